Source: an optimization exercise on an open RTL-to-GDS flow (aim: small area). Production flows keep margins and buffers that such runs may drop. At most, simulation tests tie the RTL to the original design; equivalence was not proved. Order is by start time. A run may have started before the one above it ended, and the first run may already hold edits. Not every run is shown, and edits may drop behaviour that the tests do not exercise. No functional check of the RTL was part of run 1.

$ cat design/flow/config.mk
export PLATFORM = sky130hd
export DESIGN_NAME = battery_boost_power_sequencer_core
export DESIGN_NICKNAME = battery_boost_power_sequencer_core
export VERILOG_FILES = /design/flow/design.v
export SDC_FILE = /design/flow/constraint.sdc
export NUM_CORES = 4
export LEC_CHECK = 0
export ABC_AREA = 1
export CAP_MARGIN = 20
export CORE_MARGIN = 2
export CORE_UTILIZATION = 40
export SLEW_MARGIN = 20
$ cat design/flow/constraint.sdc
create_clock -name core_clock -period 12.0 [get_ports {clock}]
set_input_delay 2.4000 -clock core_clock [delete_from_list [all_inputs] [get_ports {clock}]]
set_output_delay 2.4000 -clock core_clock [all_outputs]
set_load 0.01 [all_outputs]
$ cat design/flow/design.v
package bbps_pkg;
   localparam int SAMPLES_PER_TICK_DEFAULT = 15;
   localparam int ADC_W      = 10;
   localparam int TIME_W     = 32;
   localparam int CV_W       = 9;
   localparam int PHASE_W    = 3;
   localparam int SUM_W      = 14;
   localparam int CSR_DATA_W = 32;
   localparam int CSR_ADDR_W = 5;
   localparam logic [CV_W-1:0]   CHARGE_FULL_CV_RESET = CV_W'(350);
   localparam logic [CV_W-1:0]   LOW_LIMIT_CV_RESET   = CV_W'(280);
   localparam logic [CV_W-1:0]   DISCONNECT_CV_RESET  = CV_W'(50);
   localparam logic [TIME_W-1:0] STEPUP_TIME_RESET    = TIME_W'(20000);
   localparam logic [TIME_W-1:0] GRACE_TIME_RESET     = TIME_W'(20000);
   localparam logic [ADC_W-1:0]  NO_SUPPLY_CODE_RESET = ADC_W'(1020);
   localparam logic [CV_W-1:0]   NO_SUPPLY_CV = CV_W'(1);
endpackage
module bbps_csr (
   input  logic                                clock,
   input  logic                                reset,
   input  logic                                psel,
   input  logic                                penable,
   input  logic                                pwrite,
   input  logic [bbps_pkg::CSR_ADDR_W-1:0]     paddr,
   input  logic [bbps_pkg::CSR_DATA_W-1:0]     pwdata,
   output logic [bbps_pkg::CSR_DATA_W-1:0]     prdata,
   output logic                                pready,
   output logic [bbps_pkg::CV_W-1:0]           charge_full_cv,
   output logic [bbps_pkg::CV_W-1:0]           low_limit_cv,
   output logic [bbps_pkg::CV_W-1:0]           disconnect_cv,
   output logic [bbps_pkg::TIME_W-1:0]         stepup_time_ms,
   output logic [bbps_pkg::TIME_W-1:0]         grace_time_ms,
   output logic [bbps_pkg::ADC_W-1:0]          no_supply_code
);
   logic [2:0] index;
   logic       write_en;
   assign index    = paddr[bbps_pkg::CSR_ADDR_W-1:2];
   assign write_en = psel && penable && pwrite;
   assign pready   = 1'b1;
   always_comb begin
      case (index)
         3'd0:    prdata = bbps_pkg::CSR_DATA_W'(charge_full_cv);
         3'd1:    prdata = bbps_pkg::CSR_DATA_W'(low_limit_cv);
         3'd2:    prdata = bbps_pkg::CSR_DATA_W'(disconnect_cv);
         3'd3:    prdata = stepup_time_ms;
         3'd4:    prdata = grace_time_ms;
         3'd5:    prdata = bbps_pkg::CSR_DATA_W'(no_supply_code);
         default: prdata = '0;
      endcase
   end
   always_ff @(posedge clock) begin
      if (reset) begin
         charge_full_cv <= bbps_pkg::CHARGE_FULL_CV_RESET;
         low_limit_cv   <= bbps_pkg::LOW_LIMIT_CV_RESET;
         disconnect_cv  <= bbps_pkg::DISCONNECT_CV_RESET;
         stepup_time_ms <= bbps_pkg::STEPUP_TIME_RESET;
         grace_time_ms  <= bbps_pkg::GRACE_TIME_RESET;
         no_supply_code <= bbps_pkg::NO_SUPPLY_CODE_RESET;
      end else if (write_en) begin
         case (index)
            3'd0: charge_full_cv <= pwdata[bbps_pkg::CV_W-1:0];
            3'd1: low_limit_cv   <= pwdata[bbps_pkg::CV_W-1:0];
            3'd2: disconnect_cv  <= pwdata[bbps_pkg::CV_W-1:0];
            3'd3: stepup_time_ms <= pwdata;
            3'd4: grace_time_ms  <= pwdata;
            3'd5: no_supply_code <= pwdata[bbps_pkg::ADC_W-1:0];
            default: ;
         endcase
      end
   end
endmodule
module bbps_rca #(
   parameter int W = 8
) (
   input  logic [W-1:0] a,
   input  logic [W-1:0] b,
   input  logic         cin,
   output logic [W-1:0] s,
   output logic         cout
);
   logic [W:0] c;
   assign c[0] = cin;
   for (genvar i = 0; i < W; i++) begin : g_bit
      assign s[i]   = a[i] ^ b[i] ^ c[i];
      assign c[i+1] = (a[i] & b[i]) | (a[i] & c[i]) | (b[i] & c[i]);
   end
   assign cout = c[W];
endmodule
module bbps_inc #(
   parameter int W = 8
) (
   input  logic [W-1:0] a,
   input  logic         cin,
   output logic [W-1:0] s,
   output logic         cout
);
   logic [W:0] c;
   assign c[0] = cin;
   for (genvar i = 0; i < W; i++) begin : g_bit
      assign s[i]   = a[i] ^ c[i];
      assign c[i+1] = a[i] & c[i];
   end
   assign cout = c[W];
endmodule
module bbps_ge #(
   parameter int W = 8
) (
   input  logic [W-1:0] a,
   input  logic [W-1:0] b,
   output logic         ge
);
   logic [W:0] c;
   assign c[0] = 1'b1;
   for (genvar i = 0; i < W; i++) begin : g_bit
      assign c[i+1] = (a[i] & ~b[i]) | (a[i] & c[i]) | (~b[i] & c[i]);
   end
   assign ge = c[W];
endmodule
module bbps_acc (
   input  logic [bbps_pkg::SUM_W-1:0] base,
   input  logic [bbps_pkg::ADC_W-1:0] adc_sample,
   output logic [bbps_pkg::SUM_W-1:0] total
);
   logic c10;
   bbps_rca #(.W(10)) u_lo (.a(base[9:0]), .b(adc_sample), .cin(1'b0), .s(total[9:0]), .cout(c10));
   bbps_inc #(.W(4))  u_hi (.a(base[13:10]), .cin(c10), .s(total[13:10]), .cout());
endmodule
module bbps_avg (
   input  logic [bbps_pkg::SUM_W-1:0]     total,
   input  logic [bbps_pkg::ADC_W-1:0]     no_supply_code,
   output logic [bbps_pkg::CV_W-1:0]      cv_new
);
   logic [10:0] t1;
   logic [6:0]  t2;
   logic [4:0]  t3;
   logic        c3;
   logic [9:0]  avg;
   logic c1;
   bbps_rca #(.W(4)) u_t1lo (.a(total[7:4]), .b(total[3:0]), .cin(1'b0), .s(t1[3:0]), .cout(c1));
   bbps_inc #(.W(6)) u_t1hi (.a(total[13:8]), .cin(c1), .s(t1[9:4]), .cout(t1[10]));
   logic c2;
   bbps_rca #(.W(4)) u_t2lo (.a(t1[7:4]), .b(t1[3:0]), .cin(1'b0), .s(t2[3:0]), .cout(c2));
   bbps_inc #(.W(3)) u_t2hi (.a(t1[10:8]), .cin(c2), .s(t2[6:4]), .cout());
   logic c3c;
   bbps_rca #(.W(3)) u_t3lo (.a(t2[6:4]), .b(t2[2:0]), .cin(1'b0), .s(t3[2:0]), .cout(c3c));
   assign t3[3] = t2[3] ^ c3c;
   assign t3[4] = t2[3] & c3c;
   assign c3    = t3[4] | (t3[3] & t3[2] & t3[1] & t3[0]);
   logic [6:0] p;
   logic       pc;
   logic [2:0] q;
   logic       qc;
   bbps_rca #(.W(3)) u_p0 (.a(t1[6:4]), .b(t2[6:4]), .cin(c3), .s(p[2:0]), .cout(pc));
   bbps_inc #(.W(4)) u_p1 (.a(t1[10:7]), .cin(pc), .s(p[6:3]), .cout());
   logic ac;
   bbps_rca #(.W(7)) u_a0 (.a(total[10:4]), .b(p), .cin(1'b0), .s(avg[6:0]), .cout(ac));
   bbps_inc #(.W(3)) u_a1 (.a(total[13:11]), .cin(ac), .s(avg[9:7]), .cout());
   logic [11:0] avg3;
   logic        m3c;
   assign avg3[0] = avg[0];
   bbps_rca #(.W(9)) u_m3 (.a(avg[9:1]), .b(avg[8:0]), .cin(1'b0), .s(avg3[9:1]), .cout(m3c));
   bbps_inc #(.W(1)) u_m3h (.a(avg[9]), .cin(m3c), .s(avg3[10]), .cout(avg3[11]));
   logic        borrow7;
   logic [9:0]  hi;
   logic        hc;
   assign borrow7 = |avg3[6:0];
   bbps_rca #(.W(5)) u_s0 (.a(avg[4:0]), .b(~avg3[11:7]), .cin(~borrow7), .s(hi[4:0]), .cout(hc));
   logic [5:0] dc;
   assign dc[0] = hc;
   for (genvar i = 0; i < 5; i++) begin : g_dec
      assign hi[5+i]  = ~(avg[5+i] ^ dc[i]);
      assign dc[i+1]  = avg[5+i] | dc[i];
   end
   logic no_supply;
   bbps_ge #(.W(10)) u_ns (.a(avg), .b(no_supply_code), .ge(no_supply));
   assign cv_new = no_supply ? bbps_pkg::NO_SUPPLY_CV : hi[9:1];
endmodule
module bbps_seq (
   input  logic                           clock,
   input  logic                           reset,
   input  logic                           step,
   input  logic [bbps_pkg::CV_W-1:0]      cv,
   input  logic [bbps_pkg::TIME_W-1:0]    now_ms,
   input  logic [bbps_pkg::CV_W-1:0]      charge_full_cv,
   input  logic [bbps_pkg::CV_W-1:0]      low_limit_cv,
   input  logic [bbps_pkg::CV_W-1:0]      disconnect_cv,
   input  logic [bbps_pkg::TIME_W-1:0]    stepup_time_ms,
   output logic [bbps_pkg::PHASE_W-1:0]   phase_code,
   output logic                           stepup_on,
   output logic                           meter_power_on
);
   localparam logic [2:0] ST_INIT         = 3'd0;
   localparam logic [2:0] ST_CHARGE       = 3'd1;
   localparam logic [2:0] ST_START_STEPUP = 3'd2;
   localparam logic [2:0] ST_STEPUP       = 3'd3;
   localparam logic [2:0] ST_METER        = 3'd4;
   localparam logic [2:0] ST_NORMAL       = 3'd5;
   localparam logic [2:0] ST_INIT_STEPUP  = 3'd6;
   logic [2:0]                  state_ff;
   logic [bbps_pkg::TIME_W-1:0] stepup_start_n_ff;
   logic [bbps_pkg::TIME_W-1:0] stepup_elapsed;
   logic                        timed_out;
   logic                        connected;
   logic                        full;
   logic                        above_low;
   logic                        start_load;
   bbps_rca #(.W(bbps_pkg::TIME_W)) u_elapsed (
      .a(now_ms), .b(stepup_start_n_ff), .cin(1'b1), .s(stepup_elapsed), .cout());
   logic time_ge;
   bbps_ge #(.W(bbps_pkg::TIME_W)) u_to (.a(stepup_time_ms), .b(stepup_elapsed), .ge(time_ge));
   assign timed_out = !time_ge;
   bbps_ge #(.W(bbps_pkg::CV_W)) u_dis  (.a(cv), .b(disconnect_cv),  .ge(connected));
   bbps_ge #(.W(bbps_pkg::CV_W)) u_full (.a(cv), .b(charge_full_cv), .ge(full));
   bbps_ge #(.W(bbps_pkg::CV_W)) u_low  (.a(cv), .b(low_limit_cv),   .ge(above_low));
   assign start_load     = step && connected && state_ff == ST_CHARGE && full;
   assign phase_code     = {state_ff[2] & ~state_ff[1], state_ff[1] & ~state_ff[2], state_ff[0]};
   assign stepup_on      = state_ff[2] | (state_ff[1] & state_ff[0]);
   assign meter_power_on = state_ff[2] & state_ff[0];
   always_ff @(posedge clock) begin
      if (reset) begin
         state_ff <= ST_INIT;
      end else if (step) begin
         if (!connected) begin
            state_ff <= ST_CHARGE;
         end else begin
            case (state_ff)
               ST_CHARGE:       if (full) state_ff <= ST_START_STEPUP;
               ST_START_STEPUP: state_ff <= ST_STEPUP;
               ST_STEPUP: begin
                  if (!above_low) state_ff <= ST_INIT_STEPUP;
                  else if (timed_out) state_ff <= ST_METER;
               end
               ST_METER:        state_ff <= ST_NORMAL;
               ST_NORMAL:       ;
               default:         state_ff <= ST_CHARGE;
            endcase
         end
      end
   end
   always_ff @(posedge clock) begin
      if (start_load) stepup_start_n_ff <= ~now_ms;
   end
endmodule
module battery_boost_power_sequencer_core (
   input  logic                                clock,
   input  logic                                reset,
   input  logic                                req_valid,
   output logic                                req_stall,
   input  logic [41:0]                         req_data,
   output logic                                rsp_valid,
   input  logic                                rsp_stall,
   output logic [15:0]                         rsp_data,
   input  logic                                psel,
   input  logic                                penable,
   input  logic                                pwrite,
   input  logic [bbps_pkg::CSR_ADDR_W-1:0]     paddr,
   input  logic [bbps_pkg::CSR_DATA_W-1:0]     pwdata,
   output logic [bbps_pkg::CSR_DATA_W-1:0]     prdata,
   output logic                                pready
);
   logic                         in_valid_ff;
   logic [bbps_pkg::SUM_W-1:0]   in_total_ff;
   logic [bbps_pkg::TIME_W-1:0]  in_now_ff;
   logic                         rsp_valid_ff;
   logic [3:0]                   count_ff;
   logic [bbps_pkg::CV_W-1:0]    batt_cv_ff;
   logic                         advance;
   logic                         last_sample;
   logic                         group_done;
   logic                         group_open;
   logic [bbps_pkg::SUM_W-1:0]   base;
   logic [bbps_pkg::SUM_W-1:0]   total_new;
   logic [bbps_pkg::CV_W-1:0]    charge_full_cv;
   logic [bbps_pkg::CV_W-1:0]    low_limit_cv;
   logic [bbps_pkg::CV_W-1:0]    disconnect_cv;
   logic [bbps_pkg::TIME_W-1:0]  stepup_time_ms;
   logic [bbps_pkg::TIME_W-1:0]  grace_time_ms;
   logic [bbps_pkg::ADC_W-1:0]   no_supply_code;
   logic [bbps_pkg::CV_W-1:0]    cv_new;
   logic [bbps_pkg::PHASE_W-1:0] phase_code;
   logic                         stepup_on;
   logic                         meter_power_on;
   assign advance     = in_valid_ff && (!rsp_valid_ff || !rsp_stall);
   assign req_stall   = in_valid_ff && !advance;
   assign rsp_valid   = rsp_valid_ff;
   assign last_sample = count_ff == 4'd14;
   assign group_done  = count_ff == 4'd0;
   assign rsp_data    = {group_done, phase_code, 1'b1, stepup_on, meter_power_on, batt_cv_ff};
   assign group_open  = in_valid_ff ? !last_sample : !group_done;
   assign base        = group_open ? in_total_ff : '0;
   bbps_acc u_acc (
      .base       (base),
      .adc_sample (req_data[41:32]),
      .total      (total_new)
   );
   bbps_csr u_csr (
      .clock          (clock),
      .reset          (reset),
      .psel           (psel),
      .penable        (penable),
      .pwrite         (pwrite),
      .paddr          (paddr),
      .pwdata         (pwdata),
      .prdata         (prdata),
      .pready         (pready),
      .charge_full_cv (charge_full_cv),
      .low_limit_cv   (low_limit_cv),
      .disconnect_cv  (disconnect_cv),
      .stepup_time_ms (stepup_time_ms),
      .grace_time_ms  (grace_time_ms),
      .no_supply_code (no_supply_code)
   );
   bbps_avg u_avg (
      .total          (in_total_ff),
      .no_supply_code (no_supply_code),
      .cv_new         (cv_new)
   );
   bbps_seq u_seq (
      .clock          (clock),
      .reset          (reset),
      .step           (advance && last_sample),
      .cv             (cv_new),
      .now_ms         (in_now_ff),
      .charge_full_cv (charge_full_cv),
      .low_limit_cv   (low_limit_cv),
      .disconnect_cv  (disconnect_cv),
      .stepup_time_ms (stepup_time_ms),
      .phase_code     (phase_code),
      .stepup_on      (stepup_on),
      .meter_power_on (meter_power_on)
   );
   always_ff @(posedge clock) begin
      if (reset) begin
         in_valid_ff  <= 1'b0;
         rsp_valid_ff <= 1'b0;
         count_ff     <= '0;
         batt_cv_ff   <= '0;
      end else begin
         in_valid_ff  <= (req_valid && !req_stall) || req_stall;
         rsp_valid_ff <= advance || (rsp_valid_ff && rsp_stall);
         if (advance) begin
            count_ff <= last_sample ? 4'd0 : count_ff + 4'd1;
            if (last_sample) batt_cv_ff <= cv_new;
         end
      end
      if (req_valid && !req_stall) begin
         in_total_ff <= total_new;
         in_now_ff   <= req_data[31:0];
      end
   end
endmodule
$ cat design/flow/run.sh
#!/bin/bash
# synth_recipe.tcl (not shown) runs the flow's synth.tcl, then flattens the netlist and writes it again
# the make line also repeats each setting of config.mk as NAME=value (left out here)
make -C /OpenROAD-flow-scripts/flow DESIGN_CONFIG=/design/flow/config.mk WORK_HOME=/design/flow/orfs CLKGATE_MAP_FILE= SYNTH_SCRIPT=/design/flow/synth_recipe.tcl finish
==> impl_metrics.env, run 1 <==
export IMPL_synthSimpleGateAreaFrac=0.134
export IMPL_ys_seq_area_frac=0.442
export IMPL_place_congestion=0.880
export IMPL_drv_slew=0
export IMPL_vias_per_cell=4.88
export IMPL_first_pass_iters=16
export IMPL_synth_adder_area_share=0.162
export IMPL_synth_cells=1223
export IMPL_cpMaxStageDelayCell="fa_1"
export IMPL_cp_slowest_stage_delay_ns=0.56
export IMPL_dp_hpwl_um=19500
export IMPL_fin_crit_ns=12.50
export IMPL_drt_wl_total_um=26800
export IMPL_portBuffers=132
export IMPL_syn_avg_cell_area_um2=8.74
export IMPL_worst_pin_slew_ns=1.15
export IMPL_die_w_um=168
export IMPL_finClkSkew_ns=0.0163
export IMPL_postRouteAntennaNets=0
export IMPL_clk_pin_slew_ns=0.08
export IMPL_synth_area_leaders="dfxtp_1, edfxtp_1, fa_1"
export IMPL_pin_count=137
export IMPL_track_usage=0.197
export IMPL_clock_fmax_ghz=0.0800
export IMPL_die_area_um2=28100
export IMPL_end_kind="register"
export IMPL_slew_headroom=0.234
export IMPL_worstPathRequired_ns=12.15
export IMPL_die_height_um=168
export IMPL_ys_seq_elements=197
export IMPL_clock_sinks=197
export IMPL_setup_worst_path_class="reg2reg"
export IMPL_mostFrequentLayoutCells="inv_1, nand2_1, clkdlybuf4s50_1"
export IMPL_clock_latency_ns=0.44
export IMPL_grt_max_degree=107
export IMPL_rsz0062_at_grt="true"
export IMPL_cts_max_level=4
export IMPL_fp_row_count=59
export IMPL_placed_area_um2=12800
export IMPL_nets=1581
export IMPL_nFillCells=2423
export IMPL_clk_path_buf_depth=2
export IMPL_cap_violations=0
export IMPL_failed_checks="negative setup slack"
export IMPL_worst_slack_ns=-0.500
export IMPL_grt_pass1_vias=8478
export IMPL_drive_gt1_frac=0.155
export IMPL_core_area_um2=26100
export IMPL_synth_area_um2=10700
export IMPL_final_setup_viol_count=35
export IMPL_vias=8526
export IMPL_finalCritPeriodShare=1.04
export IMPL_yosysUniqueCellTypes=43
export IMPL_drt_iter0_markers=574
export IMPL_outcome="failed layout checks"
export IMPL_crit_path_max_fanout=8
export IMPL_drc=0
export IMPL_cp_common_cell="fa_2"
export IMPL_synth_largest_area_cell="dfxtp_1"
export IMPL_start_util=0.409
export IMPL_synth_compound_area_frac=0.142
export IMPL_cts_made_buffers=17
export IMPL_grt_remaining_overflow=0
export IMPL_critPathArrivalTime_ns=12.65
export IMPL_hold_viol=0
export IMPL_grt_antenna_before_repair=1
export IMPL_post_cts_hold_buffer_count=0
export IMPL_routedWlPerCell_um=15.4
export IMPL_synth_comb_area_leader="adder cells"
export IMPL_final_common_cell="inv_1"
export IMPL_worst_setup_path_start_kind="register"
export IMPL_cts_tree="built"
export IMPL_hp_class="reg2reg"
export IMPL_grt_pass1_wl_um=43500
export IMPL_yosys_warnings=3
export IMPL_synth_mux_area_frac=0
export IMPL_synth_xor_area_frac=0.00491
export IMPL_design_area_um2=13800
export IMPL_yosysTopAreaCellShare=0.223
export IMPL_area_growth_pct=28.9
export IMPL_root_buffer="clkbuf_16"
cell families (layout without fill, tap and decap cells):
group	after synthesis	in the layout
buffers and inverters	311	497
and+or+nand+nor	344	344
adders and majority gates	98	98
DFF	197	197
xor gates and xnor gates	6	6
other	1	3
AOI/OAI and AO/OA	266	266
worst paths after layout:
| kind | from | end | slack, ns | depth (start not counted) |
|---|---|---|---|---|
| max reg2reg | in_total_ff[0]$_DFFE_PP_ | u_seq.stepup_start_n_ff[24]$_DFFE_PP_ | -0.50 | 56 |
| min reg2reg | u_csr.grace_time_ms[14]$_SDFFE_PP1P_ | u_csr.grace_time_ms[14]$_SDFFE_PP1P_ | 0.46 | 2 |
| min | u_csr.grace_time_ms[14]$_SDFFE_PP1P_ | u_csr.grace_time_ms[14]$_SDFFE_PP1P_ | 0.46 | 2 |
| max | in_total_ff[0]$_DFFE_PP_ | u_seq.stepup_start_n_ff[24]$_DFFE_PP_ | -0.50 | 56 |
synthesized netlist by cell type, drive strengths merged:
cell     count
o2111ai      1
o221ai       5
dfxtp      119
nand2      177
nor4         2
a22oi       18
edfxtp      78
nor3b        1
nor3         8
o31ai        1
o21ai      127
ha          30
conb         1
a221oi       8
inv        269
o22ai       33
nand3       32
a31oi        2
nor2       121
or2          1
buf          6
clkinv       2
bufbuf       1
o211ai      11
o21a         2
clkbuf      33
fa          68
xnor2        4
xor2         2
nand4        2
a21oi       57
a31o         1
stage by stage:
stage / util / setup WS [ns] / TNS, ns / hold WS (ns) / std cells
after floorplan: - / -0.550 / -17.60 / 0.429 / 1224
after global placement: 0.491 / -0.480 / -16.40 / 0.438 / 1704
after detailed placement: 0.491 / -0.644 / -22.10 / 0.443 / 1704
after CTS: 0.527 / -0.520 / -16.89 / 0.463 / 1751
after global routing: 0.527 / -0.978 / -31.47 / 0.488 / 1745
final: 0.527 / -0.500 / -14.94 / 0.458 / 1746
critical path: cells and delay by family (launching register included):
| family | cells | cell delay, ns |
|---|---|---|
| buf+inv | 16 | 1.19 |
| compound gates | 2 | 0.22 |
| flops | 1 | 0.36 |
| simple gates | 6 | 0.68 |
| fa+ha+maj | 32 | 9.74 |
sequential cells by signal, summed over array words and instances (netlist names):
register	count
in_now_ff	32
u_csr.charge_full_cv	9
u_csr.grace_time_ms	32
u_csr.disconnect_cv	9
u_seq.stepup_start_n_ff	32
in_total_ff	14
batt_cv_ff	9
u_csr.stepup_time_ms	32
u_csr.low_limit_cv	9
rsp_valid_ff	1
in_valid_ff	1
u_seq.state_ff	3
count_ff	4
u_csr.no_supply_code	10
cell type report:
cell class	count	area, um2	share of cell area
multi-input cells	716	5110	0.371
flip-flops and latches	197	4720	0.343
repair buffers	194	1900	0.138
inverters	271	1020	0.0743
clock buffers	17	425	0.0309
well taps	335	419	0.0304
clock inverters	15	181	0.0132
diodes	1	2.50	0.000182
what timing repair did:
| item | CTS | global route |
|---|---|---|
| setup buffers | 13 | 2 |
| gates resized for setup | 37 | 22 |
| setup endpoints to repair | 35 | 36 |
| gates cloned | 3 | 0 |
| pin swaps | 27 | 13 |
routing by layer:
metal	up-vias	wire (um)	global-route usage
met2	241	12400	0.321
met4	0	669	0.0647
li1	4273	-	-
met1	3978	12200	0.264
met5	-	0	0
met3	34	1580	0.0397
Power of run 1 is not shown: the default activity estimate is doubtful for this run.
==> inputs of run 2 (changes only) <==
--- a/design/flow/design.v
+++ b/design/flow/design.v
@@ -117,44 +117,50 @@
    assign ge = c[W];
 endmodule
 module bbps_acc (
-   input  logic [bbps_pkg::SUM_W-1:0] base,
+   input  logic [9:0]                 q0,
+   input  logic [3:0]                 r0,
    input  logic [bbps_pkg::ADC_W-1:0] adc_sample,
-   output logic [bbps_pkg::SUM_W-1:0] total
+   output logic [9:0]                 q,
+   output logic [3:0]                 r
 );
-   logic c10;
-   bbps_rca #(.W(10)) u_lo (.a(base[9:0]), .b(adc_sample), .cin(1'b0), .s(total[9:0]), .cout(c10));
-   bbps_inc #(.W(4))  u_hi (.a(base[13:10]), .cin(c10), .s(total[13:10]), .cout());
+   logic [5:0] a;
+   logic [3:0] b;
+   logic [6:0] x;
+   logic [4:0] y;
+   logic       ge15;
+   logic [3:0] y1;
+   assign a = adc_sample[9:4];
+   assign b = adc_sample[3:0];
+   logic [3:0] cs_s;
+   logic [3:0] cs_c;
+   for (genvar i = 0; i < 4; i++) begin : g_csa
+      assign cs_s[i] = r0[i] ^ b[i] ^ a[i];
+      assign cs_c[i] = (r0[i] & b[i]) | (r0[i] & a[i]) | (b[i] & a[i]);
+   end
+   logic xc;
+   assign x[0] = cs_s[0];
+   bbps_rca #(.W(3)) u_x0 (.a(cs_s[3:1]), .b(cs_c[2:0]), .cin(1'b0), .s(x[3:1]), .cout(xc));
+   bbps_rca #(.W(2)) u_x1 (.a(a[5:4]), .b({1'b0, cs_c[3]}), .cin(xc), .s(x[5:4]), .cout(x[6]));
+   logic yc;
+   bbps_rca #(.W(3)) u_y (.a(x[6:4]), .b(x[2:0]), .cin(1'b0), .s(y[2:0]), .cout(yc));
+   assign y[3] = x[3] ^ yc;
+   assign y[4] = x[3] & yc;
+   assign ge15 = y[4] | (y[3] & y[2] & y[1] & y[0]);
+   bbps_inc #(.W(4)) u_y1 (.a(y[3:0]), .cin(1'b1), .s(y1), .cout());
+   assign r = ge15 ? y1 : y[3:0];
+   logic [6:0] ax;
+   logic       axc;
+   bbps_rca #(.W(3)) u_ax0 (.a(a[2:0]), .b(x[6:4]), .cin(ge15), .s(ax[2:0]), .cout(axc));
+   bbps_inc #(.W(3)) u_ax1 (.a(a[5:3]), .cin(axc), .s(ax[5:3]), .cout(ax[6]));
+   logic qc;
+   bbps_rca #(.W(7)) u_q0 (.a(q0[6:0]), .b(ax), .cin(1'b0), .s(q[6:0]), .cout(qc));
+   bbps_inc #(.W(3)) u_q1 (.a(q0[9:7]), .cin(qc), .s(q[9:7]), .cout());
 endmodule
 module bbps_avg (
-   input  logic [bbps_pkg::SUM_W-1:0]     total,
+   input  logic [9:0]                     avg,
    input  logic [bbps_pkg::ADC_W-1:0]     no_supply_code,
    output logic [bbps_pkg::CV_W-1:0]      cv_new
 );
-   logic [10:0] t1;
-   logic [6:0]  t2;
-   logic [4:0]  t3;
-   logic        c3;
-   logic [9:0]  avg;
-   logic c1;
-   bbps_rca #(.W(4)) u_t1lo (.a(total[7:4]), .b(total[3:0]), .cin(1'b0), .s(t1[3:0]), .cout(c1));
-   bbps_inc #(.W(6)) u_t1hi (.a(total[13:8]), .cin(c1), .s(t1[9:4]), .cout(t1[10]));
-   logic c2;
-   bbps_rca #(.W(4)) u_t2lo (.a(t1[7:4]), .b(t1[3:0]), .cin(1'b0), .s(t2[3:0]), .cout(c2));
-   bbps_inc #(.W(3)) u_t2hi (.a(t1[10:8]), .cin(c2), .s(t2[6:4]), .cout());
-   logic c3c;
-   bbps_rca #(.W(3)) u_t3lo (.a(t2[6:4]), .b(t2[2:0]), .cin(1'b0), .s(t3[2:0]), .cout(c3c));
-   assign t3[3] = t2[3] ^ c3c;
-   assign t3[4] = t2[3] & c3c;
-   assign c3    = t3[4] | (t3[3] & t3[2] & t3[1] & t3[0]);
-   logic [6:0] p;
-   logic       pc;
-   logic [2:0] q;
-   logic       qc;
-   bbps_rca #(.W(3)) u_p0 (.a(t1[6:4]), .b(t2[6:4]), .cin(c3), .s(p[2:0]), .cout(pc));
-   bbps_inc #(.W(4)) u_p1 (.a(t1[10:7]), .cin(pc), .s(p[6:3]), .cout());
-   logic ac;
-   bbps_rca #(.W(7)) u_a0 (.a(total[10:4]), .b(p), .cin(1'b0), .s(avg[6:0]), .cout(ac));
-   bbps_inc #(.W(3)) u_a1 (.a(total[13:11]), .cin(ac), .s(avg[9:7]), .cout());
    logic [11:0] avg3;
    logic        m3c;
    assign avg3[0] = avg[0];
@@ -180,7 +186,11 @@
    input  logic                           reset,
    input  logic                           step,
    input  logic [bbps_pkg::CV_W-1:0]      cv,
+   input  logic [bbps_pkg::TIME_W-1:0]    req_now_ms,
+   output logic [bbps_pkg::TIME_W-1:0]    now_in,
+   output logic                           carry_in,
    input  logic [bbps_pkg::TIME_W-1:0]    now_ms,
+   input  logic                           carry_ms,
    input  logic [bbps_pkg::CV_W-1:0]      charge_full_cv,
    input  logic [bbps_pkg::CV_W-1:0]      low_limit_cv,
    input  logic [bbps_pkg::CV_W-1:0]      disconnect_cv,
@@ -198,21 +208,31 @@
    localparam logic [2:0] ST_INIT_STEPUP  = 3'd6;
    logic [2:0]                  state_ff;
    logic [bbps_pkg::TIME_W-1:0] stepup_start_n_ff;
-   logic [bbps_pkg::TIME_W-1:0] stepup_elapsed;
-   logic                        timed_out;
-   logic                        connected;
-   logic                        full;
-   logic                        above_low;
-   logic                        start_load;
-   bbps_rca #(.W(bbps_pkg::TIME_W)) u_elapsed (
-      .a(now_ms), .b(stepup_start_n_ff), .cin(1'b1), .s(stepup_elapsed), .cout());
-   logic time_ge;
-   bbps_ge #(.W(bbps_pkg::TIME_W)) u_to (.a(stepup_time_ms), .b(stepup_elapsed), .ge(time_ge));
-   assign timed_out = !time_ge;
-   bbps_ge #(.W(bbps_pkg::CV_W)) u_dis  (.a(cv), .b(disconnect_cv),  .ge(connected));
-   bbps_ge #(.W(bbps_pkg::CV_W)) u_full (.a(cv), .b(charge_full_cv), .ge(full));
-   bbps_ge #(.W(bbps_pkg::CV_W)) u_low  (.a(cv), .b(low_limit_cv),   .ge(above_low));
-   assign start_load     = step && connected && state_ff == ST_CHARGE && full;
+   logic                        in_stepup;
+   logic                        in_charge;
+   assign in_stepup = state_ff == ST_STEPUP;
+   assign in_charge = state_ff == ST_CHARGE;
+   logic [15:0] elapsed_lo;
+   logic        carry_lo;
+   bbps_rca #(.W(16)) u_lo (
+      .a(req_now_ms[15:0]), .b(stepup_start_n_ff[15:0]), .cin(1'b1), .s(elapsed_lo), .cout(carry_lo));
+   assign now_in   = {req_now_ms[31:16], in_stepup ? elapsed_lo : req_now_ms[15:0]};
+   assign carry_in = carry_lo;
+   logic [bbps_pkg::TIME_W-1:0] elapsed;
+   assign elapsed[15:0] = now_ms[15:0];
+   bbps_rca #(.W(16)) u_hi (
+      .a(now_ms[31:16]), .b(stepup_start_n_ff[31:16]), .cin(carry_ms), .s(elapsed[31:16]), .cout());
+   logic [bbps_pkg::TIME_W:0] tc;
+   assign tc[0] = 1'b0;
+   for (genvar i = 0; i < bbps_pkg::TIME_W; i++) begin : g_to
+      assign tc[i+1] = (elapsed[i] & ~stepup_time_ms[i]) | (elapsed[i] & tc[i]) | (~stepup_time_ms[i] & tc[i]);
+   end
+   logic timed_out;
+   assign timed_out = tc[bbps_pkg::TIME_W];
+   logic connected;
+   logic above;
+   bbps_ge #(.W(bbps_pkg::CV_W)) u_dis (.a(cv), .b(disconnect_cv), .ge(connected));
+   bbps_ge #(.W(bbps_pkg::CV_W)) u_thr (.a(cv), .b(in_charge ? charge_full_cv : low_limit_cv), .ge(above));
    assign phase_code     = {state_ff[2] & ~state_ff[1], state_ff[1] & ~state_ff[2], state_ff[0]};
    assign stepup_on      = state_ff[2] | (state_ff[1] & state_ff[0]);
    assign meter_power_on = state_ff[2] & state_ff[0];
@@ -224,10 +244,10 @@
             state_ff <= ST_CHARGE;
          end else begin
             case (state_ff)
-               ST_CHARGE:       if (full) state_ff <= ST_START_STEPUP;
+               ST_CHARGE:       if (above) state_ff <= ST_START_STEPUP;
                ST_START_STEPUP: state_ff <= ST_STEPUP;
                ST_STEPUP: begin
-                  if (!above_low) state_ff <= ST_INIT_STEPUP;
+                  if (!above) state_ff <= ST_INIT_STEPUP;
                   else if (timed_out) state_ff <= ST_METER;
                end
                ST_METER:        state_ff <= ST_NORMAL;
@@ -238,7 +258,7 @@
       end
    end
    always_ff @(posedge clock) begin
-      if (start_load) stepup_start_n_ff <= ~now_ms;
+      if (step && connected && in_charge && above) stepup_start_n_ff <= ~now_ms;
    end
 endmodule
 module battery_boost_power_sequencer_core (
@@ -259,8 +279,12 @@
    output logic                                pready
 );
    logic                         in_valid_ff;
-   logic [bbps_pkg::SUM_W-1:0]   in_total_ff;
+   logic [9:0]                   in_q_ff;
+   logic [3:0]                   in_r_ff;
    logic [bbps_pkg::TIME_W-1:0]  in_now_ff;
+   logic                         in_carry_ff;
+   logic [bbps_pkg::TIME_W-1:0]  now_in;
+   logic                         carry_in;
    logic                         rsp_valid_ff;
    logic [3:0]                   count_ff;
    logic [bbps_pkg::CV_W-1:0]    batt_cv_ff;
@@ -268,8 +292,8 @@
    logic                         last_sample;
    logic                         group_done;
    logic                         group_open;
-   logic [bbps_pkg::SUM_W-1:0]   base;
-   logic [bbps_pkg::SUM_W-1:0]   total_new;
+   logic [9:0]                   q_new;
+   logic [3:0]                   r_new;
    logic [bbps_pkg::CV_W-1:0]    charge_full_cv;
    logic [bbps_pkg::CV_W-1:0]    low_limit_cv;
    logic [bbps_pkg::CV_W-1:0]    disconnect_cv;
@@ -287,11 +311,12 @@
    assign group_done  = count_ff == 4'd0;
    assign rsp_data    = {group_done, phase_code, 1'b1, stepup_on, meter_power_on, batt_cv_ff};
    assign group_open  = in_valid_ff ? !last_sample : !group_done;
-   assign base        = group_open ? in_total_ff : '0;
    bbps_acc u_acc (
-      .base       (base),
+      .q0         (group_open ? in_q_ff : 10'd0),
+      .r0         (group_open ? in_r_ff : 4'd0),
       .adc_sample (req_data[41:32]),
-      .total      (total_new)
+      .q          (q_new),
+      .r          (r_new)
    );
    bbps_csr u_csr (
       .clock          (clock),
@@ -311,7 +336,7 @@
       .no_supply_code (no_supply_code)
    );
    bbps_avg u_avg (
-      .total          (in_total_ff),
+      .avg            (in_q_ff),
       .no_supply_code (no_supply_code),
       .cv_new         (cv_new)
    );
@@ -320,7 +345,11 @@
       .reset          (reset),
       .step           (advance && last_sample),
       .cv             (cv_new),
+      .req_now_ms     (req_data[31:0]),
+      .now_in         (now_in),
+      .carry_in       (carry_in),
       .now_ms         (in_now_ff),
+      .carry_ms       (in_carry_ff),
       .charge_full_cv (charge_full_cv),
       .low_limit_cv   (low_limit_cv),
       .disconnect_cv  (disconnect_cv),
@@ -344,8 +373,10 @@
          end
       end
       if (req_valid && !req_stall) begin
-         in_total_ff <= total_new;
-         in_now_ff   <= req_data[31:0];
+         in_q_ff     <= q_new;
+         in_r_ff     <= r_new;
+         in_now_ff   <= now_in;
+         in_carry_ff <= carry_in;
       end
    end
 endmodule
==> impl_metrics.env, run 2 <==
export IMPL_first_pass_iters=5
export IMPL_die_height_um=165
export IMPL_worst_pin_slew_ns=0.996
export IMPL_die_w_um=165
export IMPL_pin_count=137
export IMPL_dp_hpwl_um=19200
export IMPL_diodes=0
export IMPL_hold_viol=0
export IMPL_cts_tree="built"
export IMPL_clock_fmax_ghz=0.103
export IMPL_root_buffer="clkbuf_16"
export IMPL_rsz0062_at_grt="false"
export IMPL_clock_sinks=198
export IMPL_drt_wl_total_um=26400
export IMPL_cp_slowest_stage_delay_ns=0.52
export IMPL_multi_input_area_um2=4620
export IMPL_crit_path_max_fanout=5
export IMPL_post_cts_hold_buffer_count=0
export IMPL_postRouteAntennaNets=0
export IMPL_cp_common_cell="fa_1"
export IMPL_finalSetupTns_ns=0
export IMPL_grt_pass1_wl_um=41200
export IMPL_die_area_um2=27400
export IMPL_synth_edf_count=79
export IMPL_grt_remaining_overflow=0
export IMPL_worstPathRequired_ns=12.20
export IMPL_fp_row_count=59
export IMPL_grt_antenna_before_repair=0
export IMPL_grt_max_degree=105
export IMPL_mostFrequentLayoutCells="inv_1, nand2_1, o21ai_0"
export IMPL_seq_area_um2=4750
export IMPL_nets=1507
export IMPL_cap_violations=0
export IMPL_yosysUniqueCellTypes=45
export IMPL_nFillCells=2507
export IMPL_postCtsResizedCells=0
export IMPL_drc=0
export IMPL_clk_path_buf_depth=2
export IMPL_finClkSkew_ns=0.0137
export IMPL_portBuffers=132
export IMPL_cts_made_buffers=17
export IMPL_synth_most_common_cell="inv_1"
export IMPL_outcome="finished clean"
export IMPL_start_util=0.403
export IMPL_core_area_um2=25800
export IMPL_critPathArrivalTime_ns=9.90
export IMPL_area_growth_pct=20.9
export IMPL_drive_gt1_frac=0.0479
export IMPL_post_cts_setup_buffers=0
export IMPL_grt_pass1_vias=7679
export IMPL_routedWlPerCell_um=15.6
export IMPL_ys_seq_area_frac=0.456
export IMPL_synth_ff_type="dfxtp_1"
export IMPL_cts_max_level=4
export IMPL_synth_cells=1226
export IMPL_end_kind="register"
export IMPL_yosys_warnings=3
export IMPL_clk_pin_slew_ns=0.08
export IMPL_vias=8280
export IMPL_setup_worst_path_class="in2reg"
export IMPL_track_usage=0.197
export IMPL_synth_largest_area_cell="dfxtp_1"
export IMPL_async_reset_ff_frac=0
export IMPL_place_congestion=0.858
export IMPL_drv_slew=0
export IMPL_drt_iter0_markers=681
export IMPL_yosysTopAreaCellShare=0.229
export IMPL_syn_avg_cell_area_um2=8.50
export IMPL_final_setup_viol_count=0
export IMPL_synth_area_leaders="dfxtp_1, edfxtp_1, fa_1"
export IMPL_clock_latency_ns=0.45
export IMPL_ys_seq_elements=198
export IMPL_slew_headroom=0.336
export IMPL_cpMaxStageDelayCell="clkdlybuf4s50_1"
export IMPL_vias_per_cell=4.90
export IMPL_synth_area_um2=10400
export IMPL_fin_crit_ns=9.70
export IMPL_final_common_cell="inv_1"
export IMPL_hp_class="reg2reg"
export IMPL_synthTopCellsByCount="inv_1, nand2_1, o21ai_0"
export IMPL_finalCritPeriodShare=0.809
export IMPL_worst_setup_path_start_kind="input pin"
run 2: changes by cell type in the layout (fill, tap and decap cells not counted), moves of 6 or more:
cell,delta
fa_1,+42
ha_4,-8
inv_1,-21
nand2_1,+52
nor2_4,-7
nor2_1,+14
inv_2,-15
fa_2,-51
buf_4,-44
o21ai_0,+15
a21oi_1,-6
run 2: worst max-delay path: cells and delay by family:
kind / cells / cell delay [ns]
buffers and inverters: 7 / 0.90
AND/OR/NAND/NOR: 2 / 0.25
XOR/XNOR: 1 / 0.06
adder cells (fa/ha/maj): 19 / 6.28
run 2: metal layers:
| metal | share of wire | wire, um | GRT usage |
|---|---|---|---|
| met1 | 0.47 | 12400 | 0.275 |
| met2 | 0.47 | 12400 | 0.315 |
| met3 | 0.048 | 1260 | 0.0377 |
| met4 | 0.014 | 358 | 0.0517 |
| met5 | 0 | 0 | 0 |
run 2: area by class of cell:
| class | instances | share of cell area |
|---|---|---|
| tap | 335 | 0.0333 |
| clock inverter | 14 | 0.00973 |
| sequential | 198 | 0.377 |
| clock buffer | 18 | 0.0341 |
| multi-input combinational | 754 | 0.367 |
| timing repair buffer | 139 | 0.109 |
| inverter | 233 | 0.0694 |
run 2: metrics by stage:
step           worst slack, ns  cell area [um2]  hold WS [ns]  instances  utilization
2_1_floorplan             2.63            10400         0.429       1227            -
3_5_place_dp              1.82            12000         0.444       1659        0.466
4_1_cts                   2.27            12600         0.460       1691        0.487
5_1_grt                   1.94            12600         0.489       1691        0.488
3_3_place_gp              1.85            12000         0.438       1659        0.466
6_report                  2.30            12600         0.455       1691        0.488
run 2: kinds of logic (layout without fill, tap and decap cells):
kind of cell	after synthesis	in the layout	share of synthesized area
simple gates	401	401	0.155
flops	198	198	0.456
mux	2	2	0.00216
compound gates	266	266	0.144
xor+xnor	5	5	0.00420
buf+inv	275	404	0.101
fa+ha+maj	78	78	0.136
other cells	1	2	0.000360
run 2: path summary, 6_finish.rpt:
kind	start	endpoint	slack, ns	cells after the start
max reg2reg	count_ff[0]$_SDFFE_PP0P_	in_q_ff[9]$_DFFE_PP_	3.44	32
min reg2reg	u_csr.grace_time_ms[30]$_SDFFE_PP0P_	u_csr.grace_time_ms[30]$_SDFFE_PP0P_	0.45	2
min	u_csr.grace_time_ms[30]$_SDFFE_PP0P_	u_csr.grace_time_ms[30]$_SDFFE_PP0P_	0.45	2
max	req_data[37]	in_q_ff[9]$_DFFE_PP_	2.30	29
Power of run 2 is not shown: the default activity estimate is doubtful for this run.
==> inputs of run 3 (changes only) <==
--- a/design/flow/design.v
+++ b/design/flow/design.v
@@ -215,8 +215,8 @@
    logic [15:0] elapsed_lo;
    logic        carry_lo;
    bbps_rca #(.W(16)) u_lo (
-      .a(req_now_ms[15:0]), .b(stepup_start_n_ff[15:0]), .cin(1'b1), .s(elapsed_lo), .cout(carry_lo));
-   assign now_in   = {req_now_ms[31:16], in_stepup ? elapsed_lo : req_now_ms[15:0]};
+      .a(req_now_ms[15:0]), .b(stepup_start_n_ff[15:0]), .cin(in_stepup), .s(elapsed_lo), .cout(carry_lo));
+   assign now_in   = {req_now_ms[31:16], elapsed_lo};
    assign carry_in = carry_lo;
    logic [bbps_pkg::TIME_W-1:0] elapsed;
    assign elapsed[15:0] = now_ms[15:0];
@@ -236,29 +236,38 @@
    assign phase_code     = {state_ff[2] & ~state_ff[1], state_ff[1] & ~state_ff[2], state_ff[0]};
    assign stepup_on      = state_ff[2] | (state_ff[1] & state_ff[0]);
    assign meter_power_on = state_ff[2] & state_ff[0];
+   logic [2:0] state_step;
+   always_comb begin
+      state_step = state_ff;
+      if (!connected) begin
+         state_step = ST_CHARGE;
+      end else begin
+         case (state_ff)
+            ST_CHARGE:       if (above) state_step = ST_START_STEPUP;
+            ST_START_STEPUP: state_step = ST_STEPUP;
+            ST_STEPUP: begin
+               if (!above) state_step = ST_INIT_STEPUP;
+               else if (timed_out) state_step = ST_METER;
+            end
+            ST_METER:        state_step = ST_NORMAL;
+            ST_NORMAL:       ;
+            default:         state_step = ST_CHARGE;
+         endcase
+      end
+   end
    always_ff @(posedge clock) begin
       if (reset) begin
          state_ff <= ST_INIT;
       end else if (step) begin
-         if (!connected) begin
-            state_ff <= ST_CHARGE;
-         end else begin
-            case (state_ff)
-               ST_CHARGE:       if (above) state_ff <= ST_START_STEPUP;
-               ST_START_STEPUP: state_ff <= ST_STEPUP;
-               ST_STEPUP: begin
-                  if (!above) state_ff <= ST_INIT_STEPUP;
-                  else if (timed_out) state_ff <= ST_METER;
-               end
-               ST_METER:        state_ff <= ST_NORMAL;
-               ST_NORMAL:       ;
-               default:         state_ff <= ST_CHARGE;
-            endcase
-         end
+         state_ff <= state_step;
       end
    end
+   logic start_load;
+   assign start_load = connected && in_charge && above;
    always_ff @(posedge clock) begin
-      if (step && connected && in_charge && above) stepup_start_n_ff <= ~now_ms;
+      if (step && (start_load || state_step == ST_CHARGE)) begin
+         stepup_start_n_ff <= start_load ? ~now_ms : '0;
+      end
    end
 endmodule
 module battery_boost_power_sequencer_core (
==> design/flow/flow/run.sh (new file) <==
#!/bin/bash
# Standard layout (standard.sh, standard synthesis unchanged) with two changes:
# port buffers are buf_1 cells, and clock tree synthesis adds no dummy loads.
set -euo pipefail
export BUFFER_PORTS_ARGS="-buffer_cell sky130_fd_sc_hd__buf_1"
export CTS_ARGS="-sink_clustering_enable -repair_clock_nets -dont_use_dummy_load -buf_list sky130_fd_sc_hd__clkbuf_8"
bash standard.sh finish > standard_make.log 2>&1
==> design/flow/standard.sh (new file) <==
#!/bin/bash
# synth_recipe.tcl (not shown) runs the flow's synth.tcl, then flattens the netlist and writes it again
# the make line also repeats each setting of config.mk as NAME=value (left out here)
make -C /OpenROAD-flow-scripts/flow DESIGN_CONFIG=/design/flow/config.mk WORK_HOME=/design/flow/orfs CLKGATE_MAP_FILE= SYNTH_SCRIPT=/design/flow/synth_recipe.tcl "${@:-finish}"
removed: design/flow/run.sh
==> impl_metrics.env, run 3 <==
export IMPL_finalSetupTns_ns=0
export IMPL_nets=1471
export IMPL_clk_pin_slew_ns=0.08
export IMPL_postCtsResizedCells=0
export IMPL_worst_pin_slew_ns=0.980
export IMPL_hp_class="reg2reg"
export IMPL_clock_fmax_ghz=0.105
export IMPL_clock_sinks=198
export IMPL_fp_row_count=59
export IMPL_synth_most_common_cell="inv_1"
export IMPL_clock_latency_ns=0.46
export IMPL_drv_slew=0
export IMPL_synth_area_leaders="dfxtp_1, edfxtp_1, fa_1"
export IMPL_start_util=0.404
export IMPL_worstPathRequired_ns=12.18
export IMPL_synth_ff_type="dfxtp_1"
export IMPL_critPathArrivalTime_ns=9.69
export IMPL_grt_remaining_overflow=0
export IMPL_cts_made_buffers=17
export IMPL_async_reset_ff_frac=0
export IMPL_synth_area_um2=10400
export IMPL_synth_largest_area_cell="dfxtp_1"
export IMPL_postRouteAntennaNets=0
export IMPL_synthTopCellsByCount="inv_1, nand2_1, nor2_1"
export IMPL_crit_path_max_fanout=5
export IMPL_yosys_warnings=3
export IMPL_syn_avg_cell_area_um2=8.73
export IMPL_pin_count=137
export IMPL_cts_tree="built"
export IMPL_finClkSkew_ns=0.0432
export IMPL_portBuffers=132
export IMPL_cap_violations=0
export IMPL_drt_iter0_markers=634
export IMPL_track_usage=0.197
export IMPL_diodes=0
export IMPL_vias=8096
export IMPL_setup_worst_path_class="in2reg"
export IMPL_synth_cells=1191
export IMPL_yosysTopAreaCellShare=0.229
export IMPL_finalCritPeriodShare=0.792
export IMPL_grt_pass1_vias=7621
export IMPL_synth_edf_count=79
export IMPL_cts_max_level=4
export IMPL_grt_pass1_wl_um=41200
export IMPL_final_common_cell="inv_1"
export IMPL_end_kind="register"
export IMPL_dp_hpwl_um=19200
export IMPL_yosysUniqueCellTypes=50
export IMPL_mostFrequentLayoutCells="inv_1, nand2_1, nor2_1"
export IMPL_final_setup_viol_count=0
export IMPL_outcome="finished clean"
export IMPL_routedWlPerCell_um=16.1
export IMPL_grt_antenna_before_repair=0
export IMPL_drive_gt1_frac=0.0398
export IMPL_nFillCells=2643
export IMPL_ys_seq_area_frac=0.457
export IMPL_drt_wl_total_um=26300
export IMPL_area_growth_pct=10.1
export IMPL_post_cts_setup_buffers=0
export IMPL_worst_setup_path_start_kind="input pin"
export IMPL_die_height_um=165
export IMPL_ys_seq_elements=198
export IMPL_slew_headroom=0.347
export IMPL_post_cts_hold_buffer_count=0
export IMPL_place_congestion=0.854
export IMPL_vias_per_cell=4.94
export IMPL_clk_path_buf_depth=2
export IMPL_grt_max_degree=103
export IMPL_core_area_um2=25800
export IMPL_die_area_um2=27300
export IMPL_fin_crit_ns=9.51
export IMPL_die_w_um=165
export IMPL_root_buffer="clkbuf_8"
export IMPL_hold_viol=0
export IMPL_rsz0062_at_grt="false"
export IMPL_first_pass_iters=4
export IMPL_drc=0
[run 3: changes by cell type after synthesis, moves of 5 or more]
cell / previous run / this run
nand3_1: 32 / 24
a22oi_1: 15 / 7
a21oi_1: 50 / 57
nand2_1: 217 / 170
a22o_1: 1 / 6
inv_1: 224 / 219
nor2_1: 124 / 143
[run 3: worst max-delay path: stages]
cell,delay (ns)
buf_1,0.14
inv_1,0.08
fa_1,0.50
inv_1,0.04
ha_1,0.20
fa_1,0.35
inv_1,0.07
fa_1,0.17
inv_1,0.06
fa_1,0.36
ha_1,0.35
fa_1,0.46
fa_1,0.38
ha_1,0.31
a41o_1,0.27
fa_1,0.40
fa_1,0.37
inv_1,0.08
fa_1,0.44
fa_1,0.45
fa_1,0.40
fa_1,0.39
fa_1,0.38
inv_1,0.08
fa_1,0.18
ha_1,0.15
ha_1,0.22
[run 3: metrics by stage]
step	instance area (um2)	setup slack (ns)	utilization	hold slack (ns)	std cells
floorplan	10400	2.56	-	0.429	1192
global placement	11100	2.11	0.433	0.439	1620
detailed placement	11200	2.05	0.433	0.443	1621
CTS	11400	2.50	0.442	0.466	1638
global route	11400	2.20	0.444	0.503	1640
finish	11400	2.49	0.444	0.463	1640
[run 3: final cells by class]
class                   instances  area [um2]  area share
multi-input cells             724        4590       0.401
flip-flops and latches        198        4750       0.415
repair buffers                141         603      0.0527
clock buffers                  17         234      0.0204
well taps                     335         419      0.0366
inverters                     225         845      0.0738
[run 3: per-layer routing]
metal	track usage	part of all wire
met2	0.311	0.46
met5	0	0
met3	0.0330	0.042
met1	0.282	0.48
met4	0.0502	0.018
[run 3: logic make-up after synthesis]
kind of cell | Yosys count | share of synthesized area
and+or+nand+nor | 363 | 0.144
AOI/OAI and AO/OA | 273 | 0.151
adders and majority gates | 78 | 0.137
muxes | 3 | 0.00313
DFF | 198 | 0.457
xor gates and xnor gates | 5 | 0.00421
buffers and inverters | 270 | 0.103
other | 1 | 0.000361
[run 3: worst paths after layout]
kind,cells after the start,endpoint,slack [ns],startpoint
min reg2reg,2,u_csr.grace_time_ms[9]$_SDFFE_PP1P_,0.46,u_csr.grace_time_ms[9]$_SDFFE_PP1P_
min,2,u_csr.grace_time_ms[9]$_SDFFE_PP1P_,0.46,u_csr.grace_time_ms[9]$_SDFFE_PP1P_
max reg2reg,31,in_q_ff[8]$_DFFE_PP_,3.07,count_ff[2]$_SDFFE_PP0P_
max,27,in_q_ff[8]$_DFFE_PP_,2.49,req_data[37]
Power of run 3 is not shown: the default activity estimate is doubtful for this run.
==> inputs of run 4 (changes only) <==
==> design/flow/flow/run.sh (replaced) <==
#!/bin/bash
# Layout flow: the standard synthesis (standard.sh synth, unchanged), then the
# combinational logic between the registers is mapped again by ABC for area (registers,
# full/half adder cells and tie cells are kept as they are, by name and cell type), then
# the rest of the standard layout with buf_1 port buffers and no CTS dummy loads.
set -euo pipefail
HERE=$(pwd)
LIB=$FLOW_HOME/platforms/sky130hd/lib/sky130_fd_sc_hd__tt_025C_1v80.lib
YOSYS=$FLOW_HOME/../tools/install/yosys/bin/yosys
command -v yosys >/dev/null 2>&1 && YOSYS=$(command -v yosys)
RES=$HERE/orfs/results/sky130hd/battery_boost_power_sequencer_core/base

export BUFFER_PORTS_ARGS="-buffer_cell sky130_fd_sc_hd__buf_1"
export CTS_ARGS="-sink_clustering_enable -repair_clock_nets -dont_use_dummy_load -buf_list sky130_fd_sc_hd__clkbuf_8"

bash standard.sh synth > $HERE/flow_synth.log 2>&1

cp $RES/1_2_yosys.v $HERE/standard_1_2_yosys.v
cat > $HERE/resynth.ys <<EOY
read_liberty -ignore_miss_func -ignore_miss_dir $LIB
read_verilog $HERE/standard_1_2_yosys.v
hierarchy -check -top $FLOW_TOP
blackbox sky130_fd_sc_hd__dfxtp_1 sky130_fd_sc_hd__edfxtp_1 sky130_fd_sc_hd__conb_1 sky130_fd_sc_hd__fa_1 sky130_fd_sc_hd__ha_1
flatten
rename -hide w:*
opt -purge
read_liberty -lib -overwrite $LIB
abc -script $HERE/flow/resynth.abc -liberty $LIB -dont_use sky130_fd_sc_hd__lpflow_bleeder_1 -dont_use sky130_fd_sc_hd__lpflow_clkbufkapwr_1 -dont_use sky130_fd_sc_hd__lpflow_clkbufkapwr_16 -dont_use sky130_fd_sc_hd__lpflow_clkbufkapwr_2 -dont_use sky130_fd_sc_hd__lpflow_clkbufkapwr_4 -dont_use sky130_fd_sc_hd__lpflow_clkbufkapwr_8 -dont_use sky130_fd_sc_hd__lpflow_clkinvkapwr_1 -dont_use sky130_fd_sc_hd__lpflow_clkinvkapwr_16 -dont_use sky130_fd_sc_hd__lpflow_clkinvkapwr_2 -dont_use sky130_fd_sc_hd__lpflow_clkinvkapwr_4 -dont_use sky130_fd_sc_hd__lpflow_clkinvkapwr_8 -dont_use sky130_fd_sc_hd__lpflow_decapkapwr_12 -dont_use sky130_fd_sc_hd__lpflow_decapkapwr_3 -dont_use sky130_fd_sc_hd__lpflow_decapkapwr_4 -dont_use sky130_fd_sc_hd__lpflow_decapkapwr_6 -dont_use sky130_fd_sc_hd__lpflow_decapkapwr_8 -dont_use sky130_fd_sc_hd__lpflow_inputiso0n_1 -dont_use sky130_fd_sc_hd__lpflow_inputiso0p_1 -dont_use sky130_fd_sc_hd__lpflow_inputiso1n_1 -dont_use sky130_fd_sc_hd__lpflow_inputiso1p_1 -dont_use sky130_fd_sc_hd__lpflow_inputisolatch_1 -dont_use sky130_fd_sc_hd__lpflow_isobufsrc_1 -dont_use sky130_fd_sc_hd__lpflow_isobufsrc_16 -dont_use sky130_fd_sc_hd__lpflow_isobufsrc_2 -dont_use sky130_fd_sc_hd__lpflow_isobufsrc_4 -dont_use sky130_fd_sc_hd__lpflow_isobufsrc_8 -dont_use sky130_fd_sc_hd__lpflow_isobufsrckapwr_16 -dont_use sky130_fd_sc_hd__lpflow_lsbuf_lh_hl_isowell_tap_1 -dont_use sky130_fd_sc_hd__lpflow_lsbuf_lh_hl_isowell_tap_2 -dont_use sky130_fd_sc_hd__lpflow_lsbuf_lh_hl_isowell_tap_4 -dont_use sky130_fd_sc_hd__lpflow_lsbuf_lh_isowell_4 -dont_use sky130_fd_sc_hd__lpflow_lsbuf_lh_isowell_tap_1 -dont_use sky130_fd_sc_hd__lpflow_lsbuf_lh_isowell_tap_2 -dont_use sky130_fd_sc_hd__lpflow_lsbuf_lh_isowell_tap_4 -dont_use sky130_fd_sc_hd__probe_p_8 -dont_use sky130_fd_sc_hd__probec_p_8  -D 12000
splitnets
opt_clean -purge
hilomap -singleton -hicell sky130_fd_sc_hd__conb_1 HI -locell sky130_fd_sc_hd__conb_1 LO
insbuf -buf sky130_fd_sc_hd__buf_4 A X
check -assert -mapped
tee -o $HERE/resynth_stat.txt stat -liberty $LIB
write_verilog -noattr -nohex -nodec $HERE/resynth_1_2_yosys.v
EOY
$YOSYS -s $HERE/resynth.ys > $HERE/resynth_yosys.log 2>&1
cp $HERE/resynth_1_2_yosys.v $RES/1_2_yosys.v

bash standard.sh do-1_synth > $HERE/flow_synth_odb.log 2>&1
bash standard.sh finish > $HERE/flow_finish.log 2>&1
==> design/flow/flow/resynth.abc (new file) <==
strash
balance
rewrite
refactor
balance
rewrite
rewrite -z
balance
refactor -z
rewrite -z
balance
dch -f
amap -F 20 -A 30 -C 5000
==> impl_metrics.env, run 4 <==
export IMPL_outcome="finished clean"
export IMPL_clock_fmax_ghz=0.101
export IMPL_diodes=0
export IMPL_place_inst=1384
export IMPL_drt_wl_total_um=24800
export IMPL_core_area_um2=23500
export IMPL_die_height_um=159
export IMPL_start_util=0.407
export IMPL_area_growth_pct=13.7
export IMPL_dp_hpwl_um=18200
export IMPL_fp_row_count=56
export IMPL_cp_common_cell="fa_1"
export IMPL_cap_violations=0
export IMPL_grt_antenna_before_repair=0
export IMPL_post_cts_setup_buffers=0
export IMPL_post_cts_hold_buffer_count=0
export IMPL_place_congestion=0.879
export IMPL_critPathArrivalTime_ns=10.15
export IMPL_final_common_cell="clkinv_1"
export IMPL_first_pass_iters=5
export IMPL_hp_class="reg2reg"
export IMPL_slew_headroom=0.331
export IMPL_clk_path_buf_depth=2
export IMPL_track_usage=0.201
export IMPL_hold_viol=0
export IMPL_cts_made_buffers=17
export IMPL_synth_cells=916
export IMPL_root_buffer="clkbuf_8"
export IMPL_cts_tree="built"
export IMPL_grt_max_degree=69
export IMPL_drv_slew=0
export IMPL_drt_iter0_markers=743
export IMPL_utilization=0.463
export IMPL_cts_max_level=4
export IMPL_final_setup_viol_count=0
export IMPL_portBuffers=132
export IMPL_nets=1248
export IMPL_drive_gt1_frac=0.0397
export IMPL_rsz0062_at_grt="false"
export IMPL_clock_sinks=198
export IMPL_drc=0
export IMPL_die_area_um2=25100
export IMPL_placed_area_um2=10600
export IMPL_setup_worst_path_class="in2reg"
export IMPL_design_area_um2=10900
export IMPL_grt_pass1_vias=7179
export IMPL_postRouteAntennaNets=0
export IMPL_worstPathRequired_ns=12.27
export IMPL_final_cells=1401
export IMPL_crit_path_max_fanout=4
export IMPL_mostFrequentLayoutCells="clkinv_1, nor2_1, buf_1"
export IMPL_worst_pin_slew_ns=0.998
export IMPL_pin_count=137
export IMPL_vias_per_cell=5.44
export IMPL_yosys_warnings=3
export IMPL_clock_latency_ns=0.47
export IMPL_grt_pass1_wl_um=38700
export IMPL_grt_remaining_overflow=0
export IMPL_fin_crit_ns=9.88
export IMPL_cpMaxStageDelayCell="fa_1"
export IMPL_vias=7626
export IMPL_finalCritPeriodShare=0.824
export IMPL_nFillCells=2319
export IMPL_synth_area_um2=9560
export IMPL_end_kind="register"
export IMPL_cp_slowest_stage_delay_ns=0.51
export IMPL_postCtsResizedCells=0
export IMPL_routedWlPerCell_um=17.7
export IMPL_syn_avg_cell_area_um2=10.4
export IMPL_die_w_um=159
export IMPL_worst_setup_path_start_kind="input pin"
export IMPL_finClkSkew_ns=0.0425
export IMPL_finalSetupTns_ns=0
export IMPL_clk_pin_slew_ns=0.08
## run 4: final cells by class
class	count	area [um2]	area share
multi-input cells	572	4290	0.395
flip-flops and latches	198	4750	0.437
repair buffers	149	644	0.0593
clock buffers	17	234	0.0215
well taps	319	399	0.0367
inverters	146	548	0.0504
## run 4: worst paths after layout
check	end	start	cells past startpoint	slack, ns
max	in_q_ff[9]$_DFFE_PP_	req_data[37]	30	2.12
min	batt_cv_ff[2]$_SDFFE_PP0P_	batt_cv_ff[2]$_SDFFE_PP0P_	2	0.46
max reg2reg	u_seq.stepup_start_n_ff[29]$_SDFFCE_PN0P_	in_now_ff[16]$_DFFE_PP_	26	2.80
min reg2reg	batt_cv_ff[2]$_SDFFE_PP0P_	batt_cv_ff[2]$_SDFFE_PP0P_	2	0.46
## run 4: critical path: cells and delay by family
kind / cells / cell delay [ns]
adder cells (fa/ha/maj): 19 / 6.42
AO/OA/AOI/OAI: 3 / 0.49
buffers and inverters: 8 / 0.83
## run 4: per-layer routing
layer | share of wire | routed length [um] | global-route usage | up-vias
li1 | - | - | - | 3636
met3 | 0.077 | 1920 | 0.0416 | 15
met1 | 0.48 | 11800 | 0.298 | 3704
met2 | 0.44 | 10900 | 0.302 | 271
met5 | 0 | 0 | 0 | -
met4 | 0.0090 | 223 | 0.0438 | 0
## run 4: through the flow
step / hold WS (ns) / worst slack [ns]
2_1_floorplan: 0.447 / 2.24
3_3_place_gp: 0.437 / 1.80
3_5_place_dp: 0.442 / 1.65
4_1_cts: 0.462 / 2.13
5_1_grt: 0.486 / 1.63
6_report: 0.456 / 2.12
Power of run 4 is not shown: the default activity estimate is doubtful for this run.
==> inputs of run 5 (changes only) <==
--- a/design/flow/design.v
+++ b/design/flow/design.v
@@ -28,7 +28,7 @@
    output logic [bbps_pkg::CV_W-1:0]           charge_full_cv,
    output logic [bbps_pkg::CV_W-1:0]           low_limit_cv,
    output logic [bbps_pkg::CV_W-1:0]           disconnect_cv,
-   output logic [bbps_pkg::TIME_W-1:0]         stepup_time_ms,
+   output logic [bbps_pkg::TIME_W-1:0]         stepup_time_ms_n,
    output logic [bbps_pkg::TIME_W-1:0]         grace_time_ms,
    output logic [bbps_pkg::ADC_W-1:0]          no_supply_code
 );
@@ -42,7 +42,7 @@
          3'd0:    prdata = bbps_pkg::CSR_DATA_W'(charge_full_cv);
          3'd1:    prdata = bbps_pkg::CSR_DATA_W'(low_limit_cv);
          3'd2:    prdata = bbps_pkg::CSR_DATA_W'(disconnect_cv);
-         3'd3:    prdata = stepup_time_ms;
+         3'd3:    prdata = ~stepup_time_ms_n;
          3'd4:    prdata = grace_time_ms;
          3'd5:    prdata = bbps_pkg::CSR_DATA_W'(no_supply_code);
          default: prdata = '0;
@@ -53,7 +53,7 @@
          charge_full_cv <= bbps_pkg::CHARGE_FULL_CV_RESET;
          low_limit_cv   <= bbps_pkg::LOW_LIMIT_CV_RESET;
          disconnect_cv  <= bbps_pkg::DISCONNECT_CV_RESET;
-         stepup_time_ms <= bbps_pkg::STEPUP_TIME_RESET;
+         stepup_time_ms_n <= ~bbps_pkg::STEPUP_TIME_RESET;
          grace_time_ms  <= bbps_pkg::GRACE_TIME_RESET;
          no_supply_code <= bbps_pkg::NO_SUPPLY_CODE_RESET;
       end else if (write_en) begin
@@ -61,7 +61,7 @@
             3'd0: charge_full_cv <= pwdata[bbps_pkg::CV_W-1:0];
             3'd1: low_limit_cv   <= pwdata[bbps_pkg::CV_W-1:0];
             3'd2: disconnect_cv  <= pwdata[bbps_pkg::CV_W-1:0];
-            3'd3: stepup_time_ms <= pwdata;
+            3'd3: stepup_time_ms_n <= ~pwdata;
             3'd4: grace_time_ms  <= pwdata;
             3'd5: no_supply_code <= pwdata[bbps_pkg::ADC_W-1:0];
             default: ;
@@ -194,7 +194,7 @@
    input  logic [bbps_pkg::CV_W-1:0]      charge_full_cv,
    input  logic [bbps_pkg::CV_W-1:0]      low_limit_cv,
    input  logic [bbps_pkg::CV_W-1:0]      disconnect_cv,
-   input  logic [bbps_pkg::TIME_W-1:0]    stepup_time_ms,
+   input  logic [bbps_pkg::TIME_W-1:0]    stepup_time_ms_n,
    output logic [bbps_pkg::PHASE_W-1:0]   phase_code,
    output logic                           stepup_on,
    output logic                           meter_power_on
@@ -225,7 +225,7 @@
    logic [bbps_pkg::TIME_W:0] tc;
    assign tc[0] = 1'b0;
    for (genvar i = 0; i < bbps_pkg::TIME_W; i++) begin : g_to
-      assign tc[i+1] = (elapsed[i] & ~stepup_time_ms[i]) | (elapsed[i] & tc[i]) | (~stepup_time_ms[i] & tc[i]);
+      assign tc[i+1] = (elapsed[i] & stepup_time_ms_n[i]) | (elapsed[i] & tc[i]) | (stepup_time_ms_n[i] & tc[i]);
    end
    logic timed_out;
    assign timed_out = tc[bbps_pkg::TIME_W];
@@ -306,7 +306,7 @@
    logic [bbps_pkg::CV_W-1:0]    charge_full_cv;
    logic [bbps_pkg::CV_W-1:0]    low_limit_cv;
    logic [bbps_pkg::CV_W-1:0]    disconnect_cv;
-   logic [bbps_pkg::TIME_W-1:0]  stepup_time_ms;
+   logic [bbps_pkg::TIME_W-1:0]  stepup_time_ms_n;
    logic [bbps_pkg::TIME_W-1:0]  grace_time_ms;
    logic [bbps_pkg::ADC_W-1:0]   no_supply_code;
    logic [bbps_pkg::CV_W-1:0]    cv_new;
@@ -340,7 +340,7 @@
       .charge_full_cv (charge_full_cv),
       .low_limit_cv   (low_limit_cv),
       .disconnect_cv  (disconnect_cv),
-      .stepup_time_ms (stepup_time_ms),
+      .stepup_time_ms_n (stepup_time_ms_n),
       .grace_time_ms  (grace_time_ms),
       .no_supply_code (no_supply_code)
    );
@@ -362,7 +362,7 @@
       .charge_full_cv (charge_full_cv),
       .low_limit_cv   (low_limit_cv),
       .disconnect_cv  (disconnect_cv),
-      .stepup_time_ms (stepup_time_ms),
+      .stepup_time_ms_n (stepup_time_ms_n),
       .phase_code     (phase_code),
       .stepup_on      (stepup_on),
       .meter_power_on (meter_power_on)
--- a/design/flow/flow/run.sh
+++ b/design/flow/flow/run.sh
@@ -1,7 +1,8 @@
 #!/bin/bash
 # Layout flow: the standard synthesis (standard.sh synth, unchanged), then the
 # combinational logic between the registers is mapped again by ABC for area (registers,
-# full/half adder cells and tie cells are kept as they are, by name and cell type), then
+# full/half adder cells and tie cells are kept as they are, by name and cell type; full
+# adders fed by inverters are first turned around by fapol.py), then
 # the rest of the standard layout with buf_1 port buffers and no CTS dummy loads.
 set -euo pipefail
 HERE=$(pwd)
@@ -16,9 +17,11 @@
 bash standard.sh synth > $HERE/flow_synth.log 2>&1
 
 cp $RES/1_2_yosys.v $HERE/standard_1_2_yosys.v
+# full adders with inverted inputs become full adders on the true inputs (self-dual)
+python3 $HERE/flow/fapol.py $HERE/standard_1_2_yosys.v $HERE/fapol_1_2_yosys.v > $HERE/fapol.log 2>&1
 cat > $HERE/resynth.ys <<EOY
 read_liberty -ignore_miss_func -ignore_miss_dir $LIB
-read_verilog $HERE/standard_1_2_yosys.v
+read_verilog $HERE/fapol_1_2_yosys.v
 hierarchy -check -top $FLOW_TOP
 blackbox sky130_fd_sc_hd__dfxtp_1 sky130_fd_sc_hd__edfxtp_1 sky130_fd_sc_hd__conb_1 sky130_fd_sc_hd__fa_1 sky130_fd_sc_hd__ha_1
 flatten
==> design/flow/flow/fapol.py (new file) <==
#!/usr/bin/env python3
"""Rewrite full-adder cells whose inputs are mostly inverted: a full adder is self-dual,
fa(~a, ~b, ~c) = (~sum, ~cout), so such a cell is replaced by one on the true inputs with
inverters on its outputs. The logic is unchanged; the later ABC pass removes the inverter
pairs this leaves. usage: fapol.py in.v out.v"""
import re, sys
src = open(sys.argv[1]).read()
cell_re = re.compile(r'(\n\s*)(sky130_fd_sc_hd__\w+)\s+(\S+)\s*\((.*?)\);', re.S)
pin_re = re.compile(r'\.(\w+)\(([^()]*)\)')
cells = []
for m in cell_re.finditer(src):
    pins = {p: n.strip() for p, n in pin_re.findall(m.group(4))}
    cells.append((m, m.group(2), m.group(3), pins))
inv_of = {}
for m, typ, name, pins in cells:
    if re.fullmatch(r'sky130_fd_sc_hd__(clk)?inv_\d+', typ):
        inv_of[pins['Y']] = pins['A']
new_wires = []
new_cells = []
k = 0
def fresh():
    global k
    k += 1
    w = '_fapol_%d_' % k
    new_wires.append(w)
    return w
repl = {}
for m, typ, name, pins in cells:
    if typ != 'sky130_fd_sc_hd__fa_1':
        continue
    ins = [pins[p] for p in ('A', 'B', 'CIN')]
    if sum(1 for n in ins if n in inv_of) < 2:
        continue
    newpins = {}
    for p in ('A', 'B', 'CIN'):
        n = pins[p]
        if n in inv_of:
            newpins[p] = inv_of[n]
        else:
            w = fresh()
            new_cells.append('  sky130_fd_sc_hd__inv_1 _fapol_inv_%d_ (.A(%s ), .Y(%s ));' % (k, n, w))
            newpins[p] = w
    for p in ('SUM', 'COUT'):
        n = pins.get(p)
        w = fresh()
        newpins[p] = w
        if n:
            new_cells.append('  sky130_fd_sc_hd__inv_1 _fapol_inv_%d_ (.A(%s ), .Y(%s ));' % (k, w, n))
    body = ', '.join('.%s(%s )' % (p, newpins[p]) for p in ('A', 'B', 'CIN', 'COUT', 'SUM'))
    repl[m.start()] = (m.end(), '%s%s %s (%s);' % (m.group(1), typ, name, body))
out = []
pos = 0
for start in sorted(repl):
    end, text = repl[start]
    out.append(src[pos:start]); out.append(text); pos = end
out.append(src[pos:])
res = ''.join(out)
decl = ''.join('  wire %s;\n' % w for w in new_wires) + '\n'.join(new_cells) + '\n'
i = res.rindex('endmodule')
res = res[:i] + decl + res[i:]
open(sys.argv[2], 'w').write(res)
print('fa cells rewritten:', len(repl), file=sys.stderr)
==> impl_metrics.env, run 5 <==
export IMPL_clock_latency_ns=0.47
export IMPL_drc=0
export IMPL_finalSetupTns_ns=0
export IMPL_drive_gt1_frac=0.0373
export IMPL_grt_max_degree=54
export IMPL_design_area_um2=10700
export IMPL_cp_common_cell="fa_1"
export IMPL_placed_area_um2=10400
export IMPL_fp_row_count=56
export IMPL_vias_per_cell=5.48
export IMPL_cts_made_buffers=17
export IMPL_mostFrequentLayoutCells="buf_1, dfxtp_1, clkinv_1"
export IMPL_core_area_um2=23300
export IMPL_area_growth_pct=13.8
export IMPL_drt_iter0_markers=639
export IMPL_synth_cells=883
export IMPL_place_congestion=0.870
export IMPL_dp_hpwl_um=18000
export IMPL_cp_slowest_stage_delay_ns=0.52
export IMPL_syn_avg_cell_area_um2=10.7
export IMPL_utilization=0.460
export IMPL_ff2ff_path_depth=25
export IMPL_synth_area_um2=9400
export IMPL_outcome="finished clean"
export IMPL_holdPathEnd="batt_cv_ff[8]$_SDFFE_PP0P_"
export IMPL_grt_pass1_vias=7301
export IMPL_cts_max_level=4
export IMPL_hold_depth=2
export IMPL_final_cells=1365
export IMPL_nets=1212
export IMPL_slew_headroom=0.334
export IMPL_min_delay_start="batt_cv_ff[8]$_SDFFE_PP0P_"
export IMPL_post_cts_hold_buffer_count=0
export IMPL_fin_crit_ns=9.82
export IMPL_regToRegEndpoint="u_seq.stepup_start_n_ff[19]$_SDFFCE_PN0P_"
export IMPL_final_common_cell="buf_1"
export IMPL_routedWlPerCell_um=18.5
export IMPL_r2r_start="in_now_ff[16]$_DFFE_PP_"
export IMPL_cap_violations=0
export IMPL_pin_count=137
export IMPL_portBuffers=132
export IMPL_grt_pass1_wl_um=39700
export IMPL_vias=7475
export IMPL_rrSetupSlack_ns=2.21
export IMPL_yosys_warnings=3
export IMPL_clock_fmax_ghz=0.102
export IMPL_root_buffer="clkbuf_8"
export IMPL_die_w_um=157
export IMPL_postRouteAntennaNets=0
export IMPL_grt_remaining_overflow=0
export IMPL_clk_pin_slew_ns=0.09
export IMPL_crit_path_max_fanout=4
export IMPL_grt_antenna_before_repair=1
export IMPL_place_inst=1347
export IMPL_postCtsResizedCells=0
export IMPL_track_usage=0.210
export IMPL_clk_path_buf_depth=2
export IMPL_worst_setup_path_start_kind="input pin"
export IMPL_finalCritPeriodShare=0.818
export IMPL_clock_sinks=198
export IMPL_first_pass_iters=5
export IMPL_end_kind="register"
export IMPL_drt_wl_total_um=25200
export IMPL_hold_viol=0
export IMPL_hp_class="reg2reg"
export IMPL_start_util=0.404
export IMPL_worst_pin_slew_ns=0.991
export IMPL_die_height_um=157
export IMPL_final_setup_viol_count=0
export IMPL_cpMaxStageDelayCell="fa_1"
export IMPL_diodes=0
export IMPL_drv_slew=0
export IMPL_die_area_um2=24800
export IMPL_critPathArrivalTime_ns=10.10
export IMPL_rsz0062_at_grt="false"
export IMPL_cts_tree="built"
export IMPL_worstPathRequired_ns=12.28
export IMPL_post_cts_setup_buffers=0
export IMPL_finClkSkew_ns=0.0349
export IMPL_setup_worst_path_class="in2reg"
run 5: cell types whose count changed in the layout (fill, tap and decap cells not counted), moves of 3 or more:
cell and delta:
a22oi_1 -20, nor2_1 -29, o221ai_1 +20, a22o_1 -13, clkinv_1 -33, a21oi_1 +9
buf_4 -3, nand2_1 +17, a221oi_1 -6, a221o_1 +3, a222oi_1 -5, o21ai_0 +21
o22ai_1 +3
run 5: metrics by stage:
step / hold WS [ns] / worst slack (ns)
5_1_grt: 0.481 / 1.72
2_1_floorplan: 0.433 / 1.29
4_1_cts: 0.465 / 2.10
6_report: 0.458 / 2.18
3_5_place_dp: 0.443 / 1.70
3_3_place_gp: 0.435 / 1.77
run 5: cell type report:
cell class                 count  area (um2)
inverter                     113         424
clock buffer                  17         234
fill                        2285       12600
multi-input combinational    572        4270
sequential                   198        4750
tap                          319         399
timing repair buffer         146         622
run 5: worst max-delay path by stage:
stage                            startpoint                                        to  slack (ns)  depth (start not counted)
floorplan           in_now_ff[16]$_DFFE_PP_  u_seq.stepup_start_n_ff[0]$_SDFFCE_PN0P_        1.29                         26
global placement               req_data[37]                      in_q_ff[8]$_DFFE_PP_        1.77                         26
detailed placement             req_data[37]                      in_q_ff[9]$_DFFE_PP_        1.70                         28
CTS                 in_now_ff[16]$_DFFE_PP_  u_seq.stepup_start_n_ff[0]$_SDFFCE_PN0P_        2.10                         25
global route                   req_data[37]                      in_q_ff[9]$_DFFE_PP_        1.72                         28
finish                         req_data[37]                      in_q_ff[9]$_DFFE_PP_        2.18                         28
run 5: critical path, delay by kind of cell:
family,cells,cell delay [ns]
fa+ha+maj,19,6.57
buf+inv,6,0.65
compound gates,3,0.47
run 5: per-layer routing:
metal	GRT usage	wire, um	vias to the layer above
met4	0.0519	440	2
met1	0.290	11400	3603
met3	0.0509	1930	34
met5	0	13	-
li1	-	-	3579
met2	0.332	11400	257
Power of run 5 is not shown: the default activity estimate is doubtful for this run.
==> inputs of run 6 (changes only) <==
--- a/design/flow/flow/run.sh
+++ b/design/flow/flow/run.sh
@@ -12,7 +12,7 @@
 RES=$HERE/orfs/results/sky130hd/battery_boost_power_sequencer_core/base
 
 export BUFFER_PORTS_ARGS="-buffer_cell sky130_fd_sc_hd__buf_1"
-export CTS_ARGS="-sink_clustering_enable -repair_clock_nets -dont_use_dummy_load -buf_list sky130_fd_sc_hd__clkbuf_8"
+export CTS_ARGS="-sink_clustering_enable -repair_clock_nets -dont_use_dummy_load -buf_list sky130_fd_sc_hd__clkbuf_8 -sink_clustering_size 20"
 
 bash standard.sh synth > $HERE/flow_synth.log 2>&1
 
--- a/design/flow/config.mk
+++ b/design/flow/config.mk
@@ -8,5 +8,5 @@
 export ABC_AREA = 1
 export CAP_MARGIN = 20
 export CORE_MARGIN = 2
-export CORE_UTILIZATION = 40
+export CORE_UTILIZATION = 50
 export SLEW_MARGIN = 20
==> impl_metrics.env, run 6 <==
export IMPL_outcome="finished clean"
export IMPL_nets=1212
export IMPL_worst_setup_path_start_kind="input pin"
export IMPL_finalCritPeriodShare=0.815
export IMPL_drive_gt1_frac=0.0373
export IMPL_vias_per_cell=5.72
export IMPL_cts_max_level=4
export IMPL_critPathArrivalTime_ns=10.05
export IMPL_synth_cells=883
export IMPL_grt_pass1_wl_um=37400
export IMPL_final_setup_viol_count=0
export IMPL_worst_pin_slew_ns=1.12
export IMPL_drt_wl_total_um=23200
export IMPL_grt_antenna_before_repair=1
export IMPL_worstSetupEndpoint="in_q_ff[9]$_DFFE_PP_"
export IMPL_finClkSkew_ns=0.0338
export IMPL_grt_max_degree=52
export IMPL_r2r_start="in_now_ff[16]$_DFFE_PP_"
export IMPL_clk_path_buf_depth=2
export IMPL_dp_hpwl_um=16600
export IMPL_drt_iter0_markers=510
export IMPL_die_height_um=141
export IMPL_end_kind="register"
export IMPL_portBuffers=132
export IMPL_clk_pin_slew_ns=0.09
export IMPL_pin_count=137
export IMPL_post_cts_setup_buffers=0
export IMPL_track_usage=0.240
export IMPL_slew_headroom=0.249
export IMPL_cap_violations=0
export IMPL_place_congestion=0.903
export IMPL_hp_class="reg2reg"
export IMPL_setup_worst_path_class="in2reg"
export IMPL_grt_remaining_overflow=0
export IMPL_first_pass_iters=5
export IMPL_crit_path_max_fanout=4
export IMPL_rrSetupSlack_ns=2.44
export IMPL_area_growth_pct=12.4
export IMPL_postRouteAntennaNets=0
export IMPL_start_util=0.506
export IMPL_core_area_um2=18600
export IMPL_ff2ff_path_depth=25
export IMPL_postCtsResizedCells=0
export IMPL_drv_slew=0
export IMPL_finalSetupTns_ns=0
export IMPL_vias=7323
export IMPL_die_w_um=141
export IMPL_clock_sinks=198
export IMPL_fp_row_count=50
export IMPL_root_buffer="clkbuf_8"
export IMPL_crit_path_start="req_data[37]"
export IMPL_clock_latency_ns=0.46
export IMPL_hold_depth=2
export IMPL_regToRegEndpoint="u_seq.stepup_start_n_ff[20]$_SDFFCE_PN0P_"
export IMPL_yosys_warnings=3
export IMPL_syn_avg_cell_area_um2=10.7
export IMPL_cts_made_buffers=17
export IMPL_final_common_cell="buf_1"
export IMPL_nFillCells=1712
export IMPL_grt_pass1_vias=7115
export IMPL_post_cts_hold_buffer_count=0
export IMPL_mostFrequentLayoutCells="buf_1, dfxtp_1, clkinv_1"
export IMPL_clock_fmax_ghz=0.102
export IMPL_fin_crit_ns=9.78
export IMPL_rsz0062_at_grt="false"
export IMPL_cts_tree="built"
export IMPL_hold_viol=0
export IMPL_worstPathRequired_ns=12.27
export IMPL_die_area_um2=19900
export IMPL_routedWlPerCell_um=18.1
export IMPL_drc=0
export IMPL_synth_area_um2=9400
run 6: changes by cell type in the layout (fill, tap and decap cells not counted):
cell and delta:
buf_16 -1, buf_4 +1, nor3_4 -1, diode_2 +1, nor3_2 +1
run 6: metal layers:
metal / global-route usage / up-vias / wire length, um
li1: - / 3558 / -
met1: 0.349 / 3534 / 11100
met2: 0.369 / 207 / 10500
met3: 0.0431 / 24 / 1180
met4: 0.0721 / 0 / 420
met5: 0 / - / 0
run 6: how the worst min path moves through the flow:
stage	startpoint	endpoint	slack, ns
6_report	batt_cv_ff[0]$_SDFFE_PP0P_	batt_cv_ff[0]$_SDFFE_PP0P_	0.46
2_1_floorplan	count_ff[3]$_SDFFE_PP0P_	count_ff[3]$_SDFFE_PP0P_	0.43
3_5_place_dp	batt_cv_ff[3]$_SDFFE_PP0P_	batt_cv_ff[3]$_SDFFE_PP0P_	0.44
5_1_grt	batt_cv_ff[0]$_SDFFE_PP0P_	batt_cv_ff[0]$_SDFFE_PP0P_	0.47
4_1_cts	batt_cv_ff[0]$_SDFFE_PP0P_	batt_cv_ff[0]$_SDFFE_PP0P_	0.46
3_3_place_gp	batt_cv_ff[3]$_SDFFE_PP0P_	batt_cv_ff[3]$_SDFFE_PP0P_	0.44
run 6: worst max-delay path, stage by stage:
cell	delay (ns)
buf_1	0.12
fa_1	0.52
ha_1	0.15
clkinv_1	0.07
fa_1	0.37
fa_1	0.39
fa_1	0.50
clkinv_1	0.10
ha_1	0.23
fa_1	0.38
fa_1	0.37
ha_1	0.31
a41oi_1	0.33
clkinv_1	0.20
fa_1	0.41
fa_1	0.38
fa_1	0.49
clkinv_1	0.08
fa_1	0.40
fa_1	0.39
fa_1	0.39
fa_1	0.38
clkinv_1	0.07
fa_1	0.16
ha_1	0.14
ha_1	0.15
o21ai_0	0.08
o31ai_1	0.07
run 6: area by class of cell:
| type | count | area (um2) | area share |
|---|---|---|---|
| flip-flops and latches | 198 | 4750 | 0.450 |
| inverters | 113 | 424 | 0.0401 |
| clock buffers | 17 | 234 | 0.0221 |
| well taps | 234 | 293 | 0.0277 |
| diodes | 1 | 2.50 | 0.000237 |
| repair buffers | 146 | 602 | 0.0569 |
| multi-input cells | 572 | 4260 | 0.403 |
run 6: metrics by stage:
stage | std cells | area, um2 | util | hold WS (ns) | setup WS, ns
2_1_floorplan | 884 | 9410 | - | 0.433 | 1.29
6_report | 1281 | 10600 | 0.569 | 0.459 | 2.22
3_5_place_dp | 1263 | 10300 | 0.556 | 0.445 | 1.73
5_1_grt | 1280 | 10600 | 0.569 | 0.470 | 1.77
4_1_cts | 1280 | 10600 | 0.569 | 0.460 | 2.18
3_3_place_gp | 1263 | 10300 | 0.556 | 0.436 | 1.79
Power of run 6 is not shown: the default activity estimate is doubtful for this run.
==> inputs of run 7 (changes only) <==
--- a/design/flow/flow/run.sh
+++ b/design/flow/flow/run.sh
@@ -12,7 +12,7 @@
 RES=$HERE/orfs/results/sky130hd/battery_boost_power_sequencer_core/base
 
 export BUFFER_PORTS_ARGS="-buffer_cell sky130_fd_sc_hd__buf_1"
-export CTS_ARGS="-sink_clustering_enable -repair_clock_nets -dont_use_dummy_load -buf_list sky130_fd_sc_hd__clkbuf_8 -sink_clustering_size 20"
+export CTS_ARGS="-sink_clustering_enable -repair_clock_nets -dont_use_dummy_load -buf_list sky130_fd_sc_hd__clkbuf_16 -sink_clustering_size 30"
 
 bash standard.sh synth > $HERE/flow_synth.log 2>&1
 
--- a/design/flow/config.mk
+++ b/design/flow/config.mk
@@ -6,7 +6,7 @@
 export NUM_CORES = 4
 export LEC_CHECK = 0
 export ABC_AREA = 1
-export CAP_MARGIN = 20
+export CAP_MARGIN = 5
 export CORE_MARGIN = 2
-export CORE_UTILIZATION = 50
-export SLEW_MARGIN = 20
+export CORE_UTILIZATION = 40
+export SLEW_MARGIN = 5
==> impl_metrics.env, run 7 <==
export IMPL_cts_tree="built"
export IMPL_start_util=0.404
export IMPL_hold_viol=0
export IMPL_clock_sinks=198
export IMPL_hp_class="reg2reg"
export IMPL_core_area_um2=23300
export IMPL_finalSetupTns_ns=0
export IMPL_crit_path_max_fanout=4
export IMPL_mostFrequentLayoutCells="buf_1, dfxtp_1, clkinv_1"
export IMPL_drt_wl_total_um=25400
export IMPL_area_growth_pct=15.4
export IMPL_fin_crit_ns=9.84
export IMPL_final_common_cell="buf_1"
export IMPL_end_kind="register"
export IMPL_placed_area_um2=10400
export IMPL_crit_buf_inv=6
export IMPL_place_congestion=0.870
export IMPL_drt_iter0_markers=646
export IMPL_clock_latency_ns=0.44
export IMPL_rrSetupSlack_ns=2.17
export IMPL_pin_count=137
export IMPL_track_usage=0.210
export IMPL_vias_per_cell=5.51
export IMPL_vias=7516
export IMPL_cp_slowest_stage_delay_ns=0.52
export IMPL_drv_slew=0
export IMPL_grt_pass1_vias=7355
export IMPL_cts_max_level=4
export IMPL_place_inst=1347
export IMPL_holdPathEnd="batt_cv_ff[8]$_SDFFE_PP0P_"
export IMPL_synth_area_um2=9400
export IMPL_nets=1211
export IMPL_setup_worst_path_class="in2reg"
export IMPL_slew_headroom=0.187
export IMPL_critPathArrivalTime_ns=10.09
export IMPL_fp_row_count=56
export IMPL_die_height_um=157
export IMPL_rsz0062_at_grt="false"
export IMPL_design_area_um2=10900
export IMPL_ff2ff_path_depth=25
export IMPL_clock_fmax_ghz=0.102
export IMPL_postCtsResizedCells=0
export IMPL_grt_remaining_overflow=0
export IMPL_die_area_um2=24800
export IMPL_first_pass_iters=9
export IMPL_outcome="finished clean"
export IMPL_clk_path_buf_depth=2
export IMPL_cpMaxStageDelayCell="fa_1"
export IMPL_drc=0
export IMPL_cp_top_family="adder cells"
export IMPL_routedWlPerCell_um=18.6
export IMPL_cp_common_cell="fa_1"
export IMPL_grt_max_degree=54
export IMPL_grt_pass1_wl_um=39800
export IMPL_yosys_warnings=3
export IMPL_die_w_um=157
export IMPL_portBuffers=132
export IMPL_min_delay_start="batt_cv_ff[8]$_SDFFE_PP0P_"
export IMPL_root_buffer="clkbuf_16"
export IMPL_final_cells=1364
export IMPL_synth_cells=883
export IMPL_post_cts_setup_buffers=0
export IMPL_dp_hpwl_um=17900
export IMPL_regToRegEndpoint="u_seq.stepup_start_n_ff[22]$_SDFFCE_PN0P_"
export IMPL_finalCritPeriodShare=0.820
export IMPL_diodes=0
export IMPL_r2r_start="in_now_ff[16]$_DFFE_PP_"
export IMPL_hold_depth=2
export IMPL_clk_pin_slew_ns=0.06
export IMPL_finClkSkew_ns=0.0228
export IMPL_final_setup_viol_count=0
export IMPL_cts_made_buffers=17
export IMPL_drive_gt1_frac=0.0354
export IMPL_worstPathRequired_ns=12.26
export IMPL_cap_violations=0
export IMPL_grt_antenna_before_repair=1
export IMPL_worst_pin_slew_ns=1.21
export IMPL_syn_avg_cell_area_um2=10.7
export IMPL_worst_setup_path_start_kind="input pin"
export IMPL_postRouteAntennaNets=0
export IMPL_post_cts_hold_buffer_count=0
## run 7: stage by stage
| step | setup WS [ns] | util | hold slack (ns) |
|---|---|---|---|
| 3_3_place_gp | 1.77 | 0.448 | 0.435 |
| 2_1_floorplan | 1.29 | - | 0.433 |
| 4_1_cts | 2.10 | 0.467 | 0.459 |
| 5_1_grt | 1.71 | 0.467 | 0.481 |
| 3_5_place_dp | 1.72 | 0.448 | 0.443 |
| 6_report | 2.16 | 0.467 | 0.453 |
## run 7: worst max-delay path by stage
stage / depth (start not counted) / to / start
after floorplan: 26 / u_seq.stepup_start_n_ff[0]$_SDFFCE_PN0P_ / in_now_ff[16]$_DFFE_PP_
after global placement: 26 / in_q_ff[8]$_DFFE_PP_ / req_data[37]
after detailed placement: 26 / in_q_ff[8]$_DFFE_PP_ / req_data[37]
after CTS: 25 / u_seq.stepup_start_n_ff[25]$_SDFFCE_PN0P_ / in_now_ff[16]$_DFFE_PP_
after global routing: 25 / u_seq.stepup_start_n_ff[23]$_SDFFCE_PN0P_ / in_now_ff[16]$_DFFE_PP_
final: 28 / in_q_ff[9]$_DFFE_PP_ / req_data[37]
## run 7: per-layer routing
metal / wire length [um] / part of all wire / track usage / vias to the layer above
li1: - / - / - / 3564
met1: 11200 / 0.44 / 0.288 / 3603
met2: 11500 / 0.45 / 0.332 / 297
met3: 2060 / 0.081 / 0.0529 / 50
met4: 552 / 0.022 / 0.0606 / 2
met5: 13 / 0.00051 / 0 / -
## run 7: worst reg2reg max path, delay by kind of cell (launching register included)
kind,cells,cell delay [ns]
flip-flops,1,0.43
AO/OA/AOI/OAI,6,1.43
buffers and inverters,2,0.66
AND/OR/NAND/NOR,2,0.40
adder cells (fa/ha/maj),15,6.52
## run 7: layout make-up
| class | instances | area, um2 |
|---|---|---|
| well taps | 319 | 399 |
| multi-input cells | 572 | 4260 |
| flip-flops and latches | 198 | 4750 |
| fillers | 2263 | 12400 |
| inverters | 113 | 424 |
| clock buffers | 17 | 425 |
| repair buffers | 145 | 594 |
Power of run 7 is not shown: the default activity estimate is doubtful for this run.
==> inputs of run 8 (changes only) <==
--- a/design/flow/flow/run.sh
+++ b/design/flow/flow/run.sh
@@ -1,7 +1,7 @@
 #!/bin/bash
 # Layout flow: the standard synthesis (standard.sh synth, unchanged), then the
 # combinational logic between the registers is mapped again by ABC for area (registers,
-# full/half adder cells and tie cells are kept as they are, by name and cell type; full
+# full adder cells and tie cells are kept as they are, by name and cell type; full
 # adders fed by inverters are first turned around by fapol.py), then
 # the rest of the standard layout with buf_1 port buffers and no CTS dummy loads.
 set -euo pipefail
@@ -12,7 +12,7 @@
 RES=$HERE/orfs/results/sky130hd/battery_boost_power_sequencer_core/base
 
 export BUFFER_PORTS_ARGS="-buffer_cell sky130_fd_sc_hd__buf_1"
-export CTS_ARGS="-sink_clustering_enable -repair_clock_nets -dont_use_dummy_load -buf_list sky130_fd_sc_hd__clkbuf_16 -sink_clustering_size 30"
+export CTS_ARGS="-sink_clustering_enable -repair_clock_nets -dont_use_dummy_load -buf_list sky130_fd_sc_hd__clkbuf_8"
 
 bash standard.sh synth > $HERE/flow_synth.log 2>&1
 
@@ -23,7 +23,7 @@
 read_liberty -ignore_miss_func -ignore_miss_dir $LIB
 read_verilog $HERE/fapol_1_2_yosys.v
 hierarchy -check -top $FLOW_TOP
-blackbox sky130_fd_sc_hd__dfxtp_1 sky130_fd_sc_hd__edfxtp_1 sky130_fd_sc_hd__conb_1 sky130_fd_sc_hd__fa_1 sky130_fd_sc_hd__ha_1
+blackbox sky130_fd_sc_hd__dfxtp_1 sky130_fd_sc_hd__edfxtp_1 sky130_fd_sc_hd__conb_1 sky130_fd_sc_hd__fa_1
 flatten
 rename -hide w:*
 opt -purge
==> design/flow/flow/resynth.abc (replaced) <==
strash
dch -f
amap -F 20 -A 30 -C 5000
--- a/design/flow/config.mk
+++ b/design/flow/config.mk
@@ -6,7 +6,7 @@
 export NUM_CORES = 4
 export LEC_CHECK = 0
 export ABC_AREA = 1
-export CAP_MARGIN = 5
+export CAP_MARGIN = 20
 export CORE_MARGIN = 2
-export CORE_UTILIZATION = 40
-export SLEW_MARGIN = 5
+export CORE_UTILIZATION = 50
+export SLEW_MARGIN = 20
==> impl_metrics.env, run 8 <==
export IMPL_fp_row_count=49
export IMPL_outcome="finished clean"
export IMPL_slew_headroom=0.326
export IMPL_drt_wl_total_um=24400
export IMPL_grt_pass1_vias=7259
export IMPL_first_pass_iters=6
export IMPL_drv_slew=0
export IMPL_core_area_um2=18100
export IMPL_critPathArrivalTime_ns=9.87
export IMPL_worst_setup_path_start_kind="input pin"
export IMPL_routedWlPerCell_um=18.9
export IMPL_die_w_um=140
export IMPL_drt_iter0_markers=693
export IMPL_area_growth_pct=12.6
export IMPL_dp_hpwl_um=17500
export IMPL_grt_remaining_overflow=0
export IMPL_mostFrequentLayoutCells="buf_1, nor2_1, dfxtp_1"
export IMPL_post_cts_setup_buffers=0
export IMPL_diodes=0
export IMPL_post_cts_hold_buffer_count=0
export IMPL_grt_pass1_wl_um=39300
export IMPL_finClkSkew_ns=0.0348
export IMPL_worstPathRequired_ns=12.22
export IMPL_place_inst=1273
export IMPL_final_setup_viol_count=0
export IMPL_crit_path_max_fanout=3
export IMPL_nets=1209
export IMPL_final_common_cell="buf_1"
export IMPL_hold_depth=2
export IMPL_yosys_warnings=3
export IMPL_nFillCells=1684
export IMPL_clock_sinks=198
export IMPL_grt_antenna_before_repair=0
export IMPL_end_kind="register"
export IMPL_drive_gt1_frac=0.0368
export IMPL_cts_made_buffers=17
export IMPL_postRouteAntennaNets=0
export IMPL_utilization=0.579
export IMPL_finalCritPeriodShare=0.804
export IMPL_root_buffer="clkbuf_8"
export IMPL_hold_viol=0
export IMPL_postCtsResizedCells=0
export IMPL_start_util=0.514
export IMPL_place_congestion=0.859
export IMPL_fin_crit_ns=9.65
export IMPL_cpMaxStageDelayCell="fa_1"
export IMPL_clock_fmax_ghz=0.104
export IMPL_cts_max_level=4
export IMPL_grt_max_degree=64
export IMPL_drc=0
export IMPL_die_height_um=140
export IMPL_cap_violations=0
export IMPL_hp_class="reg2reg"
export IMPL_synth_area_um2=9300
export IMPL_cp_common_cell="fa_1"
export IMPL_clk_pin_slew_ns=0.09
export IMPL_track_usage=0.256
export IMPL_cp_slowest_stage_delay_ns=0.52
export IMPL_rrSetupSlack_ns=2.40
export IMPL_pin_count=137
export IMPL_rsz0062_at_grt="false"
export IMPL_synth_cells=895
export IMPL_ff2ff_path_depth=27
export IMPL_die_area_um2=19700
export IMPL_worst_pin_slew_ns=1.00
export IMPL_clock_latency_ns=0.48
export IMPL_finalSetupTns_ns=0
export IMPL_cts_tree="built"
export IMPL_syn_avg_cell_area_um2=10.4
export IMPL_clk_path_buf_depth=2
export IMPL_setup_worst_path_class="in2reg"
export IMPL_holdWs_ns=0.460
export IMPL_final_cells=1290
export IMPL_vias_per_cell=5.80
export IMPL_portBuffers=132
export IMPL_vias=7482
==> run 8: metal layers <==
layer / track usage / part of all wire / vias to the layer above
li1: - / - / 3601
met1: 0.396 / 0.50 / 3610
met2: 0.377 / 0.43 / 248
met3: 0.0424 / 0.061 / 23
met4: 0.0665 / 0.014 / 0
met5: 0 / 0 / -
==> run 8: worst paths after layout <==
check                              from                                        end
max                        req_data[38]                       in_q_ff[9]$_DFFE_PP_
min          batt_cv_ff[1]$_SDFFE_PP0P_                 batt_cv_ff[1]$_SDFFE_PP0P_
max reg2reg     in_now_ff[16]$_DFFE_PP_  u_seq.stepup_start_n_ff[28]$_SDFFCE_PN0P_
min reg2reg  batt_cv_ff[1]$_SDFFE_PP0P_                 batt_cv_ff[1]$_SDFFE_PP0P_
==> run 8: worst max-delay path, delay by kind of cell <==
kind | cells | cell delay, ns
adders and majority gates | 14 | 5.82
and+or+nand+nor | 5 | 0.89
AOI/OAI and AO/OA | 3 | 0.36
buffers and inverters | 4 | 0.40
==> run 8: final cells by class <==
class / count / area (um2) / area share
clock buffer: 17 / 234 / 0.0223
inverter: 87 / 327 / 0.0312
tap: 229 / 287 / 0.0273
sequential: 198 / 4750 / 0.454
timing repair buffer: 149 / 624 / 0.0596
multi-input combinational: 610 / 4250 / 0.406
==> run 8: through the flow <==
stage | area (um2) | worst slack, ns
finish | 10500 | 2.35
global route | 10500 | 1.87
CTS | 10500 | 2.30
detailed placement | 10200 | 1.85
global placement | 10200 | 1.99
floorplan | 9310 | 1.25
Power of run 8 is not shown: the default activity estimate is doubtful for this run.
==> inputs of run 9 (changes only) <==
--- a/design/flow/flow/run.sh
+++ b/design/flow/flow/run.sh
@@ -12,7 +12,7 @@
 RES=$HERE/orfs/results/sky130hd/battery_boost_power_sequencer_core/base
 
 export BUFFER_PORTS_ARGS="-buffer_cell sky130_fd_sc_hd__buf_1"
-export CTS_ARGS="-sink_clustering_enable -repair_clock_nets -dont_use_dummy_load -buf_list sky130_fd_sc_hd__clkbuf_8"
+export CTS_ARGS="-sink_clustering_enable -repair_clock_nets -dont_use_dummy_load -buf_list \"sky130_fd_sc_hd__clkbuf_4 sky130_fd_sc_hd__clkbuf_8\" -sink_clustering_max_diameter 60"
 
 bash standard.sh synth > $HERE/flow_synth.log 2>&1
 
==> impl_metrics.env, run 9 <==
export IMPL_track_usage=0.256
export IMPL_postCtsResizedCells=0
export IMPL_final_setup_viol_count=0
export IMPL_yosys_warnings=3
export IMPL_root_buffer="clkbuf_8"
export IMPL_start_util=0.514
export IMPL_drt_iter0_markers=693
export IMPL_vias=7482
export IMPL_post_cts_hold_buffer_count=0
export IMPL_portBuffers=132
export IMPL_post_cts_setup_buffers=0
export IMPL_worst_pin_slew_ns=1.00
export IMPL_cts_max_level=4
export IMPL_cap_violations=0
export IMPL_drt_wl_total_um=24400
export IMPL_grt_remaining_overflow=0
export IMPL_cts_tree="built"
export IMPL_cts_made_buffers=17
export IMPL_rrSetupSlack_ns=2.40
export IMPL_area_growth_pct=12.6
export IMPL_finalSetupTns_ns=0
export IMPL_r2r_start="in_now_ff[16]$_DFFE_PP_"
export IMPL_regToRegEndpoint="u_seq.stepup_start_n_ff[28]$_SDFFCE_PN0P_"
export IMPL_crit_path_max_fanout=3
export IMPL_outcome="finished clean"
export IMPL_clk_pin_slew_ns=0.09
export IMPL_min_delay_start="batt_cv_ff[1]$_SDFFE_PP0P_"
export IMPL_nets=1209
export IMPL_drive_gt1_frac=0.0368
export IMPL_clock_sinks=198
export IMPL_rsz0062_at_grt="false"
export IMPL_finClkSkew_ns=0.0348
export IMPL_place_inst=1273
export IMPL_place_congestion=0.859
export IMPL_die_height_um=140
export IMPL_core_area_um2=18100
export IMPL_die_area_um2=19700
export IMPL_grt_pass1_vias=7259
export IMPL_setup_worst_path_class="in2reg"
export IMPL_hold_depth=2
export IMPL_worstPathRequired_ns=12.22
export IMPL_diodes=0
export IMPL_clock_latency_ns=0.48
export IMPL_first_pass_iters=6
export IMPL_hp_class="reg2reg"
export IMPL_holdPathEnd="batt_cv_ff[1]$_SDFFE_PP0P_"
export IMPL_worst_setup_path_start_kind="input pin"
export IMPL_grt_antenna_before_repair=0
export IMPL_synth_area_um2=9300
export IMPL_dp_hpwl_um=17500
export IMPL_slew_headroom=0.326
export IMPL_fin_crit_ns=9.65
export IMPL_final_cells=1290
export IMPL_fp_row_count=49
export IMPL_end_kind="register"
export IMPL_finalCritPeriodShare=0.804
export IMPL_synth_cells=895
export IMPL_clock_fmax_ghz=0.104
export IMPL_mostFrequentLayoutCells="buf_1, nor2_1, dfxtp_1"
export IMPL_postRouteAntennaNets=0
export IMPL_worst_slack_ns=2.35
export IMPL_hold_viol=0
export IMPL_final_common_cell="buf_1"
export IMPL_routedWlPerCell_um=18.9
export IMPL_grt_pass1_wl_um=39300
export IMPL_syn_avg_cell_area_um2=10.4
export IMPL_grt_max_degree=64
export IMPL_ff2ff_path_depth=27
export IMPL_drv_slew=0
export IMPL_critPathArrivalTime_ns=9.87
export IMPL_clk_path_buf_depth=2
export IMPL_drc=0
export IMPL_die_w_um=140
export IMPL_post_place_ws_ns=1.85
export IMPL_vias_per_cell=5.80
export IMPL_pin_count=137
run 9: worst max path at each step:
stage	startpoint	slack, ns	depth (start not counted)	endpoint
after global placement	req_data[38]	1.99	26	in_q_ff[9]$_DFFE_PP_
after CTS	in_now_ff[16]$_DFFE_PP_	2.30	27	u_seq.stepup_start_n_ff[6]$_SDFFCE_PN0P_
after detailed placement	req_data[38]	1.85	26	in_q_ff[9]$_DFFE_PP_
final	req_data[38]	2.35	26	in_q_ff[9]$_DFFE_PP_
after floorplan	in_now_ff[16]$_DFFE_PP_	1.25	26	u_seq.stepup_start_n_ff[0]$_SDFFCE_PN0P_
after global routing	in_now_ff[16]$_DFFE_PP_	1.87	27	u_seq.stepup_start_n_ff[6]$_SDFFCE_PN0P_
run 9: through the flow:
step	util	hold WS, ns	area (um2)
final	0.579	0.460	10500
after global routing	0.579	0.496	10500
after CTS	0.579	0.465	10500
after detailed placement	0.566	0.444	10200
after global placement	0.566	0.434	10200
after floorplan	-	0.431	9310
run 9: cell type report:
type,instances,area [um2]
clock buffers,17,234
fillers,1684,7610
inverters,87,327
multi-input cells,610,4250
flip-flops and latches,198,4750
well taps,229,287
repair buffers,149,624
run 9: worst max-delay path, cell delays in order:
cell	delay, ns
buf_1	0.12
fa_1	0.52
clkinv_1	0.08
fa_1	0.44
fa_1	0.43
fa_1	0.40
nor2_1	0.29
a21oi_1	0.16
fa_1	0.45
fa_1	0.50
nand3_1	0.16
a21oi_1	0.15
fa_1	0.40
fa_1	0.39
fa_1	0.52
clkinv_1	0.13
fa_1	0.44
fa_1	0.39
fa_1	0.39
fa_1	0.37
clkinv_1	0.07
fa_1	0.18
and2_0	0.20
nand2_1	0.11
nor2_1	0.13
a21oi_1	0.05
run 9: metal layers:
layer | wire, um | part of all wire | track usage
met5 | 0 | 0 | 0
met4 | 348 | 0.014 | 0.0665
met3 | 1490 | 0.061 | 0.0424
met2 | 10500 | 0.43 | 0.377
met1 | 12100 | 0.50 | 0.396
Power of run 9 is not shown: the default activity estimate is doubtful for this run.
==> inputs of run 10 (changes only) <==
--- a/design/flow/flow/run.sh
+++ b/design/flow/flow/run.sh
@@ -12,7 +12,7 @@
 RES=$HERE/orfs/results/sky130hd/battery_boost_power_sequencer_core/base
 
 export BUFFER_PORTS_ARGS="-buffer_cell sky130_fd_sc_hd__buf_1"
-export CTS_ARGS="-sink_clustering_enable -repair_clock_nets -dont_use_dummy_load -buf_list \"sky130_fd_sc_hd__clkbuf_4 sky130_fd_sc_hd__clkbuf_8\" -sink_clustering_max_diameter 60"
+export CTS_ARGS="-sink_clustering_enable -repair_clock_nets -dont_use_dummy_load -buf_list sky130_fd_sc_hd__clkbuf_8"
 
 bash standard.sh synth > $HERE/flow_synth.log 2>&1
 
--- a/design/flow/config.mk
+++ b/design/flow/config.mk
@@ -8,5 +8,5 @@
 export ABC_AREA = 1
 export CAP_MARGIN = 20
 export CORE_MARGIN = 2
-export CORE_UTILIZATION = 50
+export CORE_UTILIZATION = 65
 export SLEW_MARGIN = 20
==> impl_metrics.env, run 10 <==
export IMPL_outcome="finished clean"
export IMPL_yosys_warnings=3
export IMPL_die_height_um=124
export IMPL_mostFrequentLayoutCells="buf_1, nor2_1, dfxtp_1"
export IMPL_portBuffers=132
export IMPL_syn_avg_cell_area_um2=10.4
export IMPL_clk_pin_slew_ns=0.09
export IMPL_grt_pass1_wl_um=34800
export IMPL_cts_max_level=4
export IMPL_place_inst=1222
export IMPL_finalSetupTns_ns=0
export IMPL_drt_iter0_markers=895
export IMPL_final_setup_viol_count=0
export IMPL_pin_count=137
export IMPL_area_growth_pct=12.2
export IMPL_hp_class="reg2reg"
export IMPL_drv_slew=0
export IMPL_setup_worst_path_class="in2reg"
export IMPL_worstPathRequired_ns=12.22
export IMPL_clock_sinks=198
export IMPL_crit_buf_inv=4
export IMPL_worst_setup_path_start_kind="input pin"
export IMPL_die_area_um2=15300
export IMPL_drive_gt1_frac=0.0368
export IMPL_finClkSkew_ns=0.0356
export IMPL_end_kind="register"
export IMPL_cpMaxStageDelayCell="fa_1"
export IMPL_root_buffer="clkbuf_8"
export IMPL_slew_headroom=0.343
export IMPL_crit_path_max_fanout=3
export IMPL_postRouteAntennaNets=0
export IMPL_grt_pass1_vias=6797
export IMPL_finalCritPeriodShare=0.800
export IMPL_final_common_cell="buf_1"
export IMPL_hold_viol=0
export IMPL_clock_fmax_ghz=0.104
export IMPL_final_cells=1240
export IMPL_synth_area_um2=9300
export IMPL_postCtsResizedCells=0
export IMPL_grt_antenna_before_repair=0
export IMPL_drt_wl_total_um=22600
export IMPL_multi_input_area_um2=4260
export IMPL_utilization=0.749
export IMPL_nets=1208
export IMPL_synth_cells=895
export IMPL_critPathArrivalTime_ns=9.82
export IMPL_fin_crit_ns=9.60
export IMPL_hold_depth=2
export IMPL_fp_row_count=43
export IMPL_routedWlPerCell_um=18.2
export IMPL_place_congestion=0.934
export IMPL_cap_violations=0
export IMPL_seq_area_um2=4750
export IMPL_grt_max_degree=64
export IMPL_nFillCells=1033
export IMPL_cp_common_cell="fa_1"
export IMPL_cp_slowest_stage_delay_ns=0.53
export IMPL_post_cts_setup_buffers=0
export IMPL_core_area_um2=13900
export IMPL_die_w_um=124
export IMPL_cts_tree="built"
export IMPL_crit_cells=26
export IMPL_clk_path_buf_depth=2
export IMPL_worst_pin_slew_ns=0.981
export IMPL_cp_top_family="adder cells"
export IMPL_vias=7556
export IMPL_cts_made_buffers=17
export IMPL_grt_remaining_overflow=0
export IMPL_start_util=0.668
export IMPL_drc=0
export IMPL_ff2ff_path_depth=27
export IMPL_vias_per_cell=6.09
export IMPL_track_usage=0.304
export IMPL_first_pass_iters=9
export IMPL_clock_latency_ns=0.47
export IMPL_post_cts_hold_buffer_count=0
export IMPL_diodes=0
export IMPL_rsz0062_at_grt="false"
export IMPL_dp_hpwl_um=16200
[run 10: changes by cell type in the layout (fill, tap and decap cells not counted), sizes merged]
cell and delta:
buf -1
[run 10: final cells by class]
cell class	instances	share of cell area
tap	180	0.0216
sequential	198	0.456
clock buffer	17	0.0224
inverter	87	0.0313
multi-input combinational	610	0.408
timing repair buffer	148	0.0610
[run 10: metal layers]
layer  track usage  part of all wire  vias up
met4        0.0781             0.015        0
met5             0                 0        -
li1              -                 -     3609
met1         0.468              0.45     3524
met2         0.433              0.43      387
met3        0.0760              0.10       36
[run 10: final timing paths]
| kind | to | startpoint | slack (ns) |
|---|---|---|---|
| worst max-delay path | in_q_ff[9]$_DFFE_PP_ | req_data[38] | 2.40 |
| worst min-delay path | batt_cv_ff[3]$_SDFFE_PP0P_ | batt_cv_ff[3]$_SDFFE_PP0P_ | 0.46 |
| worst max register to register | u_seq.stepup_start_n_ff[25]$_SDFFCE_PN0P_ | in_now_ff[16]$_DFFE_PP_ | 2.52 |
| worst min register to register | batt_cv_ff[3]$_SDFFE_PP0P_ | batt_cv_ff[3]$_SDFFE_PP0P_ | 0.46 |
[run 10: per-stage QoR]
step	setup slack, ns	area [um2]	hold slack (ns)
after global routing	2.01	10400	0.495
final	2.40	10400	0.458
after detailed placement	1.92	10200	0.442
after floorplan	1.25	9310	0.431
after CTS	2.40	10400	0.465
after global placement	2.03	10200	0.434
[run 10: worst min-delay path: cells and delay by family, from the launching register on]
family,cells,cell delay [ns]
DFF,1,0.33
and+or+nand+nor,1,0.04
AOI/OAI and AO/OA,1,0.05
Power of run 10 is not shown: the default activity estimate is doubtful for this run.
==> inputs of run 11 (changes only) <==
--- a/design/flow/design.v
+++ b/design/flow/design.v
@@ -270,7 +270,9 @@
       end
    end
 endmodule
-module battery_boost_power_sequencer_core (
+module battery_boost_power_sequencer_core #(
+   parameter int SAMPLES_PER_TICK = bbps_pkg::SAMPLES_PER_TICK_DEFAULT
+) (
    input  logic                                clock,
    input  logic                                reset,
    input  logic                                req_valid,
--- a/design/flow/config.mk
+++ b/design/flow/config.mk
@@ -8,5 +8,5 @@
 export ABC_AREA = 1
 export CAP_MARGIN = 20
 export CORE_MARGIN = 2
-export CORE_UTILIZATION = 65
+export CORE_UTILIZATION = 50
 export SLEW_MARGIN = 20
==> impl_metrics.env, run 11 <==
export IMPL_place_inst=1273
export IMPL_grt_pass1_wl_um=39300
export IMPL_root_buffer="clkbuf_8"
export IMPL_track_usage=0.256
export IMPL_grt_pass1_vias=7259
export IMPL_setup_worst_path_class="in2reg"
export IMPL_portBuffers=132
export IMPL_final_common_cell="buf_1"
export IMPL_clk_path_buf_depth=2
export IMPL_grt_remaining_overflow=0
export IMPL_clock_latency_ns=0.48
export IMPL_rsz0062_at_grt="false"
export IMPL_cts_made_buffers=17
export IMPL_cp_slowest_stage_delay_ns=0.52
export IMPL_first_pass_iters=6
export IMPL_pin_count=137
export IMPL_holdWs_ns=0.460
export IMPL_hp_class="reg2reg"
export IMPL_nets=1209
export IMPL_mostFrequentLayoutCells="buf_1, nor2_1, dfxtp_1"
export IMPL_start_util=0.514
export IMPL_postCtsResizedCells=0
export IMPL_finalCritPeriodShare=0.804
export IMPL_yosys_warnings=3
export IMPL_diodes=0
export IMPL_core_area_um2=18100
export IMPL_final_cells=1290
export IMPL_cts_max_level=4
export IMPL_drt_wl_total_um=24400
export IMPL_syn_avg_cell_area_um2=10.4
export IMPL_postRouteAntennaNets=0
export IMPL_drv_slew=0
export IMPL_cp_top_family="adder cells"
export IMPL_fin_crit_ns=9.65
export IMPL_synth_area_um2=9300
export IMPL_slew_headroom=0.326
export IMPL_die_height_um=140
export IMPL_place_congestion=0.859
export IMPL_end_kind="register"
export IMPL_cpMaxStageDelayCell="fa_1"
export IMPL_clk_pin_slew_ns=0.09
export IMPL_post_cts_setup_buffers=0
export IMPL_r2r_start="in_now_ff[16]$_DFFE_PP_"
export IMPL_hold_viol=0
export IMPL_clock_fmax_ghz=0.104
export IMPL_area_growth_pct=12.6
export IMPL_drive_gt1_frac=0.0368
export IMPL_multi_input_area_um2=4250
export IMPL_cts_tree="built"
export IMPL_cp_common_cell="fa_1"
export IMPL_worst_pin_slew_ns=1.00
export IMPL_utilization=0.579
export IMPL_clock_sinks=198
export IMPL_worst_setup_path_start_kind="input pin"
export IMPL_nFillCells=1684
export IMPL_outcome="finished clean"
export IMPL_drc=0
export IMPL_crit_path_start="req_data[38]"
export IMPL_finalSetupTns_ns=0
export IMPL_grt_antenna_before_repair=0
export IMPL_fp_row_count=49
export IMPL_seq_area_um2=4750
export IMPL_die_area_um2=19700
export IMPL_grt_max_degree=64
export IMPL_finClkSkew_ns=0.0348
export IMPL_worstPathRequired_ns=12.22
export IMPL_min_delay_start="batt_cv_ff[1]$_SDFFE_PP0P_"
export IMPL_cap_violations=0
export IMPL_critPathArrivalTime_ns=9.87
export IMPL_dp_hpwl_um=17500
export IMPL_vias_per_cell=5.80
export IMPL_synth_cells=895
export IMPL_routedWlPerCell_um=18.9
export IMPL_drt_iter0_markers=693
export IMPL_vias=7482
export IMPL_final_setup_viol_count=0
export IMPL_die_w_um=140
export IMPL_post_cts_hold_buffer_count=0
export IMPL_crit_path_max_fanout=3
export IMPL_crit_buf_inv=4
[run 11: worst register-to-register path, cell delays in order, from the launching register on]
cell      delay, ns
edfxtp_1       0.45
fa_1           0.50
fa_1           0.45
fa_1           0.45
fa_1           0.45
fa_1           0.45
fa_1           0.45
fa_1           0.43
fa_1           0.43
fa_1           0.43
fa_1           0.43
fa_1           0.42
fa_1           0.43
fa_1           0.42
fa_1           0.43
fa_1           0.42
nor2_1         0.11
a21oi_1        0.06
nand2_1        0.06
o21ai_0        0.09
nor2_1         0.11
a211oi_1       0.06
a21oi_1        0.35
a31oi_1        0.14
o21ai_0        0.28
clkinv_1       0.18
o32ai_4        0.28
buf_4          0.44
[run 11: worst paths after layout]
| check | endpoint | slack (ns) | depth (start not counted) |
|---|---|---|---|
| worst max register to register | u_seq.stepup_start_n_ff[28]$_SDFFCE_PN0P_ | 2.40 | 27 |
| worst min-delay path | batt_cv_ff[1]$_SDFFE_PP0P_ | 0.46 | 2 |
| worst max-delay path | in_q_ff[9]$_DFFE_PP_ | 2.35 | 26 |
| worst min register to register | batt_cv_ff[1]$_SDFFE_PP0P_ | 0.46 | 2 |
[run 11: metrics by stage]
step                      setup WS, ns  area (um2)
after floorplan                   1.25        9310
after global placement            1.99       10200
after detailed placement          1.85       10200
after CTS                         2.30       10500
after global routing              1.87       10500
final                             2.35       10500
[run 11: area by class of cell]
cell class | count | area share
Inverter | 87 | 0.0312
Tap cell | 229 | 0.0273
Multi-Input combinational cell | 610 | 0.406
Sequential cell | 198 | 0.454
Timing Repair Buffer | 149 | 0.0596
Clock buffer | 17 | 0.0223
[run 11: routing by layer]
metal | share of wire | global-route usage | vias to the layer above
met5 | 0 | 0 | -
met4 | 0.014 | 0.0665 | 0
met3 | 0.061 | 0.0424 | 23
met2 | 0.43 | 0.377 | 248
met1 | 0.50 | 0.396 | 3610
li1 | - | - | 3601
Power of run 11 is not shown: the default activity estimate is doubtful for this run.
==> inputs of run 12 (changes only) <==
--- a/design/flow/flow/run.sh
+++ b/design/flow/flow/run.sh
@@ -12,7 +12,7 @@
 RES=$HERE/orfs/results/sky130hd/battery_boost_power_sequencer_core/base
 
 export BUFFER_PORTS_ARGS="-buffer_cell sky130_fd_sc_hd__buf_1"
-export CTS_ARGS="-sink_clustering_enable -repair_clock_nets -dont_use_dummy_load -buf_list sky130_fd_sc_hd__clkbuf_8"
+export CTS_ARGS="-repair_clock_nets -dont_use_dummy_load -buf_list sky130_fd_sc_hd__clkbuf_8"
 
 bash standard.sh synth > $HERE/flow_synth.log 2>&1
 
==> impl_metrics.env, run 12 <==
export IMPL_cpMaxStageDelayCell="fa_1"
export IMPL_routedWlPerCell_um=18.9
export IMPL_grt_remaining_overflow=0
export IMPL_post_place_ws_ns=1.85
export IMPL_grt_antenna_before_repair=0
export IMPL_first_pass_iters=6
export IMPL_diodes=0
export IMPL_cap_violations=0
export IMPL_grt_pass1_wl_um=39300
export IMPL_mostFrequentLayoutCells="buf_1, nor2_1, dfxtp_1"
export IMPL_drt_wl_total_um=24400
export IMPL_clock_latency_ns=0.48
export IMPL_setup_worst_path_class="in2reg"
export IMPL_placed_area_um2=10200
export IMPL_hold_viol=0
export IMPL_drc=0
export IMPL_slew_headroom=0.326
export IMPL_worst_slack_ns=2.35
export IMPL_synth_area_um2=9300
export IMPL_pin_count=137
export IMPL_vias_per_cell=5.80
export IMPL_final_common_cell="buf_1"
export IMPL_outcome="finished clean"
export IMPL_post_cts_hold_buffer_count=0
export IMPL_final_setup_viol_count=0
export IMPL_die_height_um=140
export IMPL_portBuffers=132
export IMPL_grt_pass1_vias=7259
export IMPL_utilization=0.579
export IMPL_synth_cells=895
export IMPL_area_growth_pct=12.6
export IMPL_drive_gt1_frac=0.0368
export IMPL_end_kind="register"
export IMPL_worst_setup_path_start_kind="input pin"
export IMPL_nFillCells=1684
export IMPL_drt_iter0_markers=693
export IMPL_dp_hpwl_um=17500
export IMPL_hp_class="reg2reg"
export IMPL_start_util=0.514
export IMPL_place_congestion=0.859
export IMPL_fp_row_count=49
export IMPL_nets=1209
export IMPL_syn_avg_cell_area_um2=10.4
export IMPL_postRouteAntennaNets=0
export IMPL_drv_slew=0
export IMPL_die_area_um2=19700
export IMPL_yosys_warnings=3
export IMPL_worstPathRequired_ns=12.22
export IMPL_worst_pin_slew_ns=1.00
export IMPL_design_area_um2=10500
export IMPL_finalCritPeriodShare=0.804
export IMPL_cp_slowest_stage_delay_ns=0.52
export IMPL_finalSetupTns_ns=0
export IMPL_die_w_um=140
export IMPL_root_buffer="clkbuf_8"
export IMPL_hold_depth=2
export IMPL_postCtsResizedCells=0
export IMPL_vias=7482
export IMPL_clock_sinks=198
export IMPL_fin_crit_ns=9.65
export IMPL_cts_tree="built"
export IMPL_cts_max_level=4
export IMPL_track_usage=0.256
export IMPL_clk_path_buf_depth=2
export IMPL_crit_path_max_fanout=3
export IMPL_core_area_um2=18100
export IMPL_grt_max_degree=64
export IMPL_ff2ff_path_depth=27
export IMPL_cp_common_cell="fa_1"
export IMPL_post_cts_setup_buffers=0
export IMPL_finClkSkew_ns=0.0348
export IMPL_critPathArrivalTime_ns=9.87
export IMPL_rsz0062_at_grt="false"
export IMPL_cts_made_buffers=17
export IMPL_clk_pin_slew_ns=0.09
export IMPL_clock_fmax_ghz=0.104
==> run 12: layout make-up <==
type	count	area, um2	area share
multi-input cells	610	4250	0.406
well taps	229	287	0.0273
clock buffers	17	234	0.0223
inverters	87	327	0.0312
repair buffers	149	624	0.0596
flip-flops and latches	198	4750	0.454
==> run 12: routing by layer <==
layer / vias up / wire [um] / track usage
li1: 3601 / - / -
met1: 3610 / 12100 / 0.396
met2: 248 / 10500 / 0.377
met3: 23 / 1490 / 0.0424
met4: 0 / 348 / 0.0665
met5: - / 0 / 0
==> run 12: path summary, 6_finish.rpt <==
check                                              end                        from  slack (ns)
min reg2reg                 batt_cv_ff[1]$_SDFFE_PP0P_  batt_cv_ff[1]$_SDFFE_PP0P_        0.46
min                         batt_cv_ff[1]$_SDFFE_PP0P_  batt_cv_ff[1]$_SDFFE_PP0P_        0.46
max                               in_q_ff[9]$_DFFE_PP_                req_data[38]        2.35
max reg2reg  u_seq.stepup_start_n_ff[28]$_SDFFCE_PN0P_     in_now_ff[16]$_DFFE_PP_        2.40
==> run 12: per-stage QoR <==
stage / hold WS (ns) / std cells
after global placement: 0.434 / 1273
after global routing: 0.496 / 1290
after detailed placement: 0.444 / 1273
final: 0.460 / 1290
after floorplan: 0.431 / 896
after CTS: 0.465 / 1290
==> run 12: critical path, delay by kind of cell <==
kind                       cells  cell delay, ns
adders and majority gates     14            5.82
and+or+nand+nor                5            0.89
AOI/OAI and AO/OA              3            0.36
buffers and inverters          4            0.40
Power of run 12 is not shown: the default activity estimate is doubtful for this run.

-- re-timing with driven ports --
No port has a modelled driver above. Below, the same layouts with a new extraction and two added sets of constraints. Step 1, drivers: a clkbuf_16 drives clock and a buf_2 each remaining input, both assumed. Step 2 adds t to the input delays and takes it off the output delays; t is the mean of the earliest and latest rising clock arrival at the registers after step 1. Input paths then give back, and output paths get back, about the clock's delay inside the block. a / b / c = no drivers / after step 1 / after step 2; a / b = the first two.
| run | shift t [ns] | setup WS [ns] | slew at the worst register clock pin (ns) |
|---|---|---|---|
| run 1 | 0.478 | -0.500 / -0.500 / -0.500 | 0.09 / 0.09 |
| run 2 | 0.486 | 2.298 / 2.322 / 1.836 | 0.08 / 0.08 |
| run 3 | 0.485 | 2.493 / 2.515 / 2.030 | 0.12 / 0.12 |
| run 4 | 0.495 | 2.115 / 2.134 / 1.638 | 0.12 / 0.12 |
| run 5 | 0.498 | 2.180 / 2.202 / 1.704 | 0.11 / 0.11 |
| run 6 | 0.487 | 2.217 / 2.235 / 1.748 | 0.11 / 0.11 |
| run 7 | 0.476 | 2.164 / 2.171 / 1.714 | 0.08 / 0.08 |
| run 8 | 0.503 | 2.351 / 2.371 / 1.868 | 0.11 / 0.11 |
| run 9 | 0.503 | 2.351 / 2.371 / 1.868 | 0.11 / 0.11 |
| run 10 | 0.492 | 2.400 / 2.420 / 1.928 | 0.10 / 0.10 |
| run 11 | 0.503 | 2.351 / 2.371 / 1.868 | 0.11 / 0.11 |
| run 12 | 0.503 | 2.351 / 2.371 / 1.868 | 0.11 / 0.11 |
